Context: an optimization exercise on an open-source flow, tuned for small area, a short achievable clock period and few clock cycles. The choices shown serve that exercise and are no tape-out recipe.
RTL that was checked went through simulation tests only; none was proved equivalent to the original.
Runs are listed by start time; runs that overlapped did not see each other's results, and the first one shown may already differ from the original design.
Some runs may be left out. An edit can pass the tests and still lose a function that they never use.
For runs 2 and 3, only the layout was checked, not whether the RTL still works.

===== design/flow/design.v =====
module circular_list_engine #(
  parameter int CAPACITY = 32
) (
  input  logic                clk,
  input  logic                rst_n,
  input  logic                in_tvalid,
  output logic                in_tready,
  input  logic [31:0]         in_tdata,    
  input  logic [1:0]          in_tuser,    
  output logic                out_tvalid,
  input  logic                out_tready,
  output logic [31:0]         out_tdata,   
  output logic [1:0]          out_tuser,   
  output logic                out_tlast
);
  localparam int VALUE_W  = 32;
  localparam int CMD_W    = 2;
  localparam int STATUS_W = 2;
  typedef enum logic [CMD_W-1:0] {
    CMD_INSERT  = 2'd0,
    CMD_DELETE  = 2'd1,
    CMD_DISPLAY = 2'd2,
    CMD_NONE    = 2'd3
  } cmd_t;
  typedef enum logic [STATUS_W-1:0] {
    ST_OK       = 2'd0,
    ST_FULL     = 2'd1,
    ST_EMPTY    = 2'd2,
    ST_NOTFOUND = 2'd3
  } status_t;
  typedef enum logic [2:0] {
    S_IDLE,
    S_TAIL,
    S_DHEAD,
    S_DWALK,
    S_SHOW,
    S_WR1,
    S_WR2,
    S_DONE
  } state_t;
  localparam int IDX_W = (CAPACITY > 1) ? $clog2(CAPACITY) : 1;
  localparam int CNT_W = $clog2(CAPACITY + 1);
  logic [VALUE_W-1:0] value_mem [CAPACITY];
  logic [IDX_W-1:0]   link_mem  [CAPACITY];
  logic [VALUE_W-1:0] val_q;
  logic [IDX_W-1:0]   link_q;
  logic               vwr_en;
  logic [IDX_W-1:0]   vwr_addr;
  logic [VALUE_W-1:0] vwr_data;
  logic               lwr_en;
  logic [IDX_W-1:0]   lwr_addr;
  logic [IDX_W-1:0]   lwr_data;
  state_t             state_r, state_nxt;
  cmd_t               op_r, op_nxt;
  logic [VALUE_W-1:0] val_r, val_nxt;
  logic [IDX_W-1:0]   cur_r, cur_nxt;
  logic [IDX_W-1:0]   prev_r, prev_nxt;
  logic [CNT_W-1:0]   steps_r, steps_nxt;
  status_t            st_r, st_nxt;
  logic [IDX_W-1:0]   head_r, head_nxt;
  logic               nonempty_r, nonempty_nxt;
  logic [CNT_W-1:0]   alloc_r, alloc_nxt;
  logic               out_valid_r;
  status_t            out_status_r;
  logic [VALUE_W-1:0] out_item_r;
  logic               out_last_r;
  logic               emit;
  status_t            emit_status;
  logic [VALUE_W-1:0] emit_item;
  logic               emit_last;
  cmd_t               in_cmd;
  logic               in_acc;
  logic               out_free;
  logic               head_eq;
  logic               hit;
  logic               alloc_full;
  logic               tail_more;
  logic               walk_more;
  logic               show_last;
  logic [IDX_W-1:0]   new_idx;
  assign in_cmd     = cmd_t'(in_tuser);
  assign in_tready  = (state_r == S_IDLE);
  assign in_acc     = in_tvalid && in_tready;
  assign out_free   = !out_valid_r || out_tready;
  assign head_eq    = (link_q == head_r);
  assign hit        = (val_q == val_r);
  assign alloc_full = (alloc_r >= CNT_W'(CAPACITY));
  assign tail_more  = !head_eq && (steps_r < CNT_W'(CAPACITY));
  assign walk_more  = !head_eq && (steps_r < CNT_W'(CAPACITY - 1));
  assign show_last  = head_eq || (steps_r >= CNT_W'(CAPACITY - 1));
  assign new_idx    = alloc_r[IDX_W-1:0];
  always_comb begin
    state_nxt = state_r;
    unique case (state_r)
      S_IDLE: begin
        if (in_tvalid) begin
          unique case (in_cmd)
            CMD_INSERT: begin
              if (alloc_full) state_nxt = S_DONE;
              else if (!nonempty_r) state_nxt = S_WR1;
              else state_nxt = S_TAIL;
            end
            CMD_DELETE:  state_nxt = nonempty_r ? S_DHEAD : S_DONE;
            CMD_DISPLAY: state_nxt = nonempty_r ? S_SHOW : S_DONE;
            CMD_NONE:    state_nxt = S_IDLE;
          endcase
        end
      end
      S_TAIL:  state_nxt = tail_more ? S_TAIL : S_WR1;
      S_DHEAD: begin
        if (hit) state_nxt = head_eq ? S_DONE : S_TAIL;
        else state_nxt = head_eq ? S_DONE : S_DWALK;
      end
      S_DWALK: state_nxt = (!hit && walk_more) ? S_DWALK : S_DONE;
      S_SHOW:  state_nxt = (out_free && show_last) ? S_IDLE : S_SHOW;
      S_WR1:   state_nxt = (op_r == CMD_INSERT && nonempty_r) ? S_WR2 : S_DONE;
      S_WR2:   state_nxt = S_DONE;
      S_DONE:  state_nxt = out_free ? S_IDLE : S_DONE;
    endcase
  end
  always_comb begin
    op_nxt       = op_r;
    val_nxt      = val_r;
    cur_nxt      = cur_r;
    prev_nxt     = prev_r;
    steps_nxt    = steps_r;
    st_nxt       = st_r;
    head_nxt     = head_r;
    nonempty_nxt = nonempty_r;
    alloc_nxt    = alloc_r;
    vwr_en       = 1'b0;
    vwr_addr     = new_idx;
    vwr_data     = val_r;
    lwr_en       = 1'b0;
    lwr_addr     = cur_r;
    lwr_data     = new_idx;
    emit         = 1'b0;
    emit_status  = st_r;
    emit_item    = '0;
    emit_last    = 1'b1;
    unique case (state_r)
      S_IDLE: begin
        if (in_acc) begin
          op_nxt    = in_cmd;
          val_nxt   = in_tdata;
          cur_nxt   = head_r;
          steps_nxt = '0;
          st_nxt    = ST_OK;
          if (in_cmd == CMD_INSERT && alloc_full) st_nxt = ST_FULL;
          if (in_cmd != CMD_INSERT && !nonempty_r) st_nxt = ST_EMPTY;
        end
      end
      S_TAIL: begin
        if (tail_more) begin
          cur_nxt   = link_q;
          steps_nxt = steps_r + CNT_W'(1);
        end
      end
      S_DHEAD: begin
        if (hit) begin
          if (head_eq) begin
            nonempty_nxt = 1'b0;
          end else begin
            prev_nxt  = link_q;
            cur_nxt   = head_r;
            steps_nxt = '0;
          end
        end else begin
          prev_nxt  = cur_r;
          cur_nxt   = link_q;
          steps_nxt = '0;
          if (head_eq) st_nxt = ST_NOTFOUND;
        end
      end
      S_DWALK: begin
        if (hit) begin
          lwr_en   = 1'b1;
          lwr_addr = prev_r;
          lwr_data = link_q;
        end else begin
          prev_nxt  = cur_r;
          cur_nxt   = link_q;
          steps_nxt = steps_r + CNT_W'(1);
          if (!walk_more) st_nxt = ST_NOTFOUND;
        end
      end
      S_SHOW: begin
        if (out_free) begin
          emit        = 1'b1;
          emit_status = ST_OK;
          emit_item   = val_q;
          emit_last   = show_last;
          if (!show_last) begin
            cur_nxt   = link_q;
            steps_nxt = steps_r + CNT_W'(1);
          end
        end
      end
      S_WR1: begin
        if (op_r == CMD_INSERT) begin
          vwr_en = 1'b1;
          lwr_en = 1'b1;
          if (nonempty_r) begin
            lwr_addr = cur_r;
            lwr_data = new_idx;
          end else begin
            lwr_addr     = new_idx;
            lwr_data     = new_idx;
            head_nxt     = new_idx;
            nonempty_nxt = 1'b1;
            alloc_nxt    = alloc_r + CNT_W'(1);
          end
        end else begin
          lwr_en   = 1'b1;
          lwr_addr = cur_r;
          lwr_data = prev_r;
          head_nxt = prev_r;
        end
      end
      S_WR2: begin
        lwr_en    = 1'b1;
        lwr_addr  = new_idx;
        lwr_data  = head_r;
        alloc_nxt = alloc_r + CNT_W'(1);
      end
      S_DONE: begin
        emit = out_free;
      end
    endcase
  end
  always_ff @(posedge clk) begin
    if (vwr_en) value_mem[vwr_addr] <= vwr_data;
    val_q <= value_mem[cur_nxt];
  end
  always_ff @(posedge clk) begin
    if (lwr_en) link_mem[lwr_addr] <= lwr_data;
    link_q <= link_mem[cur_nxt];
  end
  always_ff @(posedge clk) begin
    if (!rst_n) begin
      state_r     <= S_IDLE;
      head_r      <= '0;
      nonempty_r  <= 1'b0;
      alloc_r     <= '0;
      out_valid_r <= 1'b0;
    end else begin
      state_r    <= state_nxt;
      head_r     <= head_nxt;
      nonempty_r <= nonempty_nxt;
      alloc_r    <= alloc_nxt;
      if (emit) out_valid_r <= 1'b1;
      else if (out_tready) out_valid_r <= 1'b0;
    end
  end
  always_ff @(posedge clk) begin
    op_r    <= op_nxt;
    val_r   <= val_nxt;
    cur_r   <= cur_nxt;
    prev_r  <= prev_nxt;
    steps_r <= steps_nxt;
    st_r    <= st_nxt;
    if (emit) begin
      out_status_r <= emit_status;
      out_item_r   <= emit_item;
      out_last_r   <= emit_last;
    end
  end
  assign out_tvalid = out_valid_r;
  assign out_tdata  = out_item_r;
  assign out_tuser  = out_status_r;
  assign out_tlast  = out_last_r;
endmodule

===== design/flow/run.sh =====
#!/bin/bash
# synth_recipe.tcl (not shown) runs the flow's synth.tcl, then flattens the netlist and writes it again
# the make line also repeats each setting of config.mk as NAME=value (left out here)
make -C /OpenROAD-flow-scripts/flow DESIGN_CONFIG=/design/flow/config.mk WORK_HOME=/design/flow/orfs CLKGATE_MAP_FILE= SYNTH_SCRIPT=/design/flow/synth_recipe.tcl finish

===== design/flow/config.mk =====
export PLATFORM = sky130hd
export DESIGN_NAME = circular_list_engine
export DESIGN_NICKNAME = circular_list_engine
export VERILOG_FILES = /design/flow/design.v
export SDC_FILE = /design/flow/constraint.sdc
export NUM_CORES = 4
export LEC_CHECK = 0
export CAP_MARGIN = 20
export CORE_MARGIN = 2
export CORE_UTILIZATION = 40
export SLEW_MARGIN = 20

===== design/flow/constraint.sdc =====
create_clock -name core_clock -period 5.0 [get_ports {clk}]
set_input_delay 1.0000 -clock core_clock [delete_from_list [all_inputs] [get_ports {clk}]]
set_output_delay 1.0000 -clock core_clock [all_outputs]
set_load 0.01 [all_outputs]

==> results.txt, run 1 <==
core area = 130000 um^2
vias in the first global route = 31.3k
crit path time final = 4.61 ns
Post-Synthesis Cell Area = 52500 um^2
WP data arrival = 5.30 ns
Synth Flop Type = edfxtp_1
TritonCTS clock tree = done
Vias = 32.8k
endpoints failing setup = 0
CTS Buf Count = 136
chip width = 366 um
critical path's most frequent cell = buf_4
yosys synthesis warning count = 1
antenna violations before repair = 7
starting density of the core = 40.4%
fin crit share = 92.1%
crit-path cells = buf_4 > xor2_1 > nor4_1 > buf_4 > and4_2 > a21oi_2 > o221a_1 > nor2_4 > inv_2 > and3_2 > buf_12 > nand3_1 > nand4_1 > o22ai_1
Yosys cell types = 76
Crit path required time = 5.69 ns
RSZ-0062 raised after global routing = false
layout net count = 3899
die area = 134000 um^2
FF-to-FF setup slack = 0.39 ns
CP max stage cell = nor2_4
Slew headroom = 25.1%
Area Overhead vs Synth = 16.1%
first-pass GRT wire length = 219000 um
Max stage delay on crit path = 0.78 ns
routed len/inst = 26.8 um
Hold-fix buffers, CTS = 0
clock latency (worst-skew pair) = 0.78 ns
r2r startpoint = val_r[15]
TritonRoute pass-1 iters = 6
Overflow after GRT = 0
FMAX = 217 MHz
GRT Util Overall = 22.3%
largest net degree at the start of global routing = 72
CP endpoint = val_q[21]
R2R depth = 14
Crit. Startpoint = val_r[15]
worst r2r dst = val_q[21]
Worst Skew = 0.0324 ns
Die Ht = 366 um
Slew Viols, Final = 0
clock slew at reported path FFs = 0.06 ns
async set or reset register ratio after synthesis = 0%
register area share after synthesis = 74.6%
antenna diode count = 0
Resized Gates After CTS = 0
crit path kind = flop to flop
H-tree Lvls = 4
status = complete, no violations
Post-synth EDFFs = 1266
Setup Buffers After CTS = 0
CTS Root Cell = clkbuf_16
GPL Wtd Cong = 0.857
CTS sink count = 1324
Max Fanout on Critical Path = 33
Mapped Nets = 3739
Post-DRT Antenna Nets = 0
IO buf count = 74
Worst Hold Class = flop to flop
layout cell share with drive strength beyond 1 = 11.5%
Tightest Pin Transition = 1.12 ns
Mapped Cells = 3696
Fill cells = 11.2k
DP HPWL = 87000 um
total negative setup slack = 0 ns
via-per-instance ratio = 5.75
crit end category = flop
syn_area_per_cell = 14.2 um^2
Remaining DRCs = 0
Final Hold Fails = 0
Worst Setup Start Kind = flop
Max Root-Sink Buffers = 3
post-synthesis register bit count = 1324
Ports = 75
drt first-iter violations = 4274
# rows = 132
Max-Cap Viols = 0
final WL = 153000 um
[layer usage]
layer | part of all wire (%) | track usage (%) | routed length [um] | vias up
met2 | 46 | 34.4 | 69700 | 1568
met3 | 9.3 | 4.94 | 14200 | 248
li1 | - | - | - | 14400
met5 | 0.0078 | 0 | 12 | -
met4 | 2.7 | 7.30 | 4120 | 2
met1 | 42 | 31.4 | 64900 | 16600
[placed cells by master, fill, tap and decap left out, types with 40 or more instances in the layout]
master	Yosys	layout
a21oi_1	199	199
a22oi_1	77	77
buf_12	0	40
buf_4	19	146
clkbuf_16	0	139
clkdlybuf4s50_1	0	74
dfxtp_1	58	58
edfxtp_1	1266	1266
mux2i_1	202	202
nand2_1	708	707
nand3_1	341	341
nand4_1	116	116
nor2_1	93	58
[per-stage QoR]
step	cells	instance area, um^2	util (%)	hold slack, ns	setup slack [ns]
6_report	5708	61000	46.9	0.533	0.394
5_1_grt	5708	61000	46.9	0.552	0.216
4_1_cts	5708	61000	46.9	0.534	0.492
3_5_place_dp	5460	56400	43.4	0.520	0.416
3_3_place_gp	5460	56400	43.4	0.524	0.488
2_1_floorplan	3696	52500	-	0.509	1.69
[cells in the mapped netlist, types with 5 or more instances]
library cell / number / share of area, %
edfxtp_1: 1266 / 72
nand2_1: 708 / 5.1
nand3_1: 341 / 3.2
mux2i_1: 202 / 3.8
a21oi_1: 199 / 1.9
nand4_1: 116 / 1.4
buf_2: 112 / 1.1
nor2_1: 93 / 0.66
clkbuf_1: 85 / 0.61
a22oi_1: 77 / 1.1
dfxtp_1: 58 / 2.2
o211ai_1: 39 / 0.56
xor2_1: 39 / 0.65
and3_1: 38 / 0.45
o22ai_1: 38 / 0.45
a311oi_1: 37 / 0.62
o221ai_1: 37 / 0.62
buf_6: 21 / 0.45
buf_4: 19 / 0.27
o21ai_0: 18 / 0.17
nor2b_1: 12 / 0.14
and2_1: 10 / 0.12
inv_1: 9 / 0.064
nor4_1: 9 / 0.11
xnor2_1: 8 / 0.13
a31oi_1: 7 / 0.083
a21o_1: 6 / 0.086
nand3b_1: 6 / 0.086
a222oi_1: 5 / 0.095
ha_1: 5 / 0.12
o211a_1: 5 / 0.095
[logic make-up after synthesis]
| kind of cell | share of synthesized area [%] |
|---|---|
| AND/OR/NAND/NOR | 11.7 |
| flip-flops | 74.6 |
| AO/OA/AOI/OAI | 6.43 |
| buffers and inverters | 2.50 |
| multiplexers | 3.87 |
| XOR/XNOR | 0.784 |
| adder cells (fa/ha/maj) | 0.119 |
[worst max-delay path, delay by kind of cell, from the launching register on]
| family | cells | cell delay, ns |
|---|---|---|
| AO/OA/AOI/OAI | 3 | 0.67 |
| XOR/XNOR | 1 | 0.19 |
| buffers and inverters | 4 | 0.89 |
| flip-flops | 1 | 0.38 |
| AND/OR/NAND/NOR | 6 | 2.34 |
[registers in the layout, summed over array words and instances, names as in the netlist, 3 cells and up]
name        cells
val_q          32
head_r          5
val_r          32
alloc_r         6
prev_r          5
link_mem      160
link_q          5
steps_r         6
out_item_r     32
state_r         3
cur_r           5
value_mem    1024
[worst min path at each step]
| stage | to | cells past startpoint | start | slack [ns] |
|---|---|---|---|---|
| floorplan | out_status_r[0] | 1 | st_r[0] | 0.51 |
| global placement | out_status_r[1] | 1 | st_r[1] | 0.52 |
| detailed placement | out_status_r[1] | 1 | st_r[1] | 0.52 |
| CTS | out_status_r[1] | 1 | st_r[1] | 0.53 |
| global route | out_status_r[1] | 1 | st_r[1] | 0.55 |
| finish | out_status_r[1] | 1 | st_r[1] | 0.53 |
[area by class of cell]
class / instances / area [um^2] / share of cell area (%)
clock buffers: 183 / 3800 / 6.24
repair buffers: 260 / 2640 / 4.32
inverters: 12 / 60.1 / 0.0985
flip-flops and latches: 1324 / 39200 / 64.2
well taps: 1742 / 2180 / 3.57
clock inverters: 65 / 790 / 1.29
multi-input cells: 2122 / 12400 / 20.2
Testbench counts, summed over its fixed seeds: cycles 64,711.
Power of run 1 is not shown: the default activity estimate is doubtful for this run.
==> inputs of run 2 (changes only) <==
==> design/flow/design.v (replaced) <==
module circular_list_engine #(
  parameter int CAPACITY = 32
) (
  input  logic                clk,
  input  logic                rst_n,
  input  logic                in_tvalid,
  output logic                in_tready,
  input  logic [31:0]         in_tdata,    
  input  logic [1:0]          in_tuser,    
  output logic                out_tvalid,
  input  logic                out_tready,
  output logic [31:0]         out_tdata,   
  output logic [1:0]          out_tuser,   
  output logic                out_tlast
);
  localparam int N     = 32;
  localparam int CNT_W = 6;
  localparam logic [1:0] CMD_INSERT  = 2'd0;
  localparam logic [1:0] CMD_DELETE  = 2'd1;
  localparam logic [1:0] CMD_DISPLAY = 2'd2;
  localparam logic [1:0] CMD_NONE    = 2'd3;
  localparam logic [1:0] ST_OK       = 2'd0;
  localparam logic [1:0] ST_FULL     = 2'd1;
  localparam logic [1:0] ST_EMPTY    = 2'd2;
  localparam logic [1:0] ST_NOTFOUND = 2'd3;
  logic [31:0]      mem [N];
  logic [N-1:0]     live;
  logic [CNT_W-1:0] alloc;      
  logic [CNT_W-1:0] cnt;        
  logic             rv;
  logic [1:0]       rcmd;
  logic             rfull;
  logic [N-1:0]     rmatch;     
  logic [CNT_W-1:0] rleft;      
  logic             rlast;      
  logic             ov, sv;
  logic [31:0]      od, sd;
  logic [1:0]       os, ss;
  logic             ol, sl;
  function automatic logic [N-1:0] prefix_or(input logic [N-1:0] x);
    prefix_or = x;
    for (int s = 1; s < N; s = s * 2) prefix_or = prefix_or | (prefix_or << s);
  endfunction
  logic         full, is_del, is_dsp;
  logic [N-1:0] hits, pre, first;
  logic         found;
  logic [31:0]  rd;
  logic         s2_fire, s2_done;
  logic [31:0]  nd;
  logic [1:0]   ns;
  logic         nl;
  assign full   = alloc[CNT_W-1];
  assign is_del = (rcmd == CMD_DELETE);
  assign is_dsp = (rcmd == CMD_DISPLAY);
  assign hits  = rmatch & live;
  assign pre   = prefix_or(hits);
  assign first = pre & ~(pre << 1);
  assign found = pre[N-1];
  always_comb begin
    rd = '0;
    for (int i = 0; i < N; i++) rd = rd | ({32{first[i]}} & mem[i]);
  end
  assign s2_fire = rv && !sv;
  assign s2_done = s2_fire && rlast;
  always_comb begin
    nd = '0;
    nl = 1'b1;
    unique case (rcmd)
      CMD_INSERT: ns = rfull ? ST_FULL : ST_OK;
      CMD_DELETE: ns = found ? ST_OK : ((cnt == '0) ? ST_EMPTY : ST_NOTFOUND);
      default: begin
        if (rleft == '0) begin
          ns = ST_EMPTY;
        end else begin
          ns = ST_OK;
          nd = rd;
          nl = rlast;
        end
      end
    endcase
  end
  logic         acc, ins_ok, dec;
  logic [N-1:0] cmp;
  logic [CNT_W-1:0] cnt_nxt;
  assign in_tready = !rv || s2_done;
  assign acc       = in_tvalid && in_tready;
  assign ins_ok    = acc && (in_tuser == CMD_INSERT) && !full;
  assign dec       = s2_fire && is_del && found;
  assign cnt_nxt   = cnt + CNT_W'(ins_ok) - CNT_W'(dec);
  always_comb begin
    for (int i = 0; i < N; i++) cmp[i] = (mem[i] == in_tdata);
  end
  always_ff @(posedge clk) begin
    for (int i = 0; i < N; i++)
      if (!full && alloc[4:0] == 5'(i)) mem[i] <= in_tdata;
  end
  logic [N-1:0] live_set, live_clr;
  always_comb begin
    live_set = '0;
    if (ins_ok) live_set[alloc[4:0]] = 1'b1;
  end
  assign live_clr = dec ? first : '0;
  always_ff @(posedge clk) begin
    if (!rst_n) begin
      live  <= '0;
      alloc <= '0;
      cnt   <= '0;
      rv    <= 1'b0;
      ov    <= 1'b0;
      sv    <= 1'b0;
    end else begin
      live <= (live & ~live_clr) | live_set;
      if (ins_ok) alloc <= alloc + CNT_W'(1);
      cnt <= cnt_nxt;
      if (in_tready) rv <= in_tvalid && (in_tuser != CMD_NONE);
      if (!ov || out_tready) begin
        ov <= sv || s2_fire;
        sv <= 1'b0;
      end else if (s2_fire) begin
        sv <= 1'b1;
      end
    end
  end
  always_ff @(posedge clk) begin
    if (in_tready) begin
      rcmd   <= in_tuser;
      rfull  <= full;
      rmatch <= (in_tuser == CMD_DISPLAY) ? '1 : cmp;
      rleft  <= cnt_nxt;
      rlast  <= (in_tuser != CMD_DISPLAY) || (cnt_nxt <= CNT_W'(1));
    end else if (s2_fire && is_dsp) begin
      rmatch <= rmatch & ~first;
      rleft  <= rleft - CNT_W'(1);
      rlast  <= (rleft == CNT_W'(2));
    end
    if (!ov || out_tready) begin
      if (sv) begin
        od <= sd;
        os <= ss;
        ol <= sl;
      end else if (s2_fire) begin
        od <= nd;
        os <= ns;
        ol <= nl;
      end
    end else if (s2_fire) begin
      sd <= nd;
      ss <= ns;
      sl <= nl;
    end
  end
  assign out_tvalid = ov;
  assign out_tdata  = od;
  assign out_tuser  = os;
  assign out_tlast  = ol;
endmodule
--- a/design/flow/config.mk
+++ b/design/flow/config.mk
@@ -5,7 +5,9 @@
 export SDC_FILE = /design/flow/constraint.sdc
 export NUM_CORES = 4
 export LEC_CHECK = 0
+export ABC_CLOCK_PERIOD_IN_PS = 2000
 export CAP_MARGIN = 20
 export CORE_MARGIN = 2
-export CORE_UTILIZATION = 40
+export CORE_UTILIZATION = 50
+export SETUP_SLACK_MARGIN = 2.9
 export SLEW_MARGIN = 20
==> run 2 against run 1 <==
  * Sequential cell count down 141
  * Clock skew down 0.0032 ns
  * Non-clock buffer count up 367
  * Final area up 17%
  * Cell count up 12%
  * Fmax up 20%
  * Critical path depth down 2
  * Routed wire length up 68%
  * Setup slack better by 0.76 ns
  * First-iteration DRC count up 110%
  * Global-route usage up 21 points
  * Highest routed layer unchanged
==> results.txt, run 2 <==
Crit path required time = 5.52 ns (-0.17 ns)
Overflow after GRT = 0 (unchanged)
first-pass GRT wire length = 344000 um (+58%)
FMAX = 260 MHz (+20%)
FF-to-FF setup slack = 1.16 ns (+0.76 ns)
critical path's most frequent cell = buf_6
CTS sink count = 1183 (-11%)
Worst Hold Class = flop to flop
most frequent cells in the layout = edfxtp_1, xnor2_1, buf_4
Yosys cell types = 73 (-3.9%)
TritonCTS clock tree = done
WP data arrival = 4.36 ns (-0.94 ns)
Vias = 44.4k (+35%)
GRT Util Overall = 43.5% (+21 points)
top post-synthesis cells by area = edfxtp_1, xnor2_1, nand4_1, a222oi_1, a22oi_1
GPL Wtd Cong = 1.05 (+22%)
post-layout util = 63.9% (+17 points)
worst hold path startpoint = live[6]
CP endpoint = od[29]
clock latency (worst-skew pair) = 0.77 ns (about the same)
status = complete, no violations
async set or reset register ratio after synthesis = 0% (unchanged)
Mapped Nets = 4296 (+15%)
Max Fanout on Critical Path = 4 (-88%)
TritonRoute pass-1 iters = 10 (+4)
CP max stage cell = a222oi_1
Worst Skew = 0.0292 ns (-0.00324 ns)
Commonest cells post-synth = edfxtp_1, xnor2_1, nand4_1
most common cell after layout, fill and taps aside = edfxtp_1
Post-DRT Antenna Nets = 0 (unchanged)
worst r2r dst = od[29]
via-per-instance ratio = 6.98 (+21%)
CTS Buf Count = 136 (unchanged)
Final Hold Fails = 0 (unchanged)
yosys synthesis warning count = 2 (+1)
core area = 112000 um^2 (-14%)
register area = 35100 um^2 (-10%)
largest net degree at the start of global routing = 48 (-33%)
register area share after synthesis = 62.3% (-12 points)
RSZ-0062 raised after global routing = true
Hold-fix buffers, CTS = 0 (unchanged)
Fill cells = 8516 (-24%)
crit end category = flop
layout cell share with drive strength beyond 1 = 26.4% (+15 points)
Ports = 75 (unchanged)
die area = 115000 um^2 (-14%)
Die Ht = 340 um (-7.3%)
post-synthesis register bit count = 1183 (-11%)
WP buf/inv = 5 (+1)
# rows = 123 (-6.8%)
CP Depth = 12 (-2)
Max-Cap Viols = 0 (unchanged)
total negative setup slack = 0 ns (unchanged)
Synth Flop Type = edfxtp_1
largest area contributor in the netlist = edfxtp_1
most frequent cell after synthesis = edfxtp_1
layout net count = 4814 (+23%)
final WL = 257000 um (+68%)
DP HPWL = 170000 um (+95%)
crit-path cells = buf_6 > buf_6 > buf_6 > nand2_4 > buf_6 > nor2_4 > buf_4 > a222oi_1 > nand4_1 > a211oi_4 > nand3_2 > a22o_1
Remaining DRCs = 0 (unchanged)
Post-synth EDFFs = 1136 (-10%)
Worst Setup Start Kind = flop
Post-Synthesis Cell Area = 56300 um^2 (+7.1%)
vias in the first global route = 41.3k (+32%)
routed len/inst = 40.3 um (+50%)
r2r startpoint = rmatch[1]
pre-CTS setup slack = 0.766 ns (+0.350 ns)
Yosys top cell area share = 60.6% (-12 points)
crit path time final = 3.84 ns (-0.763 ns)
CTS Root Cell = clkbuf_16
Largest register FFs = 1024 (unchanged)
Slew Viols, Final = 0 (unchanged)
H-tree Lvls = 4 (unchanged)
drt first-iter violations = 8815 (+110%)
syn_area_per_cell = 13.3 um^2 (-6.5%)
Area Overhead vs Synth = 27.1%
Tightest Pin Transition = 1.44 ns (+0.321 ns)
clock slew at reported path FFs = 0.06 ns (about the same)
R2R depth = 12 (-2)
Max Root-Sink Buffers = 3 (unchanged)
Mapped Cells = 4237 (+15%)
starting density of the core = 50.2% (+9.8 points)
Top delay family on crit path = compound AO/OA/AOI/OAI gates
fin crit share = 76.8% (-15 points)
chip width = 340 um (-7.3%)
Crit. Startpoint = rmatch[1]
endpoints failing setup = 0 (unchanged)
antenna violations before repair = 9 (+2)
Slew headroom = 4.19% (-21 points)
Max stage delay on crit path = 0.79 ns (about the same)
IO buf count = 74 (unchanged)
PnR worst setup slack = 1.16 ns (+0.763 ns)
Multi-input gate area = 23300 um^2 (+88%)
crit path kind = flop to flop
Biggest register = mem
-- run 2: cell type report --
cell class | instances | share of cell area [%]
clock inverters | 64 | 0.724
well taps | 1500 | 2.62
clock buffers | 180 | 5.22
multi-input cells | 2777 | 32.5
repair buffers | 627 | 9.71
inverters | 30 | 0.178
diodes | 4 | 0.0140
flip-flops and latches | 1183 | 49.0
-- run 2: worst min-delay path by stage --
stage                     endpoint  slack [ns]  depth (start not counted)
final                      live[6]        0.48                          2
after CTS                  live[6]        0.47                          2
after floorplan           live[31]        0.46                          2
after detailed placement  live[30]        0.48                          2
after global routing       live[6]        0.51                          2
after global placement    live[23]        0.48                          2
-- run 2: timing repair --
item | CTS | global route
cloned | 44 | 4
gates resized for setup | 721 | 207
hold endpoints to repair | 0 | 0
pin swaps | 204 | 140
setup buffers | 261 | 71
endpoints found under the setup margin | 1247 | 688
-- run 2: cell families (layout without fill, tap and decap cells) --
family                     count (synthesis)  after routing  share of synthesized area, %
and+or+nand+nor                          951            980                          9.02
AOI/OAI and AO/OA                        724            724                          9.69
muxes                                     14             14                         0.280
adders and majority gates                 21             21                         0.480
buffers and inverters                    306            901                          2.10
other                                      0              4                             0
xor gates and xnor gates                1038           1038                          16.2
DFF                                     1183           1183                          62.3
-- run 2: worst min-delay path, delay by kind of cell, from the launching register on --
| family | cells | cell delay, ns |
|---|---|---|
| flip-flops | 1 | 0.32 |
| AO/OA/AOI/OAI | 2 | 0.10 |
-- run 2: per-layer routing --
metal | GRT usage [%] | vias up | part of all wire (%)
met5 | 0 | - | 0.014
met4 | 25.7 | 6 | 7.7
met3 | 14.6 | 842 | 16
met2 | 61.2 | 4182 | 41
met1 | 58.6 | 22000 | 36
li1 | - | 17400 | -
-- run 2: metrics by stage --
| step | std cells | hold WS (ns) | area, um^2 |
|---|---|---|---|
| 2_1_floorplan | 4237 | 0.457 | 58400 |
| 3_3_place_gp | 5732 | 0.475 | 60500 |
| 3_5_place_dp | 5732 | 0.479 | 60500 |
| 4_1_cts | 6281 | 0.474 | 70100 |
| 5_1_grt | 6361 | 0.508 | 71600 |
| 6_report | 6365 | 0.477 | 71600 |
Power of run 2 is not shown: the default activity estimate is doubtful for this run.
==> inputs of run 3 (changes only) <==
--- a/design/flow/config.mk
+++ b/design/flow/config.mk
@@ -5,9 +5,9 @@
 export SDC_FILE = /design/flow/constraint.sdc
 export NUM_CORES = 4
 export LEC_CHECK = 0
-export ABC_CLOCK_PERIOD_IN_PS = 2000
+export ABC_CLOCK_PERIOD_IN_PS = 2500
 export CAP_MARGIN = 20
 export CORE_MARGIN = 2
 export CORE_UTILIZATION = 50
-export SETUP_SLACK_MARGIN = 2.9
+export SETUP_SLACK_MARGIN = 2.5
 export SLEW_MARGIN = 20
==> run 3 against run 2 <==
  * Register-to-register slack worse by 0.15 ns
  * Sequential share of layout area grew 1.1 points
  * Sequential cell count stayed put
  * Setup slack got worse by 0.15 ns
  * Non-clock buffer count shrank 62
  * Critical path depth increased by 5
  * Routed wire length is 0.37% lower
  * Critical endpoint is now rleft[5]
  * Clock-buffer cell count increased by 2
==> results.txt, run 3 <==
clock latency (worst-skew pair) = 0.78 ns (about the same)
Slew headroom = 15.8% (+12 points)
fin crit share = 79.8% (+2.9 points)
Top delay family on crit path = compound AO/OA/AOI/OAI gates
starting density of the core = 50.2% (unchanged)
die area = 115000 um^2 (unchanged)
Mapped Nets = 4296 (unchanged)
Slew Viols, Final = 0 (unchanged)
drt first-iter violations = 8556 (-2.9%)
crit path time final = 3.99 ns (+0.146 ns)
most frequent cell after synthesis = edfxtp_1
Worst Hold Class = flop to flop
Ports = 75 (unchanged)
total negative setup slack = 0 ns (unchanged)
TritonRoute pass-1 iters = 10 (unchanged)
GRT Util Overall = 43.3% (-0.20 points)
Worst Skew = 0.0366 ns (+0.00743 ns)
Area Overhead vs Synth = 24.2%
crit path kind = flop to flop
yosys synthesis warning count = 2 (unchanged)
layout cell share with drive strength beyond 1 = 23.0% (-3.4 points)
Max stage delay on crit path = 0.55 ns (-0.24 ns)
CTS Buf Count = 133 (-2.2%)
DP HPWL = 171000 um (+0.67%)
Final Hold Fails = 0 (unchanged)
Max-Cap Viols = 0 (unchanged)
Biggest register = mem
endpoints failing setup = 0 (unchanged)
final WL = 256000 um (-0.37%)
GPL Wtd Cong = 1.04 (-0.87%)
Design Area, Final = 69900 um^2 (-2.3%)
FMAX = 251 MHz (-3.7%)
PnR worst setup slack = 1.01 ns (-0.146 ns)
Hold-fix buffers, CTS = 0 (unchanged)
crit-path cells = a222oi_1 > nand3_2 > buf_6 > or4_4 > nor3_4 > or2_4 > inv_4 > ha_4 > inv_2 > ha_4 > buf_4 > a21o_1 > a21oi_2 > o21bai_1 > a21oi_1 > xnor2_1 > a21oi_1
Die Ht = 340 um (unchanged)
Placed Area = 60100 um^2 (-0.65%)
Fill cells = 8753 (+2.8%)
register area = 35100 um^2 (about the same)
Overflow after GRT = 0 (unchanged)
Remaining DRCs = 0 (unchanged)
Tightest Pin Transition = 1.26 ns (-0.174 ns)
Crit path required time = 5.49 ns (-0.03 ns)
syn_area_per_cell = 13.3 um^2 (unchanged)
vias in the first global route = 40.7k (-1.5%)
layout net count = 4751 (-1.3%)
Max Root-Sink Buffers = 3 (unchanged)
Multi-input gate area = 22500 um^2 (-3.2%)
WP buf/inv = 4 (-1)
most frequent cells in the layout = edfxtp_1, xnor2_1, buf_4
Max Fanout on Critical Path = 3 (-1)
Yosys cell types = 73 (unchanged)
Yosys top cell area share = 60.6% (unchanged)
Post-DRT Antenna Nets = 0 (unchanged)
post-synthesis register bit count = 1183 (unchanged)
post-layout util = 62.4% (-1.5 points)
top post-synthesis cells by area = edfxtp_1, xnor2_1, nand4_1, a222oi_1, a22oi_1
pre-CTS setup slack = 0.355 ns (-0.410 ns)
via-per-instance ratio = 7.06 (+1.1%)
chip width = 340 um (unchanged)
TritonCTS clock tree = done
CP max stage cell = a222oi_1
most common cell after layout, fill and taps aside = edfxtp_1
IO buf count = 74 (unchanged)
largest net degree at the start of global routing = 48 (unchanged)
# rows = 123 (unchanged)
Worst Setup Start Kind = flop
antenna violations before repair = 9 (unchanged)
H-tree Lvls = 4 (unchanged)
CTS sink count = 1183 (unchanged)
largest area contributor in the netlist = edfxtp_1
Vias = 44.5k (+0.28%)
register area share after synthesis = 62.3% (unchanged)
RSZ-0062 raised after global routing = true
core area = 112000 um^2 (unchanged)
Mapped Cells = 4237 (unchanged)
async set or reset register ratio after synthesis = 0% (unchanged)
first-pass GRT wire length = 342000 um (-0.61%)
Post-synth EDFFs = 1136 (unchanged)
clock slew at reported path FFs = 0.06 ns (about the same)
Largest register FFs = 1024 (unchanged)
Post-Synthesis Cell Area = 56300 um^2 (unchanged)
Commonest cells post-synth = edfxtp_1, xnor2_1, nand4_1
WP data arrival = 4.48 ns (+0.12 ns)
crit end category = flop
status = complete, no violations
Synth Flop Type = edfxtp_1
CTS Root Cell = clkbuf_16
routed len/inst = 40.5 um (+0.46%)
run 3: cell counts after synthesis:
Identical to the previous run, type by type.
run 3: final timing paths:
| check | cells past startpoint | start | end | slack, ns |
|---|---|---|---|---|
| worst min register to register | 2 | live[28] | live[28] | 0.46 |
| worst max register to register | 17 | rmatch[19] | rleft[5] | 1.01 |
| worst max-delay path | 17 | rmatch[19] | rleft[5] | 1.01 |
| worst min-delay path | 2 | live[28] | live[28] | 0.46 |
run 3: timing repair:
action,4_1_cts,5_1_grt
pin swaps,150,174
cloned,43,3
setup endpoints to repair,1089,541
setup buffers,175,85
hold endpoints to repair,0,0
resized for setup,396,303
run 3: worst reg2reg max path: cells and delay by family (launching register included):
family          cells  cell delay [ns]
compound gates      6             1.27
simple gates        4             1.01
flops               1             0.43
fa+ha+maj           2             0.40
buf+inv             4             0.37
xor+xnor            1             0.20
run 3: per-layer routing:
layer  wire [um]  share of wire [%]  track usage [%]  up-vias
met2      104000                 41             60.3     4187
li1            -                  -                -    17300
met3       39900                 16             14.3      817
met1       93200                 36             59.6    22300
met4       19000                7.4             23.9        6
met5          44              0.017                0        -
run 3: logic make-up after synthesis:
logic type / share of synthesized area, %
xor+xnor: 16.2
compound gates: 9.69
simple gates: 9.02
flops: 62.3
buf+inv: 2.10
fa+ha+maj: 0.480
mux: 0.280
run 3: layout make-up:
class	instances	share of cell area [%]
Multi-Input combinational cell	2779	32.2
Tap cell	1500	2.68
Clock buffer	182	5.32
Timing Repair Buffer	565	8.71
Sequential cell	1183	50.2
Inverter	30	0.175
Clock inverter	62	0.714
Antenna cell	11	0.0394
run 3: stage by stage:
step | hold slack (ns) | cells
after global placement | 0.473 | 5747
after floorplan | 0.457 | 4237
final | 0.462 | 6312
after CTS | 0.481 | 6210
after detailed placement | 0.478 | 5748
after global routing | 0.482 | 6301
Power of run 3 is not shown: the default activity estimate is doubtful for this run.
==> inputs of run 4 (changes only) <==
==> design/flow/design.v (replaced) <==
module circular_list_engine #(
  parameter int CAPACITY = 32
) (
  input  logic                clk,
  input  logic                rst_n,
  input  logic                in_tvalid,
  output logic                in_tready,
  input  logic [31:0]         in_tdata,    
  input  logic [1:0]          in_tuser,    
  output logic                out_tvalid,
  input  logic                out_tready,
  output logic [31:0]         out_tdata,   
  output logic [1:0]          out_tuser,   
  output logic                out_tlast
);
  localparam int N     = 32;
  localparam int CNT_W = 6;
  localparam logic [1:0] CMD_INSERT  = 2'd0;
  localparam logic [1:0] CMD_DELETE  = 2'd1;
  localparam logic [1:0] CMD_DISPLAY = 2'd2;
  localparam logic [1:0] CMD_NONE    = 2'd3;
  localparam logic [1:0] ST_OK       = 2'd0;
  localparam logic [1:0] ST_FULL     = 2'd1;
  localparam logic [1:0] ST_EMPTY    = 2'd2;
  localparam logic [1:0] ST_NOTFOUND = 2'd3;
  function automatic logic [N-1:0] lowest(input logic [N-1:0] x);
    logic [7:0] gany;
    logic [7:0] gsel;
    for (int g = 0; g < 8; g++) gany[g] = |x[4*g +: 4];
    for (int g = 0; g < 8; g++) gsel[g] = gany[g] & ~|(gany & ((8'(1) << g) - 8'(1)));
    for (int i = 0; i < N; i++)
      lowest[i] = x[i] & gsel[i/4] & ~|(x[(i/4)*4 +: 4] & ((4'(1) << (i%4)) - 4'(1)));
  endfunction
  logic [31:0]      mem [N];
  logic [N-1:0]     live;
  logic [N-1:0]     head;       
  logic [CNT_W-1:0] alloc;      
  logic [CNT_W-1:0] cnt;        
  logic             rv;
  logic [1:0]       rcmd;
  logic             rfull;
  logic [N-1:0]     rhits;      
  logic [N-1:0]     rsel;       
  logic [CNT_W-1:0] rleft;      
  logic             rlast;      
  logic             rdy;        
  logic             ov, sv;
  logic [31:0]      od, sd;
  logic [1:0]       os, ss;
  logic             ol, sl;
  logic         full, is_del, is_dsp;
  logic [N-1:0] rest, del_pick, dsp_pick;
  logic         found;
  logic [31:0]  rd;
  logic         s2_fire;
  logic [31:0]  nd;
  logic [1:0]   ns;
  logic         nl;
  assign full   = alloc[CNT_W-1];
  assign is_del = (rcmd == CMD_DELETE);
  assign is_dsp = (rcmd == CMD_DISPLAY);
  assign del_pick = lowest(rhits);
  assign rest     = rhits & ~rsel;
  assign dsp_pick = lowest(rest);
  assign found = |rhits;
  always_comb begin
    rd = '0;
    for (int i = 0; i < N; i++) rd = rd | ({32{rsel[i]}} & mem[i]);
  end
  assign s2_fire = rv && !sv;
  always_comb begin
    nd = '0;
    nl = 1'b1;
    unique case (rcmd)
      CMD_INSERT: ns = rfull ? ST_FULL : ST_OK;
      CMD_DELETE: ns = found ? ST_OK : ((cnt == '0) ? ST_EMPTY : ST_NOTFOUND);
      default: begin
        if (rleft == '0) begin
          ns = ST_EMPTY;
        end else begin
          ns = ST_OK;
          nd = rd;
          nl = rlast;
        end
      end
    endcase
  end
  logic             acc, ins_ok, dec;
  logic [N-1:0]     cmp;
  logic [N-1:0]     live_set, live_clr, live_kept, live_nxt;
  logic [N-1:0]     second, head_nxt;
  logic [CNT_W-1:0] cnt_up, cnt_dn, cnt_nxt, cnt_dsp;
  logic             dsp_le1;
  logic             rv_nxt, sv_nxt, rlast_nxt;
  assign in_tready = rdy;
  assign acc       = in_tvalid && rdy;
  assign ins_ok    = acc && (in_tuser == CMD_INSERT) && !full;
  assign dec       = s2_fire && is_del && found;
  always_comb begin
    for (int i = 0; i < N; i++) cmp[i] = (mem[i] == in_tdata);
  end
  always_comb begin
    live_set = '0;
    if (ins_ok) live_set[alloc[4:0]] = 1'b1;
  end
  assign live_clr  = (s2_fire && is_del) ? del_pick : '0;
  assign live_kept = live & ~live_clr;
  assign live_nxt  = live_kept | live_set;
  assign second   = lowest(live & ~head);
  assign head_nxt = (s2_fire && is_del && |(rhits & head)) ? ((|second) ? second : live_set)
                                         : ((|head) ? head : live_set);
  assign cnt_up  = cnt + CNT_W'(1);
  assign cnt_dn  = cnt - CNT_W'(1);
  assign cnt_nxt = (ins_ok == dec) ? cnt : (ins_ok ? cnt_up : cnt_dn);
  assign cnt_dsp = dec ? cnt_dn : cnt;
  assign dsp_le1 = dec ? (cnt <= CNT_W'(2)) : (cnt <= CNT_W'(1));
  always_comb begin
    rlast_nxt = rlast;
    if (rdy) rlast_nxt = (in_tuser != CMD_DISPLAY) || dsp_le1;
    else if (s2_fire && is_dsp) rlast_nxt = (rleft == CNT_W'(2));
  end
  assign rv_nxt = rdy ? (in_tvalid && (in_tuser != CMD_NONE)) : rv;
  assign sv_nxt = (!ov || out_tready) ? 1'b0 : (sv || s2_fire);
  always_ff @(posedge clk) begin
    for (int i = 0; i < N; i++)
      if (!full && alloc[4:0] == 5'(i)) mem[i] <= in_tdata;
  end
  always_ff @(posedge clk) begin
    if (!rst_n) begin
      live  <= '0;
      head  <= '0;
      alloc <= '0;
      cnt   <= '0;
      rv    <= 1'b0;
      rdy   <= 1'b1;
      ov    <= 1'b0;
      sv    <= 1'b0;
    end else begin
      live <= live_nxt;
      head <= head_nxt;
      if (ins_ok) alloc <= alloc + CNT_W'(1);
      cnt  <= cnt_nxt;
      rv   <= rv_nxt;
      rdy  <= !rv_nxt || (!sv_nxt && rlast_nxt);
      if (!ov || out_tready) ov <= sv || s2_fire;
      sv   <= sv_nxt;
    end
  end
  always_ff @(posedge clk) begin
    rlast <= rlast_nxt;
    if (rdy) begin
      rcmd  <= in_tuser;
      rfull <= full;
      rhits <= live_kept & ((in_tuser == CMD_DISPLAY) ? '1 : cmp);
      rsel  <= head_nxt;
      rleft <= cnt_dsp;
    end else if (s2_fire && is_dsp) begin
      rhits <= rest;
      rsel  <= dsp_pick;
      rleft <= rleft - CNT_W'(1);
    end
    if (!ov || out_tready) begin
      if (sv) begin
        od <= sd;
        os <= ss;
        ol <= sl;
      end else if (s2_fire) begin
        od <= nd;
        os <= ns;
        ol <= nl;
      end
    end else if (s2_fire) begin
      sd <= nd;
      ss <= ns;
      sl <= nl;
    end
  end
  assign out_tvalid = ov;
  assign out_tdata  = od;
  assign out_tuser  = os;
  assign out_tlast  = ol;
endmodule
--- a/design/flow/config.mk
+++ b/design/flow/config.mk
@@ -5,9 +5,8 @@
 export SDC_FILE = /design/flow/constraint.sdc
 export NUM_CORES = 4
 export LEC_CHECK = 0
-export ABC_CLOCK_PERIOD_IN_PS = 2500
 export CAP_MARGIN = 20
 export CORE_MARGIN = 2
 export CORE_UTILIZATION = 50
-export SETUP_SLACK_MARGIN = 2.5
+export SETUP_SLACK_MARGIN = 2.6
 export SLEW_MARGIN = 20
==> run 4 against run 3 <==
  * Still clean on timing, DRC and antenna
  * Critical path type unchanged
  * Sequential cell count is 65 higher
  * Setup slack gained 0.74 ns
  * Via count is 20% higher
  * Highest routed layer unchanged
  * Non-clock buffer count rose by 218
==> results.txt, run 4 <==
Die Ht = 349 um (+2.8%)
Multi-input gate area = 26400 um^2 (+17%)
layout net count = 5158 (+8.6%)
yosys synthesis warning count = 2 (unchanged)
Post-Synthesis Cell Area = 59500 um^2 (+5.7%)
WP data arrival = 3.81 ns (-0.67 ns)
worst hold path startpoint = live[21]
antenna violations before repair = 51 (+42)
CTS Root Cell = clkbuf_16
worst hold slack = 0.484 ns (+0.0217 ns)
CTS sink count = 1248 (+5.5%)
Worst Setup Start Kind = flop
CP max stage cell = nand4_1
H-tree Lvls = 4 (unchanged)
register area = 36700 um^2 (+4.6%)
register area share after synthesis = 61.6% (-0.64 points)
Slew headroom = 15.2% (-0.62 points)
crit path time final = 3.25 ns (-0.735 ns)
Worst Hold Class = flop to flop
clock slew at reported path FFs = 0.07 ns (about the same)
Crit path required time = 5.55 ns (+0.06 ns)
GRT Util Overall = 57.7% (+14 points)
largest area contributor in the netlist = edfxtp_1
layout cell share with drive strength beyond 1 = 30.8% (+7.8 points)
Largest register FFs = 1024 (unchanged)
Synth Flop Type = edfxtp_1
Overflow after GRT = 0 (unchanged)
Remaining DRCs = 0 (unchanged)
drt first-iter violations = 12.6k (+47%)
crit end category = flop
TritonRoute pass-1 iters = 8 (-2)
Worst Skew = 0.0295 ns (-0.00710 ns)
most frequent cells in the layout = edfxtp_1, xor2_1, buf_4
largest net degree at the start of global routing = 72 (+50%)
r2r startpoint = rsel[4]
vias in the first global route = 45.6k (+12%)
clock latency (worst-skew pair) = 0.84 ns (+0.06 ns)
Fill cells = 8608 (-1.7%)
DP HPWL = 243000 um (+42%)
post-layout util = 66.4% (+4.0 points)
TritonCTS clock tree = done
PnR worst setup slack = 1.75 ns (+0.735 ns)
Yosys cell types = 78 (+6.8%)
most frequent cell after synthesis = edfxtp_1
Yosys top cell area share = 58.9% (-1.7 points)
top post-synthesis cells by area = edfxtp_1, xor2_1, xnor2_1, a22oi_1, dfxtp_1
endpoints failing setup = 0 (unchanged)
RSZ-0062 raised after global routing = true
Area Overhead vs Synth = 31.8%
Ports = 75 (unchanged)
status = complete, no violations
die area = 122000 um^2 (+5.6%)
core area = 118000 um^2 (+5.4%)
FMAX = 307 MHz (+23%)
post-synthesis register bit count = 1248 (+5.5%)
Crit. Startpoint = rsel[4]
fin crit share = 65.1% (-15 points)
Max stage delay on crit path = 0.65 ns (+0.10 ns)
# rows = 126 (+2.4%)
Tightest Pin Transition = 1.27 ns (+0.00658 ns)
pre-CTS setup slack = 0.552 ns (+0.196 ns)
async set or reset register ratio after synthesis = 0% (unchanged)
Vias = 53.6k (+20%)
via-per-instance ratio = 7.91 (+12%)
chip width = 349 um (+2.8%)
Commonest cells post-synth = edfxtp_1, xor2_1, xnor2_1
final WL = 369000 um (+44%)
Max Root-Sink Buffers = 3 (unchanged)
crit path kind = flop to flop
Slew Viols, Final = 0 (unchanged)
routed len/inst = 54.3 um (+34%)
Post-synth EDFFs = 1167 (+2.7%)
Post-DRT Antenna Nets = 0 (unchanged)
Max Fanout on Critical Path = 3 (unchanged)
starting density of the core = 50.4% (+0.14 points)
Biggest register = mem
CTS Buf Count = 140 (+5.3%)
most common cell after layout, fill and taps aside = edfxtp_1
GPL Wtd Cong = 1.20 (+16%)
first-pass GRT wire length = 453000 um (+32%)
Mapped Cells = 4467 (+5.4%)
critical path's most frequent cell = buf_6
total negative setup slack = 0 ns (unchanged)
Max-Cap Viols = 0 (unchanged)
Final Hold Fails = 0 (unchanged)
Hold-fix buffers, CTS = 0 (unchanged)
crit-path cells = buf_6 > buf_12 > buf_4 > a22o_4 > a221oi_4 > nand4_1 > nor3_4 > buf_6 > o31ai_2
Mapped Nets = 4521 (+5.2%)
syn_area_per_cell = 13.3 um^2 (+0.24%)
IO buf count = 74 (unchanged)
-- run 4: cell types whose count changed after synthesis, moves of 35 or more --
cell	change
nand2_1	-133
a221oi_1	+81
nand2b_1	+61
nand4_1	-38
nand3_1	-35
xnor2_1	-641
xor2_1	+646
a22o_1	+73
o31ai_1	+37
a22oi_1	+133
nor4_1	+128
a222oi_1	-107
a21oi_1	-72
-- run 4: layout make-up --
type | count | area share, %
antenna | 37 | 0.118
clock buffer | 190 | 5.03
clock inverter | 59 | 0.665
inverter | 24 | 0.126
multi-input combinational | 2907 | 33.7
sequential | 1248 | 46.8
tap | 1536 | 2.45
timing repair buffer | 783 | 11.1
-- run 4: timing repair --
action                     4_1_cts  5_1_grt
setup endpoints to repair      786      482
gates cloned                    20       23
resized for setup              882      448
pin swaps                      139      225
setup buffers                  201      193
-- run 4: kinds of logic (layout without fill, tap and decap cells) --
group / Yosys count / count (layout) / synth area share, %
xor+xnor: 1043 / 1043 / 15.4
fa+ha+maj: 16 / 16 / 0.337
buf+inv: 323 / 1056 / 2.18
mux: 3 / 3 / 0.0547
simple gates: 1009 / 1020 / 9.79
compound gates: 825 / 825 / 10.6
flops: 1248 / 1248 / 61.6
other cells: 0 / 37 / 0
-- run 4: metal layers --
layer	up-vias	global-route usage [%]	wire, um
li1	18700	-	-
met1	26200	65.3	114000
met2	6640	73.6	135000
met3	2133	36.5	71200
met4	44	51.9	47100
met5	-	3.16	1490
-- run 4: path summary, 6_finish.rpt --
path         slack [ns]  cells after the start  endpoint
max                1.75                      9    od[19]
min                0.48                      2  live[21]
max reg2reg        1.75                      9    od[19]
min reg2reg        0.48                      2  live[21]
-- run 4: worst max-delay path, delay by kind of cell (launching register included) --
kind | cells | cell delay (ns)
AND/OR/NAND/NOR | 2 | 1.23
buffers and inverters | 4 | 0.61
AO/OA/AOI/OAI | 3 | 0.73
flip-flops | 1 | 0.38
-- run 4: through the flow --
stage / area, um^2 / cells
after floorplan: 60100 / 4467
after global placement: 63400 / 6051
after detailed placement: 63400 / 6054
after CTS: 73900 / 6524
after global routing: 78300 / 6751
final: 78400 / 6784
Testbench counts for the RTL of run 4, summed over its fixed seeds: cycles 17,775.
Power of run 4 is not shown: the default activity estimate is doubtful for this run.
==> inputs of run 5 (changes only) <==
--- a/design/flow/design.v
+++ b/design/flow/design.v
@@ -33,8 +33,9 @@
   endfunction
   logic [31:0]      mem [N];
   logic [N-1:0]     live;
+  logic [N-1:0]     pclr;       
   logic [N-1:0]     head;       
-  logic [CNT_W-1:0] alloc;      
+  logic [N:0]       alloc;      
   logic [CNT_W-1:0] cnt;        
   logic             rv;
   logic [1:0]       rcmd;
@@ -49,20 +50,22 @@
   logic [1:0]       os, ss;
   logic             ol, sl;
   logic         full, is_del, is_dsp;
-  logic [N-1:0] rest, del_pick, dsp_pick;
+  logic [N-1:0] tlive, hits, rest, del_pick, dsp_pick;
   logic         found;
   logic [31:0]  rd;
   logic         s2_fire;
   logic [31:0]  nd;
   logic [1:0]   ns;
   logic         nl;
-  assign full   = alloc[CNT_W-1];
+  assign full   = alloc[N];
   assign is_del = (rcmd == CMD_DELETE);
   assign is_dsp = (rcmd == CMD_DISPLAY);
-  assign del_pick = lowest(rhits);
-  assign rest     = rhits & ~rsel;
+  assign tlive    = live & ~pclr;
+  assign hits     = rhits & ~pclr;
+  assign del_pick = lowest(hits);
+  assign rest     = hits & ~rsel;
   assign dsp_pick = lowest(rest);
-  assign found = |rhits;
+  assign found    = |hits;
   always_comb begin
     rd = '0;
     for (int i = 0; i < N; i++) rd = rd | ({32{rsel[i]}} & mem[i]);
@@ -75,11 +78,11 @@
       CMD_INSERT: ns = rfull ? ST_FULL : ST_OK;
       CMD_DELETE: ns = found ? ST_OK : ((cnt == '0) ? ST_EMPTY : ST_NOTFOUND);
       default: begin
+        nd = rd;
         if (rleft == '0) begin
           ns = ST_EMPTY;
         end else begin
           ns = ST_OK;
-          nd = rd;
           nl = rlast;
         end
       end
@@ -87,7 +90,7 @@
   end
   logic             acc, ins_ok, dec;
   logic [N-1:0]     cmp;
-  logic [N-1:0]     live_set, live_clr, live_kept, live_nxt;
+  logic [N-1:0]     live_set, live_nxt;
   logic [N-1:0]     second, head_nxt;
   logic [CNT_W-1:0] cnt_up, cnt_dn, cnt_nxt, cnt_dsp;
   logic             dsp_le1;
@@ -99,15 +102,10 @@
   always_comb begin
     for (int i = 0; i < N; i++) cmp[i] = (mem[i] == in_tdata);
   end
-  always_comb begin
-    live_set = '0;
-    if (ins_ok) live_set[alloc[4:0]] = 1'b1;
-  end
-  assign live_clr  = (s2_fire && is_del) ? del_pick : '0;
-  assign live_kept = live & ~live_clr;
-  assign live_nxt  = live_kept | live_set;
-  assign second   = lowest(live & ~head);
-  assign head_nxt = (s2_fire && is_del && |(rhits & head)) ? ((|second) ? second : live_set)
+  assign live_set  = ins_ok ? alloc[N-1:0] : '0;
+  assign live_nxt  = tlive | live_set;
+  assign second   = lowest(tlive & ~head);
+  assign head_nxt = (s2_fire && is_del && |(hits & head)) ? ((|second) ? second : live_set)
                                          : ((|head) ? head : live_set);
   assign cnt_up  = cnt + CNT_W'(1);
   assign cnt_dn  = cnt - CNT_W'(1);
@@ -123,13 +121,14 @@
   assign sv_nxt = (!ov || out_tready) ? 1'b0 : (sv || s2_fire);
   always_ff @(posedge clk) begin
     for (int i = 0; i < N; i++)
-      if (!full && alloc[4:0] == 5'(i)) mem[i] <= in_tdata;
+      if (alloc[i]) mem[i] <= in_tdata;
   end
   always_ff @(posedge clk) begin
     if (!rst_n) begin
       live  <= '0;
+      pclr  <= '0;
       head  <= '0;
-      alloc <= '0;
+      alloc <= (N+1)'(1);
       cnt   <= '0;
       rv    <= 1'b0;
       rdy   <= 1'b1;
@@ -137,8 +136,9 @@
       sv    <= 1'b0;
     end else begin
       live <= live_nxt;
+      if (s2_fire && is_del) pclr <= del_pick;
       head <= head_nxt;
-      if (ins_ok) alloc <= alloc + CNT_W'(1);
+      if (ins_ok) alloc <= alloc << 1;
       cnt  <= cnt_nxt;
       rv   <= rv_nxt;
       rdy  <= !rv_nxt || (!sv_nxt && rlast_nxt);
@@ -151,8 +151,8 @@
     if (rdy) begin
       rcmd  <= in_tuser;
       rfull <= full;
-      rhits <= live_kept & ((in_tuser == CMD_DISPLAY) ? '1 : cmp);
-      rsel  <= head_nxt;
+      rhits <= tlive & ((in_tuser == CMD_DISPLAY) ? '1 : cmp);
+      rsel  <= (in_tuser == CMD_DISPLAY) ? head_nxt : '0;
       rleft <= cnt_dsp;
     end else if (s2_fire && is_dsp) begin
       rhits <= rest;
==> run 5 against run 4 <==
  * Still clean
  * Via count is 3.8% higher
  * Hold slack worse by 0.040 ns
  * Fmax is 2.6% lower
  * Synthesized area is 3.1% higher
  * Critical endpoint is now od[0]
  * Highest routed layer unchanged
==> results.txt, run 5 <==
RSZ-0062 raised after global routing = true
FMAX = 299 MHz (-2.6%)
Final Hold Fails = 0 (unchanged)
r2r startpoint = rsel[29]
top post-synthesis cells by area = edfxtp_1, xnor2_1, dfxtp_1, xor2_1, a22oi_1
clock latency (worst-skew pair) = 0.84 ns (about the same)
# rows = 128 (+1.6%)
CP max stage cell = a221oi_4
CP endpoint = od[0]
Max stage delay on crit path = 0.72 ns (+0.07 ns)
Worst Setup Start Kind = flop
Die Ht = 354 um (+1.5%)
most common cell after layout, fill and taps aside = edfxtp_1
chip width = 354 um (+1.5%)
Crit path required time = 5.57 ns (+0.02 ns)
most frequent cells in the layout = edfxtp_1, xnor2_1, buf_4
crit path kind = flop to flop
yosys synthesis warning count = 2 (unchanged)
drt first-iter violations = 13.8k (+9.9%)
async set or reset register ratio after synthesis = 0% (unchanged)
Vias = 55.7k (+3.8%)
Slew headroom = 11.9% (-3.3 points)
Commonest cells post-synth = edfxtp_1, xnor2_1, nand4_1
worst r2r dst = od[0]
Area Overhead vs Synth = 31.4%
via-per-instance ratio = 8.04 (+1.7%)
TritonCTS clock tree = done
M1 wire length = 123000 um (+7.8%)
DR WL met3 = 80000 um (+12%)
Max-Cap Viols = 0 (unchanged)
first-pass GRT wire length = 468000 um (+3.4%)
Mapped Nets = 4659 (+3.1%)
Worst Hold Class = input port to flop
FF-to-FF setup slack = 1.66 ns (-0.09 ns)
vias in the first global route = 46.5k (+2.0%)
Highest Signal Layer = met5
routed len/inst = 55.2 um (+1.5%)
Mapped Cells = 4615 (+3.3%)
post-synthesis register bit count = 1307 (+4.7%)
clock slew at reported path FFs = 0.07 ns (about the same)
Tightest Pin Transition = 1.32 ns (+0.0524 ns)
CTS Root Cell = clkbuf_16
layout net count = 5196 (+0.74%)
top flop regs = mem: 1024 flops, alloc: 33 flops
Ports = 75 (unchanged)
worst hold slack = 0.443 ns (-0.0403 ns)
layout cell share with drive strength beyond 1 = 29.9% (-0.86 points)
WP data arrival = 3.91 ns (+0.10 ns)
antenna violations before repair = 38 (-25%)
DP HPWL = 244000 um (+0.23%)
crit end category = flop
largest net degree at the start of global routing = 75 (+4.2%)
final WL = 382000 um (+3.6%)
Largest register FFs = 1024 (unchanged)
largest area contributor in the netlist = edfxtp_1
CTS sink count = 1307 (+4.7%)
status = complete, no violations
crit-path cells = buf_12 > a22o_4 > a221oi_4 > nand4_1 > o31a_1 > mux2_2
GRT Util Overall = 57.7% (about the same)
crit path time final = 3.34 ns (+0.0867 ns)
core area = 122000 um^2 (+3.1%)
Post-Synthesis Cell Area = 61300 um^2 (+3.1%)
routed wl met2 = 136000 um (+1.0%)
Slew Viols, Final = 0 (unchanged)
Yosys cell types = 72 (-7.7%)
Max Root-Sink Buffers = 3 (unchanged)
GPL Wtd Cong = 1.14 (-4.8%)
Remaining DRCs = 0 (unchanged)
Crit. Startpoint = rsel[29]
CTS Buf Count = 147 (+5.0%)
Biggest register = mem
syn_area_per_cell = 13.3 um^2 (-0.22%)
Post-synth EDFFs = 1167 (unchanged)
Synth Flop Type = edfxtp_1
Post-DRT Antenna Nets = 0 (unchanged)
Overflow after GRT = 0 (unchanged)
die area = 125000 um^2 (+3.1%)
TritonRoute pass-1 iters = 10 (+2)
Yosys top cell area share = 57.1% (-1.8 points)
starting density of the core = 50.4% (about the same)
R2R depth = 6 (-3)
IO buf count = 74 (unchanged)
register area share after synthesis = 61.7% (+0.080 points)
fin crit share = 66.8% (+1.7 points)
most frequent cell after synthesis = edfxtp_1
H-tree Lvls = 4 (unchanged)
Worst Skew = 0.0371 ns (+0.00761 ns)
Max Fanout on Critical Path = 17 (+14)
endpoints failing setup = 0 (unchanged)
-- run 5: cell types whose count changed after synthesis, moves of 29 or more --
| cell | change |
|---|---|
| a21boi_0 | +44 |
| nor4_1 | -67 |
| nand4_1 | +64 |
| buf_1 | +40 |
| xnor2_1 | +378 |
| and2_1 | -52 |
| nor3b_1 | +29 |
| nand2_1 | +54 |
| dfxtp_1 | +59 |
| buf_2 | -41 |
| o31a_1 | +32 |
| mux2_2 | +34 |
| nor3_1 | -35 |
| xor2_1 | -388 |
-- run 5: timing repair --
item                       4_1_cts  5_1_grt
resized for setup              912      475
setup buffers                  192      142
pin swaps                      150      239
setup endpoints to repair      322      213
gates cloned                    31       26
hold buffers                     0        0
-- run 5: worst min path at each step --
stage / depth (start not counted) / endpoint / startpoint / slack, ns
after floorplan: 2 / pclr[19] / pclr[19] / 0.45
after global placement: 2 / pclr[4] / pclr[4] / 0.47
after detailed placement: 2 / pclr[19] / pclr[19] / 0.49
after CTS: 2 / pclr[19] / pclr[19] / 0.49
after global routing: 1 / mem[18][15] / in_tdata[15] / 0.44
final: 1 / mem[28][15] / in_tdata[15] / 0.44
-- run 5: cell families (layout without fill, tap and decap cells) --
logic type	count (synthesis)	count (layout)	share of synthesized area (%)
simple gates	1003	1008	9.44
compound gates	884	884	11.1
mux	43	43	0.775
other cells	0	27	0
flops	1307	1307	61.7
xor+xnor	1033	1033	14.8
fa+ha+maj	6	6	0.122
buf+inv	339	989	2.08
-- run 5: cell type report --
type | count | area (um^2)
Timing Repair Buffer | 702 | 8680
Multi-Input combinational cell | 2974 | 27100
Inverter | 20 | 75.1
Clock inverter | 74 | 658
Tap cell | 1625 | 2030
Clock buffer | 193 | 3980
Antenna cell | 27 | 67.6
Fill cell | 8947 | 41100
Sequential cell | 1307 | 38000
-- run 5: routing by layer --
metal	vias up	track usage, %
met3	1970	39.4
met4	54	42.1
met1	27400	68.7
met5	-	8.83
met2	7227	71.3
li1	19000	-
-- run 5: critical path: cells and delay by family (launching register included) --
family	cells	cell delay [ns]
AOI/OAI and AO/OA	3	1.51
buffers and inverters	1	0.22
DFF	1	0.44
muxes	1	0.29
and+or+nand+nor	1	0.58
-- run 5: per-stage QoR --
stage	setup TNS, ns	instances	setup WS [ns]	cell area [um^2]	util, %
after floorplan	0	4615	2.47	61800	-
after global placement	-0.266	6234	-0.266	64900	53.4
after detailed placement	0	6237	0.367	65000	53.4
after CTS	0	6727	2.06	76200	62.6
after global routing	0	6902	1.90	80500	66.2
final	0	6922	1.66	80600	66.2
Testbench counts for the RTL of run 5, summed over its fixed seeds: cycles 17,775.
Power of run 5 is not shown: the default activity estimate is doubtful for this run.
==> inputs of run 6 (changes only) <==
--- a/design/flow/design.v
+++ b/design/flow/design.v
@@ -44,6 +44,8 @@
   logic [N-1:0]     rsel;       
   logic [CNT_W-1:0] rleft;      
   logic             rlast;      
+  logic             pf;         
+  logic [31:0]      pd;         
   logic             rdy;        
   logic             ov, sv;
   logic [31:0]      od, sd;
@@ -53,7 +55,7 @@
   logic [N-1:0] tlive, hits, rest, del_pick, dsp_pick;
   logic         found;
   logic [31:0]  rd;
-  logic         s2_fire;
+  logic         s2_fire, step, fill;
   logic [31:0]  nd;
   logic [1:0]   ns;
   logic         nl;
@@ -70,7 +72,9 @@
     rd = '0;
     for (int i = 0; i < N; i++) rd = rd | ({32{rsel[i]}} & mem[i]);
   end
-  assign s2_fire = rv && !sv;
+  assign step    = rv && !sv;
+  assign fill    = is_dsp && !pf && (rleft != '0);
+  assign s2_fire = step && !fill;
   always_comb begin
     nd = '0;
     nl = 1'b1;
@@ -78,7 +82,7 @@
       CMD_INSERT: ns = rfull ? ST_FULL : ST_OK;
       CMD_DELETE: ns = found ? ST_OK : ((cnt == '0) ? ST_EMPTY : ST_NOTFOUND);
       default: begin
-        nd = rd;
+        nd = pf ? pd : '0;
         if (rleft == '0) begin
           ns = ST_EMPTY;
         end else begin
@@ -93,7 +97,6 @@
   logic [N-1:0]     live_set, live_nxt;
   logic [N-1:0]     second, head_nxt;
   logic [CNT_W-1:0] cnt_up, cnt_dn, cnt_nxt, cnt_dsp;
-  logic             dsp_le1;
   logic             rv_nxt, sv_nxt, rlast_nxt;
   assign in_tready = rdy;
   assign acc       = in_tvalid && rdy;
@@ -111,10 +114,10 @@
   assign cnt_dn  = cnt - CNT_W'(1);
   assign cnt_nxt = (ins_ok == dec) ? cnt : (ins_ok ? cnt_up : cnt_dn);
   assign cnt_dsp = dec ? cnt_dn : cnt;
-  assign dsp_le1 = dec ? (cnt <= CNT_W'(2)) : (cnt <= CNT_W'(1));
   always_comb begin
     rlast_nxt = rlast;
-    if (rdy) rlast_nxt = (in_tuser != CMD_DISPLAY) || dsp_le1;
+    if (rdy) rlast_nxt = (in_tuser != CMD_DISPLAY) || (cnt_dsp == '0);
+    else if (step && fill) rlast_nxt = (rleft == CNT_W'(1));
     else if (s2_fire && is_dsp) rlast_nxt = (rleft == CNT_W'(2));
   end
   assign rv_nxt = rdy ? (in_tvalid && (in_tuser != CMD_NONE)) : rv;
@@ -131,6 +134,7 @@
       alloc <= (N+1)'(1);
       cnt   <= '0;
       rv    <= 1'b0;
+      pf    <= 1'b0;
       rdy   <= 1'b1;
       ov    <= 1'b0;
       sv    <= 1'b0;
@@ -141,6 +145,8 @@
       if (ins_ok) alloc <= alloc << 1;
       cnt  <= cnt_nxt;
       rv   <= rv_nxt;
+      if (rdy) pf <= 1'b0;
+      else if (step && fill) pf <= 1'b1;
       rdy  <= !rv_nxt || (!sv_nxt && rlast_nxt);
       if (!ov || out_tready) ov <= sv || s2_fire;
       sv   <= sv_nxt;
@@ -154,11 +160,12 @@
       rhits <= tlive & ((in_tuser == CMD_DISPLAY) ? '1 : cmp);
       rsel  <= (in_tuser == CMD_DISPLAY) ? head_nxt : '0;
       rleft <= cnt_dsp;
-    end else if (s2_fire && is_dsp) begin
+    end else if (step && is_dsp) begin
       rhits <= rest;
       rsel  <= dsp_pick;
-      rleft <= rleft - CNT_W'(1);
+      if (!fill) rleft <= rleft - CNT_W'(1);
     end
+    if (step && is_dsp) pd <= rd;
     if (!ov || out_tready) begin
       if (sv) begin
         od <= sd;
==> run 6 against run 5 <==
  * Still clean on timing, DRC and antenna
  * Synthesized cell count increased by 3.0%
  * Hold slack got worse by 0.020 ns
  * Synthesized area increased by 1.7%
  * Sequential cell count increased by 33
  * First-iteration DRC count decreased by 8.0%
  * Fmax increased by 14%
==> results.txt, run 6 <==
Placed Area = 66400 um^2 (+2.2%)
post-synthesis mux area share = 0.694% (-0.081 points)
Crit path required time = 5.66 ns (+0.09 ns)
Max Fanout on Critical Path = 2 (-15)
first-pass GRT wire length = 465000 um (-0.69%)
largest area contributor in the netlist = edfxtp_1
# rows = 129 (+0.78%)
met3 GRT Util = 32.9% (-6.5 points)
Commonest cells post-synth = edfxtp_1, xor2_1, a22oi_1
syn_area_per_cell = 13.1 um^2 (-1.3%)
number of cells in the design after placement = 6419 (+2.9%)
DP HPWL = 253000 um (+4.0%)
drt first-iter violations = 12.7k (-8.0%)
Ports = 75 (unchanged)
crit path kind = flop to flop
Post-synth EDFFs = 1199 (+2.7%)
Hold-fix buffers, CTS = 0 (unchanged)
Vias = 54.3k (-2.5%)
CP max stage cell = nand4_1
WP data arrival = 3.58 ns (-0.33 ns)
CTS Root Cell = clkbuf_16
crit-path cells = xor2_2 > nor4_4 > nand4_1 > o21ai_2 > buf_6 > a31oi_1 > nor2_1
FMAX = 343 MHz (+14%)
Yosys cell types = 77 (+6.9%)
async set or reset register ratio after synthesis = 0% (unchanged)
status = complete, no violations
Max stage delay on crit path = 0.69 ns (-0.03 ns)
Mapped Nets = 4797 (+3.0%)
GRT Util Overall = 56.6% (-1.1 points)
Worst Skew = 0.0319 ns (-0.00525 ns)
largest net degree at the start of global routing = 65 (-13%)
Tightest Pin Transition = 1.25 ns (-0.0683 ns)
Largest register FFs = 1024 (unchanged)
post-synthesis register bit count = 1340 (+2.5%)
Fill cells = 9303 (+4.0%)
register area share after synthesis = 62.3% (+0.56 points)
CTS Buf Count = 146 (-0.68%)
most frequent cells in the layout = edfxtp_1, xor2_1, buf_4
layout cell share with drive strength beyond 1 = 28.6% (-1.4 points)
starting density of the core = 50.4% (about the same)
clock latency (worst-skew pair) = 0.82 ns (-0.02 ns)
core area = 124000 um^2 (+1.7%)
Slew headroom = 16.4% (+4.6 points)
Worst Setup Start Kind = flop
GPL Wtd Cong = 1.15 (+0.53%)
CTS sink count = 1340 (+2.5%)
TritonRoute pass-1 iters = 26 (+16)
xor/xnor cell area share of the yosys netlist = 14.6% (-0.19 points)
antenna violations before repair = 41 (+7.9%)
Top delay family on crit path = simple AND/OR/NAND/NOR gates
fin crit share = 58.4% (-8.4 points)
Die Ht = 357 um (+0.83%)
Remaining DRCs = 0 (unchanged)
layout net count = 5280 (+1.6%)
Overflow after GRT = 0 (unchanged)
top post-synthesis cells by area = edfxtp_1, xor2_1, a22oi_1, dfxtp_1, nor4_1
Slew Viols, Final = 0 (unchanged)
Synth Flop Type = edfxtp_1
routed len/inst = 53.4 um (-3.3%)
chip width = 357 um (+0.83%)
clock slew at reported path FFs = 0.06 ns (about the same)
most common cell after layout, fill and taps aside = edfxtp_1
final WL = 374000 um (-2.0%)
Post-Synthesis Cell Area = 62400 um^2 (+1.7%)
TritonCTS clock tree = done
via-per-instance ratio = 7.74 (-3.8%)
endpoints failing setup = 0 (unchanged)
yosys synthesis warning count = 2 (unchanged)
Area Overhead vs Synth = 27.7%
Max-Cap Viols = 0 (unchanged)
Biggest register = mem
Post-DRT Antenna Nets = 0 (unchanged)
Mapped Cells = 4754 (+3.0%)
Yosys top cell area share = 57.7% (+0.60 points)
crit end category = flop
top flop regs = mem: 1024 flops, alloc: 33 flops
die area = 128000 um^2 (+1.7%)
Final Hold Fails = 0 (unchanged)
met2 Use GR = 74.9% (+3.6 points)
main combinational cell family by area after synthesis = XOR/XNOR gates
post-synthesis simple-gate area fraction = 10.2% (+0.72 points)
crit path time final = 2.92 ns (-0.420 ns)
most frequent cell after synthesis = edfxtp_1
vias in the first global route = 46.6k (+0.29%)
worst hold slack = 0.424 ns (-0.0197 ns)
adder-cell share of the synthesized area = 0.100% (-0.022 points)
post-synthesis compound-gate area fraction = 10.1% (-0.99 points)
H-tree Lvls = 4 (unchanged)
Max Root-Sink Buffers = 3 (unchanged)
Worst Hold Class = input port to flop
IO buf count = 74 (unchanged)
Design Area, Final = 79600 um^2 (-1.2%)
RSZ-0062 raised after global routing = true
GR Util met1 = 66.5% (-2.1 points)
WP buf/inv = 1 (unchanged)
Post-Layout Cell Count = 7014 (+1.3%)
GRT Max-Usage Layer = met2
==> run 6: changes by cell type after synthesis, moves of 32 or more <==
cell and change:
a221oi_1 -64, a22o_1 -64, a21boi_0 -71, nor2_1 +51
nand4_1 -154, and3_1 +37, xor2_1 +637, a21oi_1 +76
nand3_1 +61, or4_1 +33, xnor2_1 -633, a22oi_1 +126
nor4_1 +115, edfxtp_1 +32
==> run 6: timing repair <==
| action | 4_1_cts | 5_1_grt |
|---|---|---|
| pin swaps | 153 | 210 |
| gates resized for setup | 829 | 408 |
| setup buffers | 143 | 125 |
| endpoints found under the setup margin | 340 | 233 |
| cloned | 13 | 24 |
==> run 6: worst paths after layout <==
check,to,startpoint,cells past startpoint,slack (ns)
max,rhits[17],mem[17][31],7,2.08
min,mem[30][31],in_tdata[31],1,0.42
min reg2reg,live[6],live[6],2,0.49
max reg2reg,rhits[17],mem[17][31],7,2.08
==> run 6: area by class of cell <==
cell class / instances / area (um^2) / area share, %
clock buffer: 187 / 3860 / 4.85
clock inverter: 75 / 603 / 0.757
sequential: 1340 / 39000 / 49.0
tap: 1637 / 2050 / 2.57
inverter: 16 / 78.8 / 0.0990
antenna: 26 / 65.1 / 0.0817
timing repair buffer: 661 / 7700 / 9.67
multi-input combinational: 3072 / 26300 / 33.0
==> run 6: through the flow <==
step	util, %	worst slack [ns]	TNS, ns
3_5_place_dp	53.6	0.283	0
3_3_place_gp	53.6	-0.355	-0.419
5_1_grt	64.3	2.15	0
4_1_cts	61.2	2.22	0
2_1_floorplan	-	2.27	0
6_report	64.3	2.08	0
==> run 6: metal layers <==
layer / part of all wire, % / up-vias
met2: 38 / 6545
met5: 0.29 / -
met4: 11 / 42
met1: 32 / 26600
met3: 19 / 1818
li1: - / 19300
==> run 6: kinds of logic after synthesis <==
group | count (synthesis)
AOI/OAI and AO/OA | 877
xor gates and xnor gates | 1037
adders and majority gates | 5
buffers and inverters | 344
DFF | 1340
muxes | 39
and+or+nand+nor | 1112
Testbench counts for the RTL of run 6, summed over its fixed seeds: cycles 19,057.
Power of run 6 is not shown: the default activity estimate is doubtful for this run.
==> inputs of run 7 (changes only) <==
--- a/design/flow/design.v
+++ b/design/flow/design.v
@@ -46,6 +46,7 @@
   logic             rlast;      
   logic             pf;         
   logic [31:0]      pd;         
+  logic             trk;        
   logic             rdy;        
   logic             ov, sv;
   logic [31:0]      od, sd;
@@ -82,7 +83,7 @@
       CMD_INSERT: ns = rfull ? ST_FULL : ST_OK;
       CMD_DELETE: ns = found ? ST_OK : ((cnt == '0) ? ST_EMPTY : ST_NOTFOUND);
       default: begin
-        nd = pf ? pd : '0;
+        nd = (pf && rleft != '0) ? pd : '0;
         if (rleft == '0) begin
           ns = ST_EMPTY;
         end else begin
@@ -116,9 +117,19 @@
   assign cnt_dsp = dec ? cnt_dn : cnt;
   always_comb begin
     rlast_nxt = rlast;
-    if (rdy) rlast_nxt = (in_tuser != CMD_DISPLAY) || (cnt_dsp == '0);
+    if (rdy) rlast_nxt = (in_tuser != CMD_DISPLAY) || (cnt_dsp == '0) || (nofill && cnt_dsp == CNT_W'(1));
     else if (step && fill) rlast_nxt = (rleft == CNT_W'(1));
     else if (s2_fire && is_dsp) rlast_nxt = (rleft == CNT_W'(2));
+  end
+  logic         dsp_acc, nofill, walk;
+  logic [N-1:0] rsel_nxt;
+  assign dsp_acc = rdy && (in_tuser == CMD_DISPLAY);
+  assign nofill  = trk && !(s2_fire && is_del);
+  assign walk    = rv && is_dsp && !rdy;
+  always_comb begin
+    if (dsp_acc) rsel_nxt = nofill ? second : head_nxt;
+    else if (walk) rsel_nxt = step ? dsp_pick : rsel;
+    else rsel_nxt = head_nxt;
   end
   assign rv_nxt = rdy ? (in_tvalid && (in_tuser != CMD_NONE)) : rv;
   assign sv_nxt = (!ov || out_tready) ? 1'b0 : (sv || s2_fire);
@@ -135,6 +146,7 @@
       cnt   <= '0;
       rv    <= 1'b0;
       pf    <= 1'b0;
+      trk   <= 1'b0;
       rdy   <= 1'b1;
       ov    <= 1'b0;
       sv    <= 1'b0;
@@ -145,8 +157,9 @@
       if (ins_ok) alloc <= alloc << 1;
       cnt  <= cnt_nxt;
       rv   <= rv_nxt;
-      if (rdy) pf <= 1'b0;
+      if (rdy) pf <= dsp_acc && nofill && (cnt_dsp != '0);
       else if (step && fill) pf <= 1'b1;
+      trk  <= !(dsp_acc && nofill) && !walk;
       rdy  <= !rv_nxt || (!sv_nxt && rlast_nxt);
       if (!ov || out_tready) ov <= sv || s2_fire;
       sv   <= sv_nxt;
@@ -157,15 +170,14 @@
     if (rdy) begin
       rcmd  <= in_tuser;
       rfull <= full;
-      rhits <= tlive & ((in_tuser == CMD_DISPLAY) ? '1 : cmp);
-      rsel  <= (in_tuser == CMD_DISPLAY) ? head_nxt : '0;
+      rhits <= tlive & ((in_tuser != CMD_DISPLAY) ? cmp : (nofill ? ~head : '1));
       rleft <= cnt_dsp;
     end else if (step && is_dsp) begin
       rhits <= rest;
-      rsel  <= dsp_pick;
       if (!fill) rleft <= rleft - CNT_W'(1);
     end
-    if (step && is_dsp) pd <= rd;
+    rsel <= rsel_nxt;
+    if (!(rv && is_dsp && !step)) pd <= rd;
     if (!ov || out_tready) begin
       if (sv) begin
         od <= sd;
==> run 7 against run 6 <==
  * Sequential share of layout area shrank 0.92 points
  * Synthesized cell count grew 2.6%
  * Clock skew is essentially flat
  * Register-to-register slack is essentially flat
  * Routed wire length shrank 0.94%
  * Highest routed layer unchanged
==> results.txt, run 7 <==
Max-Cap Viols = 0 (unchanged)
# rows = 130 (+0.78%)
Yosys top cell area share = 56.8% (-0.91 points)
Post-Synthesis Cell Area = 63400 um^2 (+1.6%)
drt first-iter violations = 12.8k (+0.68%)
Max Fanout on Critical Path = 7 (+5)
H-tree Lvls = 4 (unchanged)
most common cell after layout, fill and taps aside = edfxtp_1
register area share after synthesis = 61.3% (-0.95 points)
most frequent cell after synthesis = edfxtp_1
largest area contributor in the netlist = edfxtp_1
Synth Flop Type = edfxtp_1
largest net degree at the start of global routing = 61 (-6.2%)
Commonest cells post-synth = edfxtp_1, xor2_1, a22oi_1
routed wl met2 = 137000 um (-3.4%)
Slew headroom = 22.5% (+6.0 points)
Remaining DRCs = 0 (unchanged)
Hold-fix buffers, CTS = 0 (unchanged)
antenna violations before repair = 24 (-41%)
Worst Skew = 0.0315 ns (-0.000388 ns)
GPL Wtd Cong = 1.11 (-3.3%)
TritonRoute pass-1 iters = 9 (-65%)
Post-synth EDFFs = 1199 (unchanged)
Yosys cell types = 88 (+14%)
first-pass GRT wire length = 463000 um (-0.55%)
Max Root-Sink Buffers = 3 (unchanged)
vias in the first global route = 47.5k (+1.9%)
Ports = 75 (unchanged)
die area = 130000 um^2 (+1.6%)
crit end category = flop
Post-DRT Antenna Nets = 0 (unchanged)
chip width = 360 um (+0.79%)
WP data arrival = 3.47 ns (-0.11 ns)
post-synthesis register bit count = 1341 (+0.075%)
yosys synthesis warning count = 2 (unchanged)
syn_area_per_cell = 13.0 um^2 (-1.0%)
Tightest Pin Transition = 1.16 ns (-0.0903 ns)
M1 wire length = 122000 um (+2.5%)
layout cell share with drive strength beyond 1 = 29.8% (+1.3 points)
CTS Root Cell = clkbuf_16
DR WL met3 = 74400 um (+5.9%)
DP HPWL = 251000 um (-1.1%)
Area Overhead vs Synth = 28.1%
top flop regs = mem: 1024 flops, alloc: 33 flops
starting density of the core = 50.4% (about the same)
FMAX = 342 MHz (about the same)
Crit path required time = 5.55 ns (-0.11 ns)
status = complete, no violations
endpoints failing setup = 0 (unchanged)
fin crit share = 58.4% (about the same)
core area = 126000 um^2 (+1.6%)
Fill cells = 9509 (+2.2%)
GRT Util Overall = 54.6% (-2.0 points)
async set or reset register ratio after synthesis = 0% (unchanged)
via-per-instance ratio = 7.73 (-0.13%)
Biggest register = mem
final WL = 371000 um (-0.94%)
Die Ht = 360 um (+0.79%)
clock latency (worst-skew pair) = 0.82 ns (about the same)
top post-synthesis cells by area = edfxtp_1, xor2_1, a22oi_1, dfxtp_1, nor4_1
CTS sink count = 1341 (+0.075%)
total negative setup slack = 0 ns (unchanged)
Final Hold Fails = 0 (unchanged)
Mapped Cells = 4879 (+2.6%)
Highest Signal Layer = met5
clock slew at reported path FFs = 0.06 ns (about the same)
Slew Viols, Final = 0 (unchanged)
CTS Buf Count = 151 (+3.4%)
crit path kind = flop to flop
Worst Setup Start Kind = flop
Largest register FFs = 1024 (unchanged)
TritonCTS clock tree = done
crit path time final = 2.92 ns (+0.000690 ns)
layout net count = 5388 (+2.0%)
Vias = 55.1k (+1.6%)
Worst Hold Class = flop to flop
RSZ-0062 raised after global routing = true
Mapped Nets = 4923 (+2.6%)
IO buf count = 74 (unchanged)
Overflow after GRT = 0 (unchanged)
most frequent cells in the layout = edfxtp_1, xor2_1, buf_4
routed len/inst = 52.0 um (-2.6%)
run 7: cell types whose count changed after synthesis, sizes merged, moves of 22 or more:
cell   delta
nor3b    -22
and3     -27
nor3     +41
nor2     -26
and2     +37
run 7: area by class of cell:
cell class | count | area [um^2] | share of cell area, %
timing repair buffer | 647 | 7600 | 9.36
sequential | 1341 | 39000 | 48.1
tap | 1650 | 2060 | 2.54
inverter | 29 | 111 | 0.137
clock buffer | 191 | 4080 | 5.02
multi-input combinational | 3174 | 27500 | 33.9
clock inverter | 83 | 763 | 0.940
antenna | 17 | 42.5 | 0.0524
run 7: final timing paths:
check | start | end | slack [ns] | cells past startpoint
max | rhits[7] | rsel[14] | 2.08 | 11
min | pclr[27] | pclr[27] | 0.49 | 2
max reg2reg | rhits[7] | rsel[14] | 2.08 | 11
min reg2reg | pclr[27] | pclr[27] | 0.49 | 2
run 7: critical path, stage by stage (launching register included):
cell and delay [ns]:
edfxtp_1 0.44, nand3b_1 0.41, o2111ai_2 0.23, nor4_2 0.25
buf_4 0.17, a31oi_4 0.13, buf_6 0.16, buf_12 0.14
a311oi_4 0.35, buf_4 0.19, o31ai_2 0.06, o31a_1 0.12
run 7: metal layers:
metal,global-route usage [%],vias up
met4,36.8,42
met5,2.37,-
met3,33.5,1588
li1,-,19800
met2,70.2,6453
met1,66.7,27200
run 7: repair_timing:
| action | 4_1_cts | 5_1_grt |
|---|---|---|
| pin swaps | 127 | 206 |
| gates cloned | 17 | 19 |
| endpoints found under the setup margin | 247 | 167 |
| setup buffers | 142 | 123 |
| endpoints found under the hold margin | 0 | 0 |
| resized for setup | 925 | 420 |
run 7: per-stage QoR:
stage	utilization, %	setup slack, ns	std cells	hold WS, ns	area [um^2]
2_1_floorplan	-	2.51	4879	0.440	63600
3_3_place_gp	53.5	0.693	6536	0.458	67200
3_5_place_dp	53.5	0.707	6539	0.466	67300
4_1_cts	61.6	2.30	6972	0.486	77400
5_1_grt	64.5	2.09	7120	0.494	81100
6_report	64.6	2.08	7132	0.493	81200
run 7: kinds of logic (layout without fill, tap and decap cells):
kind of cell / after synthesis / in the layout / synth area share (%)
AND/OR/NAND/NOR: 1139 / 1142 / 10.5
buffers and inverters: 368 / 950 / 2.24
flip-flops: 1341 / 1341 / 61.3
other: 0 / 17 / 0
adder cells (fa/ha/maj): 6 / 6 / 0.118
XOR/XNOR: 1036 / 1036 / 14.3
AO/OA/AOI/OAI: 950 / 951 / 10.9
multiplexers: 39 / 39 / 0.689
Testbench counts for the RTL of run 7, summed over its fixed seeds: cycles 18,324.
Power of run 7 is not shown: the default activity estimate is doubtful for this run.
==> inputs of run 8 (changes only) <==
--- a/design/flow/config.mk
+++ b/design/flow/config.mk
@@ -8,5 +8,5 @@
 export CAP_MARGIN = 20
 export CORE_MARGIN = 2
 export CORE_UTILIZATION = 50
-export SETUP_SLACK_MARGIN = 2.6
+export SETUP_SLACK_MARGIN = 2.3
 export SLEW_MARGIN = 20
==> run 8 against run 7 <==
  * Still clean on timing, DRC and antenna
  * Final area decreased by 6.5%
  * First-iteration DRC count down 7.7%
  * Setup slack got worse by 0.22 ns
  * Largest cell class unchanged
  * Cell count shrank 2.3%
  * Clock-buffer cell count shrank 6
  * Synthesized cell count is the same
  * Highest routed layer unchanged
  * Non-clock buffer count is 161 lower
  * Global-route usage fell by 0.26 points
  * Fmax is 7.0% lower
  * Register-to-register slack worse by 0.09 ns
  * Critical path depth decreased by 2
==> results.txt, run 8 <==
Slew headroom = 15.1% (-7.3 points)
first-pass GRT wire length = 461000 um (-0.35%)
clock latency (worst-skew pair) = 0.84 ns (+0.02 ns)
layout cell share with drive strength beyond 1 = 21.1% (-8.8 points)
die area = 130000 um^2 (unchanged)
endpoints failing setup = 0 (unchanged)
chip width = 360 um (unchanged)
via-per-instance ratio = 7.73 (about the same)
CTS sink count = 1341 (unchanged)
Area Overhead vs Synth = 19.8%
Yosys cell types = 88 (unchanged)
syn_area_per_cell = 13.0 um^2 (unchanged)
top post-synthesis cells by area = edfxtp_1, xor2_1, a22oi_1, dfxtp_1, nor4_1
Synth Flop Type = edfxtp_1
top flop regs = mem: 1024 flops, alloc: 33 flops
Mapped Cells = 4879 (unchanged)
WP buf/inv = 2 (-2)
Ports = 75 (unchanged)
Crit. Startpoint = in_tdata[30]
async set or reset register ratio after synthesis = 0% (unchanged)
Hold-fix buffers, CTS = 0 (unchanged)
drt first-iter violations = 11.8k (-7.7%)
Overflow after GRT = 0 (unchanged)
R2R depth = 8 (-3)
GRT Util Overall = 54.3% (-0.26 points)
Worst Hold Class = flop to flop
Vias = 53.9k (-2.3%)
Tightest Pin Transition = 1.27 ns (+0.105 ns)
r2r startpoint = mem[10][3]
Max stage delay on crit path = 0.63 ns (+0.19 ns)
crit end category = flop
Hold Crit Endpoint = live[30]
Largest register FFs = 1024 (unchanged)
clock slew at reported path FFs = 0.06 ns (about the same)
TritonCTS clock tree = done
final WL = 364000 um (-1.8%)
Slew Viols, Final = 0 (unchanged)
vias in the first global route = 47.4k (-0.27%)
Commonest cells post-synth = edfxtp_1, xor2_1, a22oi_1
fin crit share = 62.8% (+4.4 points)
Mapped Nets = 4923 (unchanged)
Max-Cap Viols = 0 (unchanged)
largest net degree at the start of global routing = 75 (+23%)
H-tree Lvls = 4 (unchanged)
register area share after synthesis = 61.3% (unchanged)
worst hold stages = 2 (unchanged)
Top delay family on crit path = simple AND/OR/NAND/NOR gates
Max Root-Sink Buffers = 3 (unchanged)
total negative setup slack = 0 ns (unchanged)
most common cell after layout, fill and taps aside = edfxtp_1
TritonRoute pass-1 iters = 8 (-1)
post-synthesis register bit count = 1341 (unchanged)
Worst Setup Start Kind = input port
antenna violations before repair = 42 (+75%)
CTS Buf Count = 149 (-1.3%)
CTS Root Cell = clkbuf_16
most frequent cells in the layout = edfxtp_1, xor2_1, a22oi_1
Post-DRT Antenna Nets = 0 (unchanged)
status = complete, no violations
crit path kind = input port to flop
Final Hold Fails = 0 (unchanged)
crit path time final = 3.14 ns (+0.220 ns)
Yosys top cell area share = 56.8% (unchanged)
worst hold path startpoint = live[30]
largest area contributor in the netlist = edfxtp_1
yosys synthesis warning count = 2 (unchanged)
FMAX = 318 MHz (-7.0%)
Crit path required time = 5.66 ns (+0.11 ns)
worst r2r dst = rhits[10]
Post-Synthesis Cell Area = 63400 um^2 (unchanged)
crit-path cells = buf_6 > xnor2_1 > nand4_1 > nor4_4 > buf_4 > a21oi_1 > a31oi_1 > a32oi_1 > nor2_1
GPL Wtd Cong = 1.12 (+1.2%)
RSZ-0062 raised after global routing = true
IO buf count = 74 (unchanged)
most frequent cell after synthesis = edfxtp_1
Die Ht = 360 um (unchanged)
Post-synth EDFFs = 1199 (unchanged)
routed len/inst = 52.2 um (+0.49%)
Remaining DRCs = 0 (unchanged)
WP data arrival = 3.80 ns (+0.33 ns)
DP HPWL = 256000 um (+2.1%)
FF-to-FF setup slack = 1.99 ns (-0.09 ns)
Biggest register = mem
# rows = 130 (unchanged)
starting density of the core = 50.4% (unchanged)
Worst Skew = 0.0441 ns (+0.0127 ns)
layout net count = 5224 (-3.0%)
Max Fanout on Critical Path = 44 (+37)
CP max stage cell = nor4_4
core area = 126000 um^2 (unchanged)
[run 8: changes by cell type in the layout (fill, tap and decap cells not counted), sizes merged, moves of 2 or more]
cell,before,now
diode,17,25
inv,33,31
dlygate4sd2,2,17
clkinv,62,66
bufbuf,7,0
clkdlybuf4s50,3,17
clkbuf,213,192
buf,612,437
clkinvlp,5,1
dlymetal6s2s,0,8
[run 8: cell families after synthesis]
group,after synthesis,share of synthesized area [%]
flops,1341,61.3
simple gates,1139,10.5
xor+xnor,1036,14.3
compound gates,950,10.9
buf+inv,368,2.24
mux,39,0.689
fa+ha+maj,6,0.118
[run 8: metal layers]
metal  GRT usage, %  vias to the layer above  routed length, um  share of wire, %
met3           30.4                     1464              69300                19
met2           71.7                     6198             138000                38
met1           66.4                    26700             121000                33
met5           1.52                        -                511              0.14
met4           37.8                       34              35400               9.7
li1               -                    19500                  -                 -
[run 8: cell type report]
cell class              count  area (um^2)
inverters                  29          111
clock buffers             185         4040
repair buffers            486         4690
fillers                 10000        49800
diodes                     25         62.6
multi-input cells        3173        25200
well taps                1650         2060
clock inverters            81          737
flip-flops and latches   1341        39000
[run 8: per-stage QoR]
stage | area [um^2] | util (%) | instances | setup WS, ns | hold WS (ns)
after floorplan | 63400 | - | 4879 | 2.30 | 0.440
after global placement | 67200 | 53.5 | 6538 | 0.375 | 0.468
after detailed placement | 67300 | 53.5 | 6540 | 0.449 | 0.476
after CTS | 74200 | 59.0 | 6888 | 2.10 | 0.483
after global routing | 75800 | 60.3 | 6945 | 2.10 | 0.510
final | 75900 | 60.4 | 6970 | 1.86 | 0.488
[run 8: worst reg2reg max path, cell delays in order (launching register included)]
cell and delay [ns]:
edfxtp_1 0.51, xnor2_4 0.31, nand4_1 0.60, nor4_4 0.63
buf_4 0.20, a21oi_1 0.16, a31oi_1 0.20, a32oi_1 0.11
nor2_1 0.13
[run 8: how the worst max path moves through the flow]
| stage | endpoint | slack [ns] | cells after the start |
|---|---|---|---|
| after floorplan | rhits[10] | 2.30 | 9 |
| after global placement | rhits[3] | 0.37 | 8 |
| after detailed placement | rhits[10] | 0.45 | 10 |
| after CTS | rhits[10] | 2.10 | 10 |
| after global routing | rhits[10] | 2.10 | 9 |
| final | rhits[10] | 1.86 | 9 |
[run 8: what timing repair did]
item,4_1_cts,5_1_grt
setup buffers,79,52
endpoints found under the setup margin,214,234
cloned,3,5
resized for setup,295,248
pin swaps,43,49
Power of run 8 is not shown: the default activity estimate is doubtful for this run.
==> inputs of run 9 (changes only) <==
--- a/design/flow/config.mk
+++ b/design/flow/config.mk
@@ -7,6 +7,6 @@
 export LEC_CHECK = 0
 export CAP_MARGIN = 20
 export CORE_MARGIN = 2
-export CORE_UTILIZATION = 50
-export SETUP_SLACK_MARGIN = 2.3
+export CORE_UTILIZATION = 45
+export SETUP_SLACK_MARGIN = 2.6
 export SLEW_MARGIN = 20
==> run 9 against run 8 <==
  * Utilization decreased by 0.92 points
  * Critical endpoint is now pd[2]
  * Synthesized cell count unchanged
  * Setup slack improved by 0.23 ns
==> results.txt, run 9 <==
xor/xnor cell area share of the yosys netlist = 14.3% (unchanged)
Overflow after GRT = 0 (unchanged)
routed len/inst = 54.9 um (+5.1%)
crit path time final = 2.91 ns (-0.235 ns)
crit path kind = flop to flop
Max-Cap Viols = 0 (unchanged)
r2r startpoint = rsel[19]
Worst Skew = 0.0279 ns (-0.0163 ns)
WP buf/inv = 1 (-1)
die area = 144000 um^2 (+11%)
most frequent cells in the layout = edfxtp_1, xor2_1, buf_4
Vias = 57.0k (+5.8%)
Area Overhead vs Synth = 31.1%
main combinational cell family by area after synthesis = XOR/XNOR gates
CTS Buf Count = 154 (+3.4%)
Worst Hold Class = input port to flop
antenna violations before repair = 57 (+36%)
top post-synthesis cells by area = edfxtp_1, xor2_1, a22oi_1, dfxtp_1, nor4_1
post-synthesis compound-gate area fraction = 10.9% (unchanged)
vias in the first global route = 49.0k (+3.4%)
most frequent cell after synthesis = edfxtp_1
clock slew at reported path FFs = 0.06 ns (about the same)
WP data arrival = 3.45 ns (-0.35 ns)
most common cell after layout, fill and taps aside = edfxtp_1
CTS sink count = 1341 (unchanged)
Slew Viols, Final = 0 (unchanged)
core area = 140000 um^2 (+11%)
register area share after synthesis = 61.3% (unchanged)
R2R depth = 4 (-4)
# rows = 137 (+5.4%)
post-synthesis register bit count = 1341 (unchanged)
Die Ht = 379 um (+5.3%)
Slew headroom = 12.5% (-2.6 points)
post-synthesis simple-gate area fraction = 10.5% (unchanged)
endpoints failing setup = 0 (unchanged)
via-per-instance ratio = 7.58 (-2.0%)
final WL = 413000 um (+13%)
Top delay family on crit path = simple AND/OR/NAND/NOR gates
Post-Synthesis Cell Area = 63400 um^2 (unchanged)
total negative setup slack = 0 ns (unchanged)
Max Fanout on Critical Path = 17 (-61%)
drt first-iter violations = 12.1k (+2.9%)
worst hold stages = 1 (-1)
Post-synth EDFFs = 1199 (unchanged)
RSZ-0062 raised after global routing = true
FMAX = 344 MHz (+8.1%)
Crit path required time = 5.54 ns (-0.12 ns)
largest area contributor in the netlist = edfxtp_1
Worst Setup Start Kind = flop
DP HPWL = 277000 um (+8.2%)
syn_area_per_cell = 13.0 um^2 (unchanged)
chip width = 379 um (+5.3%)
Synth Flop Type = edfxtp_1
adder-cell share of the synthesized area = 0.118% (unchanged)
Post-DRT Antenna Nets = 0 (unchanged)
H-tree Lvls = 4 (unchanged)
largest net degree at the start of global routing = 54 (-28%)
Mapped Cells = 4879 (unchanged)
Biggest register = mem
Crit. Startpoint = rsel[19]
starting density of the core = 45.3% (-5.0 points)
Yosys top cell area share = 56.8% (unchanged)
IO buf count = 74 (unchanged)
fin crit share = 58.1% (-4.7 points)
CTS Root Cell = clkbuf_16
GRT Util Overall = 55.4% (+1.1 points)
layout cell share with drive strength beyond 1 = 31.4% (+10 points)
async set or reset register ratio after synthesis = 0% (unchanged)
Commonest cells post-synth = edfxtp_1, xor2_1, a22oi_1
Final Hold Fails = 0 (unchanged)
CP max stage cell = nand4_1
Yosys cell types = 88 (unchanged)
yosys synthesis warning count = 2 (unchanged)
TritonRoute pass-1 iters = 9 (+1)
Largest register FFs = 1024 (unchanged)
worst hold path startpoint = in_tdata[28]
layout net count = 5529 (+5.8%)
post-synthesis mux area share = 0.689% (unchanged)
top flop regs = mem: 1024 flops, alloc: 33 flops
crit end category = flop
Ports = 75 (unchanged)
TritonCTS clock tree = done
Hold-fix buffers, CTS = 0 (unchanged)
Mapped Nets = 4923 (unchanged)
Max Root-Sink Buffers = 3 (unchanged)
Tightest Pin Transition = 1.31 ns (+0.0391 ns)
Remaining DRCs = 0 (unchanged)
Fill cells = 11.2k (+11%)
Max stage delay on crit path = 0.82 ns (+0.19 ns)
CP Depth = 4 (-5)
first-pass GRT wire length = 509000 um (+10%)
GPL Wtd Cong = 1.16 (+3.4%)
clock latency (worst-skew pair) = 0.84 ns (about the same)
status = complete, no violations
crit-path cells = buf_4 > a22oi_1 > nand4_1 > or4_1
[run 9: cells by family after synthesis]
family | count (synthesis)
multiplexers | 39
buffers and inverters | 368
flip-flops | 1341
XOR/XNOR | 1036
adder cells (fa/ha/maj) | 6
AO/OA/AOI/OAI | 950
AND/OR/NAND/NOR | 1139
[run 9: worst register-to-register path, stage by stage (launching register included)]
cell and delay, ns:
edfxtp_1 0.41, buf_4 0.32, a22oi_1 0.31, nand4_1 0.82, or4_1 0.76
[run 9: worst paths after layout]
path,endpoint,slack (ns)
worst max-delay path,pd[2],2.09
worst min register to register,alloc[21],0.48
worst max register to register,pd[2],2.09
worst min-delay path,mem[25][28],0.44
[run 9: final cells by class]
cell class	count	area [um^2]	share of cell area, %
antenna	33	82.6	0.0994
clock buffer	208	4210	5.07
clock inverter	77	617	0.743
inverter	29	114	0.137
multi-input combinational	3174	27600	33.3
sequential	1341	39000	47.0
tap	1876	2350	2.83
timing repair buffer	785	9010	10.8
[run 9: per-stage QoR]
step / utilization, % / instance area (um^2) / std cells / worst slack [ns] / hold WS, ns
2_1_floorplan: - / 63600 / 4879 / 2.51 / 0.440
3_3_place_gp: 48.7 / 68000 / 6810 / 0.252 / 0.457
3_5_place_dp: 48.7 / 68100 / 6815 / 0.632 / 0.471
4_1_cts: 56.3 / 78700 / 7297 / 2.33 / 0.476
5_1_grt: 59.4 / 83000 / 7494 / 2.22 / 0.441
6_report: 59.4 / 83000 / 7523 / 2.09 / 0.437
[run 9: routing by layer]
layer | GRT usage [%] | vias to the layer above | routed length (um)
met5 | 4.60 | - | 1350
met2 | 72.1 | 6543 | 155000
li1 | - | 20100 | -
met1 | 64.9 | 28400 | 135000
met4 | 45.9 | 56 | 46900
met3 | 31.6 | 1907 | 75400
[run 9: timing repair]
action,in CTS,in global routing
cloned,29,19
gates resized for setup,897,441
setup endpoints to repair,350,193
pin swaps,128,195
setup buffers,168,173
Power of run 9 is not shown: the default activity estimate is doubtful for this run.

-- afterwards: timing with drivers on the ports --
Ports are ideal in the flow. The routed layouts listed here were re-timed in OpenROAD. Step 1: set_driving_cell puts a clkbuf_16 on clk and a buf_2 on each other input, an assumption about the parent block. Step 2 times the ports against the registers' clock, not the clock port: input delays grow and output delays shrink by t, the midpoint of the rising clock arrivals with the driver on. a / b / c = ideal ports / drivers / drivers and shift; a / b = the first two.
run	t (ns)	setup WS [ns]	hold slack, ns	slew at the worst register clock pin (ns)	pins driven straight from the clock port
run 1	0.838	0.394 / 0.394 / 0.309	0.533 / 0.533 / 0.533	0.06 / 0.06	1
run 2	0.833	1.158 / 1.158 / 1.158	0.477 / 0.477 / 0.477	0.07 / 0.07	1
run 3	0.839	1.012 / 1.012 / 0.854	0.462 / 0.462 / 0.462	0.07 / 0.07	1
run 4	0.907	1.747 / 1.747 / 1.330	0.484 / 0.480 / 0.484	0.07 / 0.07	1
run 5	0.907	1.660 / 1.660 / 1.309	0.443 / 0.466 / 0.495	0.07 / 0.07	1
run 6	0.893	2.080 / 1.983 / 1.091	0.424 / 0.486 / 0.491	0.07 / 0.07	1
run 7	0.881	2.080 / 2.080 / 1.469	0.493 / 0.493 / 0.493	0.07 / 0.07	1
run 8	0.899	1.860 / 1.753 / 0.853	0.488 / 0.488 / 0.488	0.07 / 0.07	1
run 9	0.911	2.094 / 2.094 / 1.409	0.437 / 0.467 / 0.480	0.07 / 0.07	1
After both steps setup and hold are still met in every run listed. For run 8, which loses most, drivers alone change the setup slack by -0.107 ns; drivers and shift together by -1.007 ns.
